From an optimization exercise on the open Yosys and OpenROAD flow, aimed at small area; shortcuts taken in it are not production practice. Function was checked by simulation only, so behaviour that the tests miss may differ from the original. The runs stand in the order in which they began. Some may have run side by side, so a run need not build on the results above it, and the first need not be the original design. Some runs may be left out. An edit can pass the tests and still lose a function that they never use.

==> flow/design.v <==
`default_nettype none
package snn_spi_pkg;
    typedef logic [32-1:0] word_t;
    typedef logic [15:0] cfg_addr_t;
    typedef logic [27-16:0] burst_len_t;
    typedef enum logic [2:0] {
        CFG   = 3'd0,
        NEUR  = 3'd1,
        ONEUR = 3'd2,
        WINP  = 3'd3,
        WREC  = 3'd4,
        WOUT  = 3'd5
    } mem_target_e;
    typedef struct packed {
        logic        wr_valid;
        logic        rd_valid;
        mem_target_e target;
        cfg_addr_t   addr;
        word_t       data;
    } spi_event_t;
    typedef struct packed {
        logic       en_conf;
        logic [8:0] ro_stage_sel;
        logic       get_clkint_out;
        logic       get_tar_req_out;
    } cfg_top_t;
    typedef struct packed {
        logic       rst_mode;
        logic [2:0] do_eprop;
        logic       local_tick;
        logic       error_halt;
        logic [2:0] fp_loc_winp;
        logic [2:0] fp_loc_wrec;
        logic [2:0] fp_loc_wout;
        logic [2:0] fp_loc_tinp;
        logic [2:0] fp_loc_trec;
        logic [2:0] fp_loc_tout;
        logic [3:0] learn_sig_scale;
        logic [2:0] regul_mode;
        logic [1:0] regul_w;
        logic       en_stoch_round;
        logic [7:0] sram_speedmode;
        logic       timing_mode;
        logic       regression;
        logic       single_label;
        logic       no_out_act;
        logic       send_per_timestep;
        logic       send_label_only;
        logic       noise_en;
        logic       force_traces;
    } cfg_ctrl_t;
    typedef struct packed {
        logic [31:0]  cycles_per_tick;
        logic [127:0] alpha_conf;
        logic [7:0]   kappa;
        logic [7:0]   num_inp_neur;
        logic [7:0]   num_rec_neur;
        logic [3:0]   num_out_neur;
    } cfg_net_t;
    typedef struct packed {
        logic [5-1:0] prog;
        logic [5-1:0] read;
        cfg_addr_t            addr;
        word_t                data;
    } mem_req_t;
endpackage
`default_nettype wire
`default_nettype none
module snn_spi_top (
    input  wire logic                SCK,
    input  wire logic                RST_async,
    input  wire logic                MOSI,
    output wire logic                MISO,
    output wire logic [11:0]         cfg_top,
    output wire logic [49:0]         cfg_ctrl,
    output wire logic [187:0]        cfg_net,
    output wire logic [57:0]         mem_req,
    input  wire logic [31:0]         mem_rdata
);
    logic [31:0] sr;
    logic [4:0]  bit_cnt;
    logic        pend;       
    logic        mvalid;     
    logic [4:0]  mprog;
    logic [4:0]  mread;
    logic [15:0] maddr;
    logic [31:0] mdata;
    logic        read_any;
    assign read_any = |mread;
    always_ff @(posedge SCK) begin
        if (read_any) sr <= mem_rdata;
        else          sr <= {sr[30:0], MOSI};
    end
    always_ff @(posedge SCK) begin
        if (RST_async) begin
            bit_cnt <= '0;
            pend    <= 1'b0;
        end else begin
            bit_cnt <= bit_cnt + 5'd1;
            pend    <= (bit_cnt == 5'd31);
        end
    end
    always_ff @(posedge SCK) begin
        if (RST_async)              mvalid <= 1'b0;
        else if (bit_cnt == 5'd1)   mvalid <= read_any;
    end
    assign MISO = sr[31] & mvalid;
    logic [11:0] rem;        
    logic        f_rd;
    logic [2:0]  f_tgt;
    logic [15:0] ac;         
    logic [15:0] ac_inc;
    logic        in_cmd;
    assign in_cmd = (rem == 12'd0);
    assign ac_inc = ac + 16'd1;
    always_ff @(posedge SCK) begin
        if (RST_async) begin
            rem <= '0;
        end else if (pend) begin
            if (in_cmd) rem <= sr[27:16];
            else        rem <= rem - 12'd1;
        end
    end
    always_ff @(posedge SCK) begin
        if (pend) begin
            if (in_cmd) begin
                f_rd  <= sr[31];
                f_tgt <= sr[30:28];
                ac    <= sr[15:0];
            end else begin
                ac    <= ac_inc;
            end
        end
    end
    logic [2:0] ev_tgt;
    logic [4:0] sel;
    logic       ev_wr;
    logic       ev_rd;
    assign ev_tgt = in_cmd ? sr[30:28] : f_tgt;
    always_comb begin
        case (ev_tgt)
            3'd1:    sel = 5'b00001;
            3'd2:    sel = 5'b00010;
            3'd3:    sel = 5'b00100;
            3'd4:    sel = 5'b01000;
            3'd5:    sel = 5'b10000;
            default: sel = 5'b00000;
        endcase
    end
    assign ev_wr = pend && !in_cmd && !f_rd;
    assign ev_rd = pend && (in_cmd ? (sr[31] && (sr[27:16] != 12'd0))
                                   : (f_rd && (rem != 12'd1)));
    logic mem_wr;
    logic mem_rd;
    logic cfg_wr;
    assign mem_wr = ev_wr && (|sel);
    assign mem_rd = ev_rd && (|sel);
    assign cfg_wr = ev_wr && (f_tgt == 3'd0);
    always_ff @(posedge SCK) begin
        if (RST_async) begin
            mprog <= '0;
            mread <= '0;
        end else begin
            mprog <= mem_wr ? sel : 5'b0;
            mread <= mem_rd ? sel : 5'b0;
        end
    end
    always_ff @(posedge SCK) begin
        if (RST_async) begin
            maddr <= '0;
        end else if (mem_wr || mem_rd) begin
            maddr <= in_cmd ? sr[15:0] : (f_rd ? ac_inc : ac);
        end
    end
    always_ff @(posedge SCK) begin
        if (RST_async)   mdata <= '0;
        else if (mem_wr) mdata <= sr;
    end
    assign mem_req = {mprog, mread, maddr, mdata};
    logic        hi_zero;
    logic [6:0]  a;
    assign hi_zero = (ac[15:7] == 9'd0);
    assign a       = ac[6:0];
    logic       cfg_hit;
    assign cfg_hit = cfg_wr && hi_zero;
    logic       en_conf, get_clkint_out, get_tar_req_out;
    logic [8:0] ro_stage_sel;
    logic       rst_mode, local_tick, error_halt;
    logic [2:0] do_eprop;
    logic [2:0] fp_loc_winp, fp_loc_wrec, fp_loc_wout;
    logic [2:0] fp_loc_tinp, fp_loc_trec, fp_loc_tout;
    logic [3:0] learn_sig_scale;
    logic [2:0] regul_mode;
    logic [1:0] regul_w;
    logic       en_stoch_round;
    logic [7:0] sram_speedmode;
    logic       timing_mode, regression, single_label, no_out_act;
    logic       send_per_timestep, send_label_only, noise_en, force_traces;
    logic [31:0]  cycles_per_tick;
    logic [31:0]  alpha0, alpha1, alpha2, alpha3;
    logic [7:0]   kappa, num_inp_neur, num_rec_neur;
    logic [3:0]   num_out_neur;
    always_ff @(posedge SCK) begin
        if (RST_async) begin
            en_conf           <= 1'b1;
            ro_stage_sel      <= '0;
            get_clkint_out    <= 1'b0;
            get_tar_req_out   <= 1'b1;
            rst_mode          <= 1'b0;
            do_eprop          <= 3'd7;
            local_tick        <= 1'b0;
            error_halt        <= 1'b1;
            fp_loc_winp       <= '0;
            fp_loc_wrec       <= '0;
            fp_loc_wout       <= '0;
            fp_loc_tinp       <= '0;
            fp_loc_trec       <= '0;
            fp_loc_tout       <= '0;
            learn_sig_scale   <= '0;
            regul_mode        <= '0;
            regul_w           <= '0;
            en_stoch_round    <= 1'b0;
            sram_speedmode    <= '0;
            timing_mode       <= 1'b0;
            regression        <= 1'b0;
            single_label      <= 1'b1;
            no_out_act        <= 1'b0;
            send_per_timestep <= 1'b0;
            send_label_only   <= 1'b1;
            noise_en          <= 1'b0;
            force_traces      <= 1'b0;
            cycles_per_tick   <= '0;
            alpha0          <= '0;
            alpha1          <= '0;
            alpha2          <= '0;
            alpha3          <= '0;
            kappa             <= 8'h7A;
            num_inp_neur      <= 8'hFF;
            num_rec_neur      <= 8'hFF;
            num_out_neur      <= 4'hF;
        end else begin
            if (cfg_hit && a == 7'd0)  en_conf           <= sr[0];
            if (cfg_hit && a == 7'd1)  ro_stage_sel      <= sr[8:0];
            if (cfg_hit && a == 7'd2)  get_clkint_out    <= sr[0];
            if (cfg_hit && a == 7'd3)  get_tar_req_out   <= sr[0];
            if (cfg_hit && a == 7'd8)  rst_mode          <= sr[0];
            if (cfg_hit && a == 7'd9)  do_eprop          <= sr[2:0];
            if (cfg_hit && a == 7'd10) local_tick        <= sr[0];
            if (cfg_hit && a == 7'd11) error_halt        <= sr[0];
            if (cfg_hit && a == 7'd12) fp_loc_winp       <= sr[2:0];
            if (cfg_hit && a == 7'd13) fp_loc_wrec       <= sr[2:0];
            if (cfg_hit && a == 7'd14) fp_loc_wout       <= sr[2:0];
            if (cfg_hit && a == 7'd15) fp_loc_tinp       <= sr[2:0];
            if (cfg_hit && a == 7'd16) fp_loc_trec       <= sr[2:0];
            if (cfg_hit && a == 7'd17) fp_loc_tout       <= sr[2:0];
            if (cfg_hit && a == 7'd18) learn_sig_scale   <= sr[3:0];
            if (cfg_hit && a == 7'd19) regul_mode        <= sr[2:0];
            if (cfg_hit && a == 7'd20) regul_w           <= sr[1:0];
            if (cfg_hit && a == 7'd21) en_stoch_round    <= sr[0];
            if (cfg_hit && a == 7'd22) sram_speedmode    <= sr[7:0];
            if (cfg_hit && a == 7'd23) timing_mode       <= sr[0];
            if (cfg_hit && a == 7'd25) regression        <= sr[0];
            if (cfg_hit && a == 7'd26) single_label      <= sr[0];
            if (cfg_hit && a == 7'd27) no_out_act        <= sr[0];
            if (cfg_hit && a == 7'd30) send_per_timestep <= sr[0];
            if (cfg_hit && a == 7'd31) send_label_only   <= sr[0];
            if (cfg_hit && a == 7'd32) noise_en          <= sr[0];
            if (cfg_hit && a == 7'd33) force_traces      <= sr[0];
            if (cfg_hit && a == 7'd64) cycles_per_tick   <= sr;
            if (cfg_hit && a == 7'd65) alpha0          <= sr;
            if (cfg_hit && a == 7'd66) alpha1          <= sr;
            if (cfg_hit && a == 7'd67) alpha2          <= sr;
            if (cfg_hit && a == 7'd68) alpha3          <= sr;
            if (cfg_hit && a == 7'd69) kappa             <= sr[7:0];
            if (cfg_hit && a == 7'd94) num_inp_neur      <= sr[7:0];
            if (cfg_hit && a == 7'd95) num_rec_neur      <= sr[7:0];
            if (cfg_hit && a == 7'd96) num_out_neur      <= sr[3:0];
        end
    end
    assign cfg_top  = {en_conf, ro_stage_sel, get_clkint_out, get_tar_req_out};
    assign cfg_ctrl = {rst_mode, do_eprop, local_tick, error_halt,
                       fp_loc_winp, fp_loc_wrec, fp_loc_wout,
                       fp_loc_tinp, fp_loc_trec, fp_loc_tout,
                       learn_sig_scale, regul_mode, regul_w,
                       en_stoch_round, sram_speedmode, timing_mode,
                       regression, single_label, no_out_act, send_per_timestep,
                       send_label_only, noise_en, force_traces};
    assign cfg_net  = {cycles_per_tick, alpha3, alpha2, alpha1, alpha0,
                       kappa, num_inp_neur, num_rec_neur, num_out_neur};
endmodule
`default_nettype wire
==> flow/run.sh <==
#!/bin/bash
# synth_recipe.tcl (not shown) runs the flow's synth.tcl, then flattens the netlist and writes it again
# the make line also repeats each setting of config.mk as NAME=value (left out here)
make -C /OpenROAD-flow-scripts/flow DESIGN_CONFIG=/design/flow/config.mk WORK_HOME=/design/flow/orfs CLKGATE_MAP_FILE= SYNTH_SCRIPT=/design/flow/synth_recipe.tcl finish
==> flow/config.mk <==
export PLATFORM = sky130hd
export DESIGN_NAME = snn_spi_top
export DESIGN_NICKNAME = snn_spi_top
export VERILOG_FILES = /design/flow/design.v
export SDC_FILE = /design/flow/constraint.sdc
export NUM_CORES = 4
export LEC_CHECK = 0
export CAP_MARGIN = 20
export CORE_MARGIN = 2
export CORE_UTILIZATION = 25
export SLEW_MARGIN = 20
==> flow/constraint.sdc <==
create_clock -name core_clock -period 5.0 [get_ports {SCK}]
set_input_delay 1.0000 -clock core_clock [delete_from_list [all_inputs] [get_ports {SCK}]]
set_output_delay 1.0000 -clock core_clock [all_outputs]
set_load 0.01 [all_outputs]
==> results of run 1 <==
[registers in the layout, indices dropped and copies added, names as in the netlist, 4 cells and up]
| signal | count |
|---|---|
| ro_stage_sel | 9 |
| kappa | 8 |
| sr | 32 |
| num_rec_neur | 8 |
| alpha1 | 32 |
| learn_sig_scale | 4 |
| rem | 12 |
| sram_speedmode | 8 |
| num_inp_neur | 8 |
| alpha2 | 32 |
| alpha3 | 32 |
| mprog | 5 |
| bit_cnt | 5 |
| num_out_neur | 4 |
| mread | 5 |
| alpha0 | 32 |
| cycles_per_tick | 32 |
| maddr | 16 |
| mdata | 32 |
| ac | 16 |
[routing by layer]
layer | share of wire, % | GRT usage (%) | vias up
met5 | 0 | 0 | -
met4 | 3.4 | 6.35 | 0
met3 | 7.1 | 4.59 | 114
li1 | - | - | 6373
met1 | 43 | 22.4 | 6474
met2 | 46 | 28.3 | 463
[worst max-delay path, cell delays in order, from the launching register on]
cell and delay (ps):
edfxtp_1 490, nor4_1 800, and4b_1 630, and4_2 860
nand2_1 120, a21oi_1 180
[synthesized netlist by cell type, drive strengths merged (2+ instances only)]
library cell | instances | area share (%)
nor2b | 34 | 1.4
buf | 56 | 2.1
a211oi | 5 | 0.25
o2bb2ai | 2 | 0.12
mux2i | 72 | 4.7
xor2 | 12 | 0.69
and4 | 8 | 0.46
xnor2 | 17 | 0.98
nand2 | 414 | 10
a311oi | 5 | 0.29
a22oi | 2 | 0.099
o22ai | 2 | 0.082
dfxtp | 359 | 47
nand2b | 13 | 0.54
o41ai | 15 | 1.3
o211ai | 4 | 0.23
or4 | 5 | 0.27
a41oi | 5 | 0.29
and3 | 5 | 0.21
edfxtp | 20 | 4.0
nand4 | 32 | 1.4
and2 | 12 | 0.49
a21oi | 229 | 7.5
nor3 | 29 | 0.96
o21ai | 30 | 0.99
inv | 15 | 0.37
nor4 | 17 | 0.80
or3 | 5 | 0.21
a221oi | 3 | 0.17
nand3 | 13 | 0.43
nor2 | 128 | 3.2
a211o | 10 | 0.58
mux2 | 35 | 2.6
a31o | 2 | 0.12
clkbuf | 129 | 3.2
ha | 10 | 0.82
[layout make-up]
type / count / area share [%]
diodes: 1 / 0.0123
clock buffers: 65 / 6.22
clock inverters: 11 / 0.435
inverters: 15 / 0.276
multi-input cells: 1186 / 32.2
flip-flops and latches: 379 / 38.1
well taps: 782 / 4.79
repair buffers: 371 / 18.0
[logic make-up (layout without fill, tap and decap cells)]
logic type,Yosys count,count (layout),share of synthesized area (%)
and+or+nand+nor,722,722,20.9
DFF,379,379,51.3
AOI/OAI and AO/OA,318,318,12.3
buffers and inverters,200,462,5.67
muxes,107,107,7.34
xor gates and xnor gates,29,29,1.67
adders and majority gates,10,10,0.824
other,0,1,0
[metrics by stage]
step,util (%),worst slack (ps),area (µm²)
after floorplan,-,2320,15200
after global placement,31.6,1880,19100
after detailed placement,31.6,1830,19100
after CTS,33.9,1790,20400
after global routing,33.9,1610,20400
final,33.9,1800,20400
[worst paths after layout]
path / start / to / slack, ps / cells after the start
hold / removal: alpha2[25]$_SDFFE_PP0P_ / alpha2[25]$_SDFFE_PP0P_ / 450 / 2
hold reg to reg: alpha2[25]$_SDFFE_PP0P_ / alpha2[25]$_SDFFE_PP0P_ / 450 / 2
setup / recovery: f_tgt[1]$_DFFE_PP_ / alpha3[25]$_SDFFE_PP0P_ / 1800 / 5
setup reg to reg: f_tgt[1]$_DFFE_PP_ / alpha3[25]$_SDFFE_PP0P_ / 1800 / 5
==> results by group, run 1 <==
Layout
  • NumNets Final: 2041
  • Most common cell after layout, fill and taps aside: nand2_1
  • Fin cells: 2810
  • Area grow syn2layout: 34.5%
  • Commonest cells after routing, fill and taps aside: nand2_1, dfxtp_1, clkdlybuf4s50_1
  • Sequential Area: 7790 µm²
  • Fillers: 6189
  • Multi-input gate area: 6570 µm²
  • Share of layout cells above drive strength 1: 7.40%

Placed design
  • HPWL Detailed: 38300 µm
  • Placed cells: 2733
  • GP Congestion: 0.878
  • IO Port Bufs: 343

GRT
  • Remaining Overflow, GRT: 0
  • Gr usage total: 17.5%
  • First-pass GRT wire length: 83700 µm
  • Initial antenna violation count: 2
  • Largest net degree at the start of global routing: 140
  • Number of global-route vias before repair: 13100

Floorplanning
  • Full die area: 62800 µm²
  • Row cnt: 90
  • Initial Util: 25.2%
  • Io pins: 344
  • Die Span X: 251 µm
  • Core Box Area: 60200 µm²
  • Height of the die: 251 µm

Clocking
  • Resize count post-CTS: 0
  • CTS tree: done
  • Root Buffer Master: clkbuf_16
  • Clk slew on worst S/H paths: 60 ps
  • H-tree level count: 2
  • Hold_buf cts: 0
  • Number of setup buffers added after CTS: 0
  • CTS Buf Count: 43
  • CTS sink cnt: 379
  • CTS Buffer Depth: 3
  • Worst skew pair latency: 560 ps

Timing
  • Period utilization: 64.1%
  • Worst-Margin Slew: 934 ps
  • Tmin final: 3200 ps
  • Layout Skew: 13.4 ps
  • Setup violators final: 0
  • WHS: 446 ps
  • Fmax: 312 MHz
  • Setup TNS: 0 ps
  • RSZ-0062 raised after global routing: false
  • Number of max-slew violations in the final report: 0
  • Final hold violation count: 0
  • Slew headroom: 37.8%

Yosys
  • EDFF count, synth: 20
  • Synth Flop Type: dfxtp_1
  • Sequential fraction of the synthesis area: 51.3%
  • Synthesized instance count: 1765
  • Syn Area/Cell: 8.61 µm²
  • Yosys cell types: 58
  • Post-synthesis net count: 1810
  • Async SR Flop Fraction: 0%
  • Cell area after synthesis: 15200 µm²
  • Synthesized flop and latch total: 379
  • YS warnings: 1

Critical path
  • CP Data Arrival Time: 3690 ps
  • CP Capture Type: flop
  • Critical path class: reg2reg
  • CP Max Fanout: 32
  • Startpoint types: flop
  • Worst endpoint required time: 5480 ps

Run status
  • Status: no timing/DRC/antenna violations

Detailed routing
  • Vias: 13400
  • Routed wire length: 57000 µm
  • Vias/cell: 4.78
  • Remaining DRCs: 0
  • Avg WL per Cell: 20.3 µm
  • Violation count after the first detailed-route iteration: 1002
  • Final ANT Viol Nets: 0
  • First-pass detailed-route iteration total: 5

Hold path
  • Hold Path Class: reg2reg

Run
  • Total of max-cap violations: 0
Power of run 1 is not shown: the default activity estimate is doubtful for this run.
==> inputs of run 2 (changes only) <==
==> flow/flow/run.sh (new file) <==
#!/bin/bash
# Standard ORFS layout with smaller port buffers and a leaner clock tree.
set -euo pipefail
bash standard.sh \
  "BUFFER_PORTS_ARGS=-buffer_cell sky130_fd_sc_hd__buf_1" \
  "CTS_ARGS=-sink_clustering_enable -repair_clock_nets -dont_use_dummy_load -buf_list {sky130_fd_sc_hd__clkbuf_4 sky130_fd_sc_hd__clkbuf_8}" \
  "RECOVER_POWER=100" \
  finish > make_finish.log 2>&1
==> flow/standard.sh (new file) <==
#!/bin/bash
# synth_recipe.tcl (not shown) runs the flow's synth.tcl, then flattens the netlist and writes it again
# the make line also repeats each setting of config.mk as NAME=value (left out here)
make -C /OpenROAD-flow-scripts/flow DESIGN_CONFIG=/design/flow/config.mk WORK_HOME=/design/flow/orfs CLKGATE_MAP_FILE= SYNTH_SCRIPT=/design/flow/synth_recipe.tcl "${@:-finish}"
--- a/flow/config.mk
+++ b/flow/config.mk
@@ -7,5 +7,5 @@
 export LEC_CHECK = 0
 export CAP_MARGIN = 20
 export CORE_MARGIN = 2
-export CORE_UTILIZATION = 25
+export CORE_UTILIZATION = 50
 export SLEW_MARGIN = 20
removed: flow/run.sh
==> results by group, run 2 <==
Timing
  • Fmax: 257 MHz (-18%)
  • Setup TNS: 0 ps (unchanged)
  • Worst-Margin Slew: 2630 ps (+1700 ps)
  • Tmin final: 3890 ps (+687 ps)
  • WHS: 449 ps (+2.81 ps)
  • Final hold violation count: 0 (unchanged)
  • Number of max-slew violations in the final report: 321 (+321)
  • Period utilization: 77.8% (+14 points)
  • Setup violators final: 0 (unchanged)
  • RSZ-0062 raised after global routing: false
  • Layout Skew: 68.6 ps (+55.2 ps)
  • Slew headroom: -75.3% (-110 points)

Critical path
  • Worst r2r dst: maddr[7]$_SDFFE_PP0P_
  • CP Capture Type: flop
  • CP cell instances: clkbuf_1 -> clkbuf_4 -> a211o_1 -> mux2i_1
  • CP Max Fanout: 155 (+380%)
  • Startpoint types: input pin
  • CP Buf/Inv Count: 2 (+2)
  • Worst endpoint required time: 5390 ps (-90 ps)
  • Family with the most delay on the worst path: buffers and inverters
  • Number of cells on the worst reg-to-reg path: 6 (+1)
  • Setup slack, reg-to-reg: 1310 ps (-490 ps)
  • CP Data Arrival Time: 4280 ps (+590 ps)
  • CP Launch Point: RST_async
  • Max incr delay on CP: 1550 ps (+690 ps)
  • Worst path slowest cell: clkbuf_4
  • RR Startpoint: pend$_SDFF_PP0_
  • Critical path class: in2reg

Yosys
  • Synth Flop Type: dfxtp_1
  • Post-synthesis net count: 1810 (unchanged)
  • Synthesized instance count: 1765 (unchanged)
  • Compound-cell area share of the yosys netlist: 12.3% (unchanged)
  • Async SR Flop Fraction: 0% (unchanged)
  • Yosys cell types: 58 (unchanged)
  • Cell area after synthesis: 15200 µm² (unchanged)
  • EDFF count, synth: 20 (unchanged)
  • Synth top cells by count: nand2_1, dfxtp_1, a21oi_1
  • Mux contribution to synthesized area: 7.34% (unchanged)
  • Most area-consuming cells after synthesis: dfxtp_1, nand2_1, a21oi_1, mux2i_1, edfxtp_1
  • Simple-Gate Fraction of Synth Area: 20.9% (unchanged)
  • Xor/xnor share of the synthesized area: 1.67% (unchanged)
  • Synthesized flop and latch total: 379 (unchanged)
  • Sequential fraction of the synthesis area: 51.3% (unchanged)
  • Cell accounting for the most synthesized area: dfxtp_1
  • Largest family of logic cells by synthesized area: simple AND/OR/NAND/NOR gates
  • Post-synthesis adder-cell area fraction: 0.824% (unchanged)
  • Syn Area/Cell: 8.61 µm² (unchanged)
  • Synth top area share: 47.3% (unchanged)
  • Most frequent cell after synthesis: nand2_1
  • YS warnings: 1 (unchanged)

Hold path
  • WHS Endpoint: alpha1[28]$_SDFFE_PP0P_
  • Hold Crit Start: alpha1[28]$_SDFFE_PP0P_
  • Hold Path Class: reg2reg
  • Hold Crit Depth: 2 (unchanged)

Clocking
  • Number of setup buffers added after CTS: 0 (unchanged)
  • Root Buffer Master: clkbuf_8
  • Hold_buf cts: 0 (unchanged)
  • CTS sink cnt: 379 (unchanged)
  • H-tree level count: 3 (+1)
  • CTS tree: done
  • CTS Buffer Depth: 3 (unchanged)
  • Resize count post-CTS: 0 (unchanged)
  • Clk slew on worst S/H paths: 50 ps (about the same)
  • CTS Buf Count: 66 (+53%)
  • Worst skew pair latency: 590 ps (+30 ps)

Detailed routing
  • Remaining DRCs: 0 (unchanged)
  • Routed wire length: 49200 µm (-14%)
  • Violation count after the first detailed-route iteration: 1030 (+2.8%)
  • Vias/cell: 5.49 (+15%)
  • First-pass detailed-route iteration total: 5 (unchanged)
  • Avg WL per Cell: 20.5 µm (+0.86%)
  • Final ANT Viol Nets: 0 (unchanged)
  • Vias: 13200 (-1.6%)

Run
  • Total of max-cap violations: 5 (+5)

GRT
  • Number of global-route vias before repair: 12300 (-5.9%)
  • Remaining Overflow, GRT: 0 (unchanged)
  • Largest net degree at the start of global routing: 156 (+11%)
  • Gr usage total: 30.1% (+13 points)
  • Initial antenna violation count: 1 (-1)
  • First-pass GRT wire length: 73200 µm (-13%)

Floorplanning
  • Core Box Area: 29800 µm² (-51%)
  • Height of the die: 178 µm (-29%)
  • Row cnt: 63 (-30%)
  • Full die area: 31800 µm² (-49%)
  • Die Span X: 178 µm (-29%)
  • Io pins: 344 (unchanged)
  • Initial Util: 51.0% (+26 points)

Layout
  • NumNets Final: 2062 (+1.0%)
  • Most common cell after layout, fill and taps aside: nand2_1
  • Share of layout cells above drive strength 1: 7.00% (-0.40 points)
  • Commonest cells after routing, fill and taps aside: nand2_1, dfxtp_1, buf_1
  • Final instance area: 17300 µm² (-16%)
  • Area grow syn2layout: 13.6%
  • Fillers: 2840 (-54%)

Run status
  • Status: finished with violations
  • Fail Reasons: max-capacitance violations, max-slew violations

Placed design
  • IO Port Bufs: 343 (unchanged)
  • HPWL Detailed: 32400 µm (-15%)
  • GP Congestion: 0.866 (-1.4%)
  • Post-DP Area: 16400 µm² (-14%)
-- run 2: cell counts after synthesis --
No cell type changed its count.
-- run 2: logic make-up after synthesis --
kind of cell / count (synthesis)
xor+xnor: 29
mux: 107
fa+ha+maj: 10
simple gates: 722
flops: 379
buf+inv: 200
compound gates: 318
-- run 2: cell type report --
type / instances / area, µm² / share of cell area (%)
tap: 390 / 488 / 2.83
sequential: 379 / 7790 / 45.1
antenna: 1 / 2.50 / 0.0145
timing repair buffer: 369 / 1470 / 8.51
multi-input combinational: 1186 / 6540 / 37.9
inverter: 15 / 56.3 / 0.326
clock buffer: 66 / 908 / 5.26
-- run 2: worst max path at each step --
| stage | end | slack [ps] | cells past startpoint |
|---|---|---|---|
| 6_report | maddr[9]$_SDFFE_PP0P_ | 1110 | 4 |
| 4_1_cts | alpha0[27]$_SDFFE_PP0P_ | 1830 | 6 |
| 5_1_grt | maddr[9]$_SDFFE_PP0P_ | 830 | 4 |
| 3_5_place_dp | alpha0[27]$_SDFFE_PP0P_ | 1810 | 6 |
| 3_3_place_gp | alpha0[30]$_SDFFE_PP0P_ | 1920 | 6 |
| 2_1_floorplan | num_rec_neur[5]$_SDFFE_PP1P_ | 2320 | 7 |
-- run 2: tightest hold or removal path: stages, from the launching register on --
cell and delay [ps]:
dfxtp_1 300, nand2_1 50, a21oi_1 50
-- run 2: stage by stage --
step           setup slack, ps  cells  utilization, %
2_1_floorplan             2320   1765               -
3_3_place_gp              1920   2339            55.0
3_5_place_dp              1810   2339            55.0
4_1_cts                   1830   2405            58.0
5_1_grt                    827   2406            57.9
6_report                  1110   2406            57.9
-- run 2: per-layer routing --
layer	GRT usage (%)	part of all wire (%)
met5	0	0
met4	9.93	2.8
met3	8.84	8.7
met2	46.0	45
met1	40.9	43
Power of run 2 is not shown: the default activity estimate is doubtful for this run.
==> inputs of run 3 (changes only) <==
==> flow/design.v (replaced) <==
`default_nettype none
package snn_spi_pkg;
    typedef logic [32-1:0] word_t;
    typedef logic [15:0] cfg_addr_t;
    typedef logic [27-16:0] burst_len_t;
    typedef enum logic [2:0] {
        CFG   = 3'd0,
        NEUR  = 3'd1,
        ONEUR = 3'd2,
        WINP  = 3'd3,
        WREC  = 3'd4,
        WOUT  = 3'd5
    } mem_target_e;
    typedef struct packed {
        logic        wr_valid;
        logic        rd_valid;
        mem_target_e target;
        cfg_addr_t   addr;
        word_t       data;
    } spi_event_t;
    typedef struct packed {
        logic       en_conf;
        logic [8:0] ro_stage_sel;
        logic       get_clkint_out;
        logic       get_tar_req_out;
    } cfg_top_t;
    typedef struct packed {
        logic       rst_mode;
        logic [2:0] do_eprop;
        logic       local_tick;
        logic       error_halt;
        logic [2:0] fp_loc_winp;
        logic [2:0] fp_loc_wrec;
        logic [2:0] fp_loc_wout;
        logic [2:0] fp_loc_tinp;
        logic [2:0] fp_loc_trec;
        logic [2:0] fp_loc_tout;
        logic [3:0] learn_sig_scale;
        logic [2:0] regul_mode;
        logic [1:0] regul_w;
        logic       en_stoch_round;
        logic [7:0] sram_speedmode;
        logic       timing_mode;
        logic       regression;
        logic       single_label;
        logic       no_out_act;
        logic       send_per_timestep;
        logic       send_label_only;
        logic       noise_en;
        logic       force_traces;
    } cfg_ctrl_t;
    typedef struct packed {
        logic [31:0]  cycles_per_tick;
        logic [127:0] alpha_conf;
        logic [7:0]   kappa;
        logic [7:0]   num_inp_neur;
        logic [7:0]   num_rec_neur;
        logic [3:0]   num_out_neur;
    } cfg_net_t;
    typedef struct packed {
        logic [5-1:0] prog;
        logic [5-1:0] read;
        cfg_addr_t            addr;
        word_t                data;
    } mem_req_t;
endpackage
`default_nettype wire
`default_nettype none
module snn_spi_top (
    input  wire logic                SCK,
    input  wire logic                RST_async,
    input  wire logic                MOSI,
    output wire logic                MISO,
    output wire logic [11:0]         cfg_top,
    output wire logic [49:0]         cfg_ctrl,
    output wire logic [187:0]        cfg_net,
    output wire logic [57:0]         mem_req,
    input  wire logic [31:0]         mem_rdata
);
    logic [31:0] sr;
    logic [4:0]  bit_cnt;
    logic        pend;       
    logic        mvalid;     
    logic        pq;         
    logic        rq;         
    logic [31:0] d_zero;     
    logic [31:0] d_one;      
    assign d_zero = sr & ~{32{RST_async}};
    assign d_one  = sr |  {32{RST_async}};
    logic [4:0]  tgt_oh;     
    logic        read_any;
    always_ff @(posedge SCK) begin
        if (read_any) sr <= mem_rdata;
        else          sr <= {sr[30:0], MOSI};
    end
    always_ff @(posedge SCK) begin
        if (RST_async) begin
            bit_cnt <= '0;
            pend    <= 1'b0;
        end else begin
            bit_cnt <= bit_cnt + 5'd1;
            pend    <= (bit_cnt == 5'd31);
        end
    end
    always_ff @(posedge SCK) begin
        if (RST_async)              mvalid <= 1'b0;
        else if (bit_cnt == 5'd1)   mvalid <= read_any;
    end
    assign MISO = sr[31] & mvalid;
    logic [11:0] rem;        
    logic        f_rd;
    logic [2:0]  f_tgt;
    logic [15:0] ac;         
    logic [15:0] ac_d;
    logic        ld_cmd;
    logic        ac_inc;
    logic        in_cmd;
    assign in_cmd = (rem == 12'd0);
    assign ld_cmd = pend && in_cmd;
    always_ff @(posedge SCK) begin
        if (RST_async) begin
            rem <= '0;
        end else if (pend) begin
            if (in_cmd) rem <= sr[27:16];
            else        rem <= rem - 12'd1;
        end
    end
    always_ff @(posedge SCK) begin
        if (ld_cmd) begin
            f_rd  <= sr[31];
            f_tgt <= sr[30:28];
        end
    end
    assign ac_inc = (pend && !in_cmd && f_rd) || pq;
    assign ac_d   = ld_cmd ? sr[15:0] : (ac_inc ? ac + 16'd1 : ac);
    always_ff @(posedge SCK) begin
        ac <= ac_d;
    end
    logic [2:0] ev_tgt;
    logic       ev_tgt_mem;
    logic       ev_wr;
    logic       ev_rd;
    assign ev_tgt     = in_cmd ? sr[30:28] : f_tgt;
    assign ev_tgt_mem = (ev_tgt != 3'd0) && (ev_tgt < 3'd6);
    assign ev_wr = pend && !in_cmd && !f_rd;
    assign ev_rd = pend && (in_cmd ? (sr[31] && (sr[27:16] != 12'd0))
                                   : (f_rd && (rem != 12'd1)));
    always_ff @(posedge SCK) begin
        if (RST_async) begin
            pq <= 1'b0;
            rq <= 1'b0;
        end else begin
            pq <= ev_wr;
            rq <= ev_rd;
        end
    end
    logic [15:0] maddr;
    logic [31:0] mdata;
    always_comb begin
        case (f_tgt)
            3'd1:    tgt_oh = 5'b00001;
            3'd2:    tgt_oh = 5'b00010;
            3'd3:    tgt_oh = 5'b00100;
            3'd4:    tgt_oh = 5'b01000;
            3'd5:    tgt_oh = 5'b10000;
            default: tgt_oh = 5'b00000;
        endcase
    end
    assign read_any = rq && (|tgt_oh);
    always_ff @(posedge SCK) begin
        if (RST_async || ((ev_wr || ev_rd) && ev_tgt_mem))
            maddr <= ac_d & ~{16{RST_async}};
    end
    always_ff @(posedge SCK) begin
        if (RST_async || (ev_wr && ev_tgt_mem)) mdata <= d_zero;
    end
    assign mem_req = {tgt_oh & {5{pq}}, tgt_oh & {5{rq}}, maddr, mdata};
    logic cfg_wr;
    assign cfg_wr = ev_wr && (f_tgt == 3'd0);
    logic        hi_zero;
    logic [6:0]  a;
    assign hi_zero = (ac[15:7] == 9'd0);
    assign a       = ac[6:0];
    logic       cfg_hit;
    assign cfg_hit = cfg_wr && hi_zero;
    logic en_conf;
    logic [8:0] ro_stage_sel;
    logic get_clkint_out;
    logic get_tar_req_out;
    logic rst_mode;
    logic [2:0] do_eprop;
    logic local_tick;
    logic error_halt;
    logic [2:0] fp_loc_winp;
    logic [2:0] fp_loc_wrec;
    logic [2:0] fp_loc_wout;
    logic [2:0] fp_loc_tinp;
    logic [2:0] fp_loc_trec;
    logic [2:0] fp_loc_tout;
    logic [3:0] learn_sig_scale;
    logic [2:0] regul_mode;
    logic [1:0] regul_w;
    logic en_stoch_round;
    logic [7:0] sram_speedmode;
    logic timing_mode;
    logic regression;
    logic single_label;
    logic no_out_act;
    logic send_per_timestep;
    logic send_label_only;
    logic noise_en;
    logic force_traces;
    logic [31:0] cycles_per_tick;
    logic [31:0] alpha0;
    logic [31:0] alpha1;
    logic [31:0] alpha2;
    logic [31:0] alpha3;
    logic [7:0] kappa;
    logic [7:0] num_inp_neur;
    logic [7:0] num_rec_neur;
    logic [3:0] num_out_neur;
    always_ff @(posedge SCK) if (RST_async || (cfg_hit && a == 7'd0)) en_conf <= d_one[0];
    always_ff @(posedge SCK) if (RST_async || (cfg_hit && a == 7'd1)) ro_stage_sel <= d_zero[8:0];
    always_ff @(posedge SCK) if (RST_async || (cfg_hit && a == 7'd2)) get_clkint_out <= d_zero[0];
    always_ff @(posedge SCK) if (RST_async || (cfg_hit && a == 7'd3)) get_tar_req_out <= d_one[0];
    always_ff @(posedge SCK) if (RST_async || (cfg_hit && a == 7'd8)) rst_mode <= d_zero[0];
    always_ff @(posedge SCK) if (RST_async || (cfg_hit && a == 7'd9)) do_eprop <= {d_one[2], d_one[1], d_one[0]};
    always_ff @(posedge SCK) if (RST_async || (cfg_hit && a == 7'd10)) local_tick <= d_zero[0];
    always_ff @(posedge SCK) if (RST_async || (cfg_hit && a == 7'd11)) error_halt <= d_one[0];
    always_ff @(posedge SCK) if (RST_async || (cfg_hit && a == 7'd12)) fp_loc_winp <= d_zero[2:0];
    always_ff @(posedge SCK) if (RST_async || (cfg_hit && a == 7'd13)) fp_loc_wrec <= d_zero[2:0];
    always_ff @(posedge SCK) if (RST_async || (cfg_hit && a == 7'd14)) fp_loc_wout <= d_zero[2:0];
    always_ff @(posedge SCK) if (RST_async || (cfg_hit && a == 7'd15)) fp_loc_tinp <= d_zero[2:0];
    always_ff @(posedge SCK) if (RST_async || (cfg_hit && a == 7'd16)) fp_loc_trec <= d_zero[2:0];
    always_ff @(posedge SCK) if (RST_async || (cfg_hit && a == 7'd17)) fp_loc_tout <= d_zero[2:0];
    always_ff @(posedge SCK) if (RST_async || (cfg_hit && a == 7'd18)) learn_sig_scale <= d_zero[3:0];
    always_ff @(posedge SCK) if (RST_async || (cfg_hit && a == 7'd19)) regul_mode <= d_zero[2:0];
    always_ff @(posedge SCK) if (RST_async || (cfg_hit && a == 7'd20)) regul_w <= d_zero[1:0];
    always_ff @(posedge SCK) if (RST_async || (cfg_hit && a == 7'd21)) en_stoch_round <= d_zero[0];
    always_ff @(posedge SCK) if (RST_async || (cfg_hit && a == 7'd22)) sram_speedmode <= d_zero[7:0];
    always_ff @(posedge SCK) if (RST_async || (cfg_hit && a == 7'd23)) timing_mode <= d_zero[0];
    always_ff @(posedge SCK) if (RST_async || (cfg_hit && a == 7'd25)) regression <= d_zero[0];
    always_ff @(posedge SCK) if (RST_async || (cfg_hit && a == 7'd26)) single_label <= d_one[0];
    always_ff @(posedge SCK) if (RST_async || (cfg_hit && a == 7'd27)) no_out_act <= d_zero[0];
    always_ff @(posedge SCK) if (RST_async || (cfg_hit && a == 7'd30)) send_per_timestep <= d_zero[0];
    always_ff @(posedge SCK) if (RST_async || (cfg_hit && a == 7'd31)) send_label_only <= d_one[0];
    always_ff @(posedge SCK) if (RST_async || (cfg_hit && a == 7'd32)) noise_en <= d_zero[0];
    always_ff @(posedge SCK) if (RST_async || (cfg_hit && a == 7'd33)) force_traces <= d_zero[0];
    always_ff @(posedge SCK) if (RST_async || (cfg_hit && a == 7'd64)) cycles_per_tick <= d_zero[31:0];
    always_ff @(posedge SCK) if (RST_async || (cfg_hit && a == 7'd65)) alpha0 <= d_zero[31:0];
    always_ff @(posedge SCK) if (RST_async || (cfg_hit && a == 7'd66)) alpha1 <= d_zero[31:0];
    always_ff @(posedge SCK) if (RST_async || (cfg_hit && a == 7'd67)) alpha2 <= d_zero[31:0];
    always_ff @(posedge SCK) if (RST_async || (cfg_hit && a == 7'd68)) alpha3 <= d_zero[31:0];
    always_ff @(posedge SCK) if (RST_async || (cfg_hit && a == 7'd69)) kappa <= {d_zero[7], d_one[6], d_one[5], d_one[4], d_one[3], d_zero[2], d_one[1], d_zero[0]};
    always_ff @(posedge SCK) if (RST_async || (cfg_hit && a == 7'd94)) num_inp_neur <= {d_one[7], d_one[6], d_one[5], d_one[4], d_one[3], d_one[2], d_one[1], d_one[0]};
    always_ff @(posedge SCK) if (RST_async || (cfg_hit && a == 7'd95)) num_rec_neur <= {d_one[7], d_one[6], d_one[5], d_one[4], d_one[3], d_one[2], d_one[1], d_one[0]};
    always_ff @(posedge SCK) if (RST_async || (cfg_hit && a == 7'd96)) num_out_neur <= {d_one[3], d_one[2], d_one[1], d_one[0]};
    assign cfg_top  = {en_conf, ro_stage_sel, get_clkint_out, get_tar_req_out};
    assign cfg_ctrl = {rst_mode, do_eprop, local_tick, error_halt,
                       fp_loc_winp, fp_loc_wrec, fp_loc_wout,
                       fp_loc_tinp, fp_loc_trec, fp_loc_tout,
                       learn_sig_scale, regul_mode, regul_w,
                       en_stoch_round, sram_speedmode, timing_mode,
                       regression, single_label, no_out_act, send_per_timestep,
                       send_label_only, noise_en, force_traces};
    assign cfg_net  = {cycles_per_tick, alpha3, alpha2, alpha1, alpha0,
                       kappa, num_inp_neur, num_rec_neur, num_out_neur};
endmodule
`default_nettype wire
==> flow/flow/run.sh (replaced) <==
#!/bin/bash
# The standard ORFS layout, with the smallest buffer on the ports and a
# clock tree of fewer, larger sink clusters.
set -euo pipefail
bash standard.sh \
  "BUFFER_PORTS_ARGS=-buffer_cell sky130_fd_sc_hd__buf_1" \
  "CTS_ARGS=-sink_clustering_enable -repair_clock_nets -dont_use_dummy_load -sink_clustering_size 15 -sink_clustering_max_diameter 60 -buf_list {sky130_fd_sc_hd__clkbuf_8}" \
  finish > make_finish.log 2>&1
==> results by group, run 3 <==
Run status
  • Status: no timing/DRC/antenna violations

Clocking
  • CTS tree: done
  • CTS sink cnt: 371 (-2.1%)
  • Root Buffer Master: clkbuf_8
  • H-tree level count: 1 (-2)
  • Clk slew on worst S/H paths: 80 ps (+30 ps)
  • Hold_buf cts: 0 (unchanged)
  • CTS Buffer Depth: 3 (unchanged)
  • Number of setup buffers added after CTS: 0 (unchanged)
  • Worst skew pair latency: 590 ps (about the same)
  • Resize count post-CTS: 0 (unchanged)
  • CTS Buf Count: 29 (-56%)

Placed design
  • Placed cells: 1446 (-38%)
  • IO Port Bufs: 343 (unchanged)
  • GP Congestion: 0.836 (-3.5%)
  • HPWL Detailed: 23000 µm (-29%)

Yosys
  • Syn Area/Cell: 16.4 µm² (+91%)
  • YS warnings: 1 (unchanged)
  • Synth top area share: 68.3% (+21 points)
  • Post-synthesis net count: 854 (-53%)
  • Synth top cells by count: edfxtp_1, dfxtp_1, nor2_1
  • Yosys cell types: 45 (-22%)
  • Synthesized flop and latch total: 371 (-2.1%)
  • Cell area after synthesis: 13300 µm² (-13%)
  • Sequential fraction of the synthesis area: 78.7% (+27 points)
  • Most area-consuming cells after synthesis: edfxtp_1, dfxtp_1, mux2_2, nor2b_1, a21o_1
  • Synth Flop Type: edfxtp_1
  • Synthesized instance count: 809 (-54%)
  • EDFF count, synth: 302 (+1400%)
  • Cell accounting for the most synthesized area: edfxtp_1
  • Async SR Flop Fraction: 0% (unchanged)
  • Most frequent cell after synthesis: edfxtp_1

Floorplanning
  • Io pins: 344 (unchanged)
  • Row cnt: 59 (-6.3%)
  • Height of the die: 167 µm (-6.4%)
  • Die Span X: 167 µm (-6.4%)
  • Core Box Area: 26100 µm² (-13%)
  • Initial Util: 51.0% (about the same)
  • Full die area: 27900 µm² (-12%)

Layout
  • Share of layout cells above drive strength 1: 8.60% (+1.6 points)
  • Fin cells: 1479 (-39%)
  • Most common cell after layout, fill and taps aside: buf_1
  • Commonest cells after routing, fill and taps aside: buf_1, edfxtp_1, dfxtp_1
  • Area grow syn2layout: 14.4%
  • NumNets Final: 1187 (-42%)

Timing
  • Slew headroom: 28.1% (+100 points)
  • Final hold violation count: 0 (unchanged)
  • Setup violators final: 0 (unchanged)
  • Tmin final: 3140 ps (-745 ps)
  • Worst-Margin Slew: 1080 ps (-1550 ps)
  • Number of max-slew violations in the final report: 0 (-100%)
  • Layout Skew: 51.2 ps (-17.4 ps)
  • RSZ-0062 raised after global routing: false
  • Fmax: 318 MHz (+24%)
  • Setup TNS: 0 ps (unchanged)
  • Period utilization: 62.9% (-15 points)

Hold path
  • Hold Path Class: reg2reg
  • Hold Crit Start: bit_cnt[0]$_SDFF_PP0_
  • Hold Crit Depth: 1 (-1)
  • WHS Endpoint: bit_cnt[0]$_SDFF_PP0_

Detailed routing
  • Top Metal Used: met4
  • Routed length on met3: 2560 µm (-40%)
  • Routed wl met2: 15100 µm (-32%)
  • Violation count after the first detailed-route iteration: 621 (-40%)
  • Avg WL per Cell: 22.4 µm (+9.6%)
  • First-pass detailed-route iteration total: 5 (unchanged)
  • Vias/cell: 5.46 (-0.62%)
  • Vias: 8070 (-39%)
  • Routed wire length: 33200 µm (-33%)
  • Wl on met1: 14600 µm (-32%)
  • Final ANT Viol Nets: 0 (unchanged)
  • Remaining DRCs: 0 (unchanged)

Critical path
  • CP Max Fanout: 32 (-79%)
  • CP cell instances: inv_1 -> ha_1 -> nand4_1 -> nand4b_1 -> nor3_1 -> a31o_2
  • CP Capture Type: flop
  • Worst endpoint required time: 5190 ps (-200 ps)
  • Worst r2r dst: alpha2[27]$_DFFE_PP_
  • Number of cells on the worst reg-to-reg path: 6 (unchanged)
  • CP Data Arrival Time: 3330 ps (-950 ps)
  • Worst path slowest cell: a31o_2
  • RR Startpoint: rem[0]$_SDFFE_PP0P_
  • Setup slack, reg-to-reg: 1860 ps (+550 ps)
  • Max incr delay on CP: 890 ps (-660 ps)
  • Critical path class: reg2reg
  • Startpoint types: flop

GRT
  • Initial antenna violation count: 3 (+2)
  • Gr usage total: 23.1% (-7.1 points)
  • Remaining Overflow, GRT: 0 (unchanged)
  • Number of global-route vias before repair: 7745 (-37%)
  • Largest net degree at the start of global routing: 72 (-54%)
  • First-pass GRT wire length: 49000 µm (-33%)

Run
  • Total of max-cap violations: 0 (-5)
[run 3: cell types whose count changed after synthesis, moves of 24 or more]
cell and delta:
a21oi_1 -204, nand4_1 -24, clkbuf_1 -108, nand2_1 -386, nor2_1 -72, edfxtp_1 +282, mux2i_1 -70, dfxtp_1 -290
a21o_1 +28
[run 3: worst max path at each step]
stage                              startpoint                           end  slack, ps  cells after the start
after global routing      rem[0]$_SDFFE_PP0P_          alpha2[27]$_DFFE_PP_       1610                      6
after CTS                 rem[0]$_SDFFE_PP0P_          alpha2[26]$_DFFE_PP_       1850                      6
final                     rem[0]$_SDFFE_PP0P_          alpha2[27]$_DFFE_PP_       1860                      6
after detailed placement  rem[0]$_SDFFE_PP0P_          alpha2[21]$_DFFE_PP_       1820                      6
after global placement    rem[0]$_SDFFE_PP0P_          alpha2[25]$_DFFE_PP_       1920                      6
after floorplan                     RST_async  cycles_per_tick[0]$_DFFE_PP_       2340                      3
[run 3: stage by stage]
stage	util, %	area (µm²)	setup slack, ps	hold WS (ps)
after floorplan	-	13300	2340	433
after global placement	56.7	14800	1920	453
after detailed placement	56.7	14800	1820	466
after CTS	58.3	15200	1850	486
after global routing	58.3	15200	1610	512
final	58.3	15200	1860	479
[run 3: cell type report]
type                       instances  area (µm²)
inverter                          10        37.5
fill                            2108       10900
tap                              335         419
multi-input combinational        382        2550
sequential                       371       10500
antenna                            4        10.0
timing repair buffer             348        1330
clock buffer                      29         399
[run 3: cells by family (layout without fill, tap and decap cells)]
group	Yosys count	after routing	share of synthesized area [%]
AOI/OAI and AO/OA	101	101	5.20
xor gates and xnor gates	18	18	1.19
adders and majority gates	10	10	0.942
buffers and inverters	56	387	2.18
DFF	371	371	78.7
muxes	35	35	2.95
other	0	4	0
and+or+nand+nor	218	218	8.86
[run 3: metal layers]
layer | up-vias | GRT usage (%)
met5 | - | 0
met4 | 0 | 6.82
met3 | 53 | 4.68
met2 | 373 | 35.9
met1 | 3985 | 33.2
li1 | 3659 | -
[run 3: worst max-delay path: cells and delay by family (launching register included)]
kind	cells	cell delay [ps]
buffers and inverters	1	90
AOI/OAI and AO/OA	1	890
adders and majority gates	1	270
DFF	1	420
and+or+nand+nor	3	1070
Power of run 3 is not shown: the default activity estimate is doubtful for this run.
==> inputs of run 4 (changes only) <==
--- a/flow/design.v
+++ b/flow/design.v
@@ -98,7 +98,7 @@
             bit_cnt <= '0;
             pend    <= 1'b0;
         end else begin
-            bit_cnt <= bit_cnt + 5'd1;
+            bit_cnt <= bit_cnt ^ {&bit_cnt[3:0], &bit_cnt[2:0], &bit_cnt[1:0], bit_cnt[0], 1'b1};
             pend    <= (bit_cnt == 5'd31);
         end
     end
@@ -117,13 +117,16 @@
     logic        in_cmd;
     assign in_cmd = (rem == 12'd0);
     assign ld_cmd = pend && in_cmd;
-    always_ff @(posedge SCK) begin
-        if (RST_async) begin
-            rem <= '0;
-        end else if (pend) begin
-            if (in_cmd) rem <= sr[27:16];
-            else        rem <= rem - 12'd1;
-        end
+    logic [12:0] rem_b;
+    logic [11:0] rem_d;
+    assign rem_b[0] = pend && !in_cmd;
+    for (genvar i = 0; i < 12; i++) begin : g_rem
+        assign rem_b[i+1] = rem_b[i] && !rem[i];
+    end
+    assign rem_d = ld_cmd ? sr[27:16] : (rem ^ rem_b[11:0]);
+    always_ff @(posedge SCK) begin
+        if (RST_async) rem <= '0;
+        else           rem <= rem_d;
     end
     always_ff @(posedge SCK) begin
         if (ld_cmd) begin
@@ -132,7 +135,12 @@
         end
     end
     assign ac_inc = (pend && !in_cmd && f_rd) || pq;
-    assign ac_d   = ld_cmd ? sr[15:0] : (ac_inc ? ac + 16'd1 : ac);
+    logic [16:0] ac_c;
+    assign ac_c[0] = ac_inc;
+    for (genvar i = 0; i < 16; i++) begin : g_ac
+        assign ac_c[i+1] = ac_c[i] && ac[i];
+    end
+    assign ac_d   = ld_cmd ? sr[15:0] : (ac ^ ac_c[15:0]);
     always_ff @(posedge SCK) begin
         ac <= ac_d;
     end
==> results by group, run 4 <==
Clocking
  • CTS Buffer Depth: 3 (unchanged)
  • Clk slew on worst S/H paths: 100 ps (+20 ps)
  • Root Buffer Master: clkbuf_8
  • CTS Buf Count: 30 (+3.4%)
  • Worst skew pair latency: 600 ps (about the same)
  • Resize count post-CTS: 0 (unchanged)
  • Hold_buf cts: 0 (unchanged)
  • H-tree level count: 1 (unchanged)
  • Number of setup buffers added after CTS: 0 (unchanged)
  • CTS sink cnt: 371 (unchanged)
  • CTS tree: done

Hold path
  • Hold Path Class: reg2reg
  • WHS Endpoint: f_rd$_DFFE_PP_
  • Hold Crit Depth: 0 (-1)
  • Hold Crit Start: sr[31]$_DFF_P_

Yosys
  • Cell area after synthesis: 13100 µm² (-1.5%)
  • Most frequent cell after synthesis: edfxtp_1
  • YS warnings: 1 (unchanged)
  • Post-synthesis net count: 810 (-5.2%)
  • Yosys cell types: 45 (unchanged)
  • Syn Area/Cell: 17.6 µm² (+6.9%)
  • Synth Flop Type: edfxtp_1
  • EDFF count, synth: 302 (unchanged)
  • Synth top area share: 69.4% (+1.1 points)
  • Most area-consuming cells after synthesis: edfxtp_1, dfxtp_1, ha_1, a31o_1, mux2_2
  • Synth top cells by count: edfxtp_1, dfxtp_1, a31o_1
  • Synthesized flop and latch total: 371 (unchanged)
  • Synthesized instance count: 745 (-7.9%)
  • Sequential fraction of the synthesis area: 79.9% (+1.2 points)
  • Async SR Flop Fraction: 0% (unchanged)
  • Cell accounting for the most synthesized area: edfxtp_1

Timing
  • Setup violators final: 0 (unchanged)
  • Layout Skew: 48.3 ps (-2.96 ps)
  • WHS: 419 ps (-60.2 ps)
  • Slew headroom: 28.8% (+0.69 points)
  • Worst-Margin Slew: 1060 ps (-18.3 ps)
  • Period utilization: 92.1% (+29 points)
  • RSZ-0062 raised after global routing: false
  • Number of max-slew violations in the final report: 0 (unchanged)
  • Setup TNS: 0 ps (unchanged)
  • Final hold violation count: 0 (unchanged)
  • Tmin final: 4610 ps (+1460 ps)
  • Fmax: 217 MHz (-32%)

Run
  • Total of max-cap violations: 0 (unchanged)

Layout
  • Most common cell after layout, fill and taps aside: buf_1
  • NumNets Final: 1153 (-2.9%)
  • Share of layout cells above drive strength 1: 8.38% (-0.22 points)
  • Fin cells: 1424 (-3.7%)
  • Sequential Area: 10500 µm² (unchanged)
  • Area grow syn2layout: 15.2%
  • Fillers: 2060 (-2.3%)
  • Commonest cells after routing, fill and taps aside: buf_1, edfxtp_1, dfxtp_1
  • Multi-input gate area: 2310 µm² (-9.3%)
  • Post-layout util: 58.3% (about the same)

GRT
  • Met3 Usage GRT: 4.47% (-0.21 points)
  • Number of global-route vias before repair: 7171 (-7.4%)
  • GRT met1 Usage: 33.2% (+0.064 points)
  • Remaining Overflow, GRT: 0 (unchanged)
  • GRT met2 Usage: 35.0% (-0.98 points)
  • Largest net degree at the start of global routing: 80 (+11%)
  • GRT busiest layer: met2
  • Gr usage total: 22.6% (-0.48 points)
  • First-pass GRT wire length: 47200 µm (-3.7%)
  • Initial antenna violation count: 2 (-1)

Floorplanning
  • Die Span X: 166 µm (-0.76%)
  • Full die area: 27500 µm² (-1.5%)
  • Initial Util: 50.6% (-0.36 points)
  • Io pins: 344 (unchanged)
  • Height of the die: 166 µm (-0.76%)
  • Core Box Area: 25800 µm² (-0.85%)
  • Row cnt: 59 (unchanged)

Placed design
  • HPWL Detailed: 22400 µm (-2.4%)
  • IO Port Bufs: 343 (unchanged)
  • GP Congestion: 0.811 (-2.9%)
  • Placed cells: 1391 (-3.8%)

Critical path
  • CP Buf/Inv Count: 0 (-1)
  • Max incr delay on CP: 360 ps (-530 ps)
  • CP cell instances: nor4_2 -> and4_1 -> nor2_1 -> a21o_1 -> ha_1 -> ha_1 -> ha_1 -> ha_1 -> ha_1 -> ha_1 -> ha_1 -> ha_1 -> ha_1 -> ha_1 -> ha_1 -> ha_1 -> ha_1 -> ha_1 -> ha_1 -> xor2_1 -> a21oi_1 -> nor3_1
  • Worst r2r dst: maddr[15]$_DFFE_PP_
  • Critical path class: reg2reg
  • CP Data Arrival Time: 4930 ps (+1600 ps)
  • Family with the most delay on the worst path: adder cells
  • Setup slack, reg-to-reg: 390 ps (-1460 ps)
  • CP Capture Type: flop
  • Worst endpoint required time: 5320 ps (+130 ps)
  • CP Max Fanout: 3 (-91%)
  • RR Startpoint: rem[1]$_SDFF_PP0_
  • Startpoint types: flop
  • Worst path most repeated cell: ha_1
  • Number of cells on the worst reg-to-reg path: 22 (+16)
  • Worst path slowest cell: nor4_2

Detailed routing
  • Routed wire length: 31900 µm (-3.7%)
  • Violation count after the first detailed-route iteration: 780 (+26%)
  • Final ANT Viol Nets: 0 (unchanged)
  • Vias: 7589 (-6.0%)
  • Avg WL per Cell: 22.4 µm (about the same)
  • Vias/cell: 5.33 (-2.3%)
  • First-pass detailed-route iteration total: 5 (unchanged)
  • Remaining DRCs: 0 (unchanged)

Run status
  • Status: no timing/DRC/antenna violations
==> run 4: changes by cell type after synthesis, sizes merged, moves of 7 or more <==
cell    previous run  this run
nor2              56        20
xnor2             16         2
ha                10        30
a31o              11        36
a21o              28         1
a211oi            19        12
nand3              9        17
a21oi             25        18
and2               8         1
==> run 4: cell type report <==
type | instances | area share [%]
diodes | 3 | 0.0499
clock buffers | 30 | 2.74
inverters | 16 | 0.399
multi-input cells | 312 | 15.4
flip-flops and latches | 371 | 69.4
well taps | 335 | 2.78
repair buffers | 357 | 9.27
==> run 4: cells by family (layout without fill, tap and decap cells) <==
kind of cell	after synthesis	after routing	synth area share, %
compound gates	87	87	4.77
other cells	0	3	0
xor+xnor	3	3	0.201
simple gates	158	158	6.75
flops	371	371	79.9
fa+ha+maj	30	30	2.87
buf+inv	62	403	2.58
mux	34	34	2.91
==> run 4: worst max path at each step <==
stage / to / cells after the start / slack (ps) / start
after detailed placement: maddr[15]$_DFFE_PP_ / 22 / 410 / rem[9]$_SDFF_PP0_
after CTS: maddr[15]$_DFFE_PP_ / 22 / 390 / rem[9]$_SDFF_PP0_
final: maddr[15]$_DFFE_PP_ / 22 / 390 / rem[1]$_SDFF_PP0_
after global routing: maddr[15]$_DFFE_PP_ / 22 / 180 / rem[1]$_SDFF_PP0_
after global placement: maddr[15]$_DFFE_PP_ / 22 / 470 / rem[9]$_SDFF_PP0_
after floorplan: maddr[15]$_DFFE_PP_ / 24 / 500 / rem[9]$_SDFF_PP0_
==> run 4: stage by stage <==
step           instance area, µm²  worst slack, ps
3_3_place_gp                14600              470
4_1_cts                     15000              387
3_5_place_dp                14600              409
5_1_grt                     15100              177
2_1_floorplan               13100              505
6_report                    15100              394
==> run 4: routing by layer <==
metal	vias up	part of all wire (%)
li1	3467	-
met1	3737	45
met2	340	46
met3	45	7.0
met4	0	2.2
met5	-	0
Power of run 4 is not shown: the default activity estimate is doubtful for this run.
==> inputs of run 5 (changes only) <==
==> flow/flow/run.sh (replaced) <==
#!/bin/bash
# The standard ORFS layout with three changes that only affect area:
#  - synthesis maps the combinational logic with an area-oriented ABC script
#    (registers are mapped before ABC runs, so they are the standard ones);
#  - the smallest buffer on the ports;
#  - a clock tree of fewer, larger sink clusters and no dummy loads.
set -euo pipefail
here=$(pwd)
{
  cat <<TCL
proc abc {args} {
  set i [lsearch -exact \$args -script]
  if {\$i >= 0} { lset args [expr {\$i + 1}] $here/flow/abc_area_map.script }
  yosys abc {*}\$args
}
TCL
  cat synth_recipe.tcl
} > flow_synth.tcl
bash standard.sh \
  "SYNTH_SCRIPT=$here/flow_synth.tcl" \
  "BUFFER_PORTS_ARGS=-buffer_cell sky130_fd_sc_hd__buf_1" \
  "CTS_ARGS=-sink_clustering_enable -repair_clock_nets -dont_use_dummy_load -sink_clustering_size 10 -sink_clustering_max_diameter 40 -buf_list {sky130_fd_sc_hd__clkbuf_4}" \
  finish > make_finish.log 2>&1
==> flow/flow/abc_area_map.script (new file) <==
strash
dch
map -a
topo
stime -c
==> results by group, run 5 <==
Run status
  • Status: no timing/DRC/antenna violations

Clocking
  • Number of setup buffers added after CTS: 0 (unchanged)
  • Root Buffer Master: clkbuf_4
  • H-tree level count: 2 (+1)
  • Resize count post-CTS: 0 (unchanged)
  • Hold_buf cts: 0 (unchanged)
  • CTS Buffer Depth: 3 (unchanged)
  • CTS sink cnt: 371 (unchanged)
  • Worst skew pair latency: 680 ps (+80 ps)
  • CTS tree: done
  • Clk slew on worst S/H paths: 100 ps (about the same)
  • CTS Buf Count: 47 (+57%)

Timing
  • RSZ-0062 raised after global routing: false
  • Final hold violation count: 0 (unchanged)
  • Layout Skew: 83.0 ps (+34.8 ps)
  • Tmin final: 4580 ps (-22.2 ps)
  • Worst-Margin Slew: 996 ps (-64.5 ps)
  • Slew headroom: 33.5% (+4.8 points)
  • Fmax: 218 MHz (+0.48%)
  • Setup violators final: 0 (unchanged)
  • Setup TNS: 0 ps (unchanged)
  • Final WS setup: 416 ps (+22.2 ps)
  • Period utilization: 91.7% (-0.44 points)
  • Number of max-slew violations in the final report: 0 (unchanged)

Hold path
  • WHS Endpoint: ac[4]$_DFF_P_
  • Hold Crit Depth: 2 (+2)
  • Hold Path Class: reg2reg
  • Hold Crit Start: sr[4]$_DFF_P_

Layout
  • Post-layout util: 59.3% (+1.0 points)
  • Most common cell after layout, fill and taps aside: buf_1
  • Final instance area: 14800 µm² (-1.4%)
  • NumNets Final: 1279 (+11%)
  • Commonest cells after routing, fill and taps aside: buf_1, edfxtp_1, nand2_1
  • Area grow syn2layout: 17.2%
  • Share of layout cells above drive strength 1: 6.68% (-1.7 points)

Critical path
  • Setup slack, reg-to-reg: 420 ps (+20 ps)
  • CP Capture Type: flop
  • Critical path class: reg2reg
  • Number of cells on the worst reg-to-reg path: 24 (+9.1%)
  • Worst endpoint required time: 5500 ps (+180 ps)
  • Startpoint types: flop
  • CP Data Arrival Time: 5080 ps (+150 ps)
  • CP Max Fanout: 4 (+1)
  • CP cell instances: nor4_1 -> nand2_1 -> nor2_1 -> nor2_1 -> nand2_1 -> nand2_1 -> ha_1 -> ha_1 -> ha_1 -> ha_1 -> ha_1 -> ha_1 -> ha_1 -> ha_1 -> ha_1 -> ha_1 -> ha_1 -> ha_1 -> ha_1 -> ha_1 -> ha_1 -> xnor2_1 -> or2_2 -> a21oi_1
  • Worst r2r dst: maddr[15]$_DFFE_PP_
  • Worst path most repeated cell: ha_1
  • RR Startpoint: rem[9]$_SDFF_PP0_
  • Worst path slowest cell: dfxtp_1
  • Max incr delay on CP: 320 ps (-40 ps)

GRT
  • Initial antenna violation count: 2 (unchanged)
  • Largest net degree at the start of global routing: 59 (-26%)
  • Number of global-route vias before repair: 7774 (+8.4%)
  • Remaining Overflow, GRT: 0 (unchanged)
  • First-pass GRT wire length: 44700 µm (-5.2%)
  • Gr usage total: 22.6% (-0.032 points)

Placed design
  • GP Congestion: 0.827 (+2.0%)
  • IO Port Bufs: 343 (unchanged)
  • Worst slack, placed: 443 ps (+33.7 ps)
  • Post-DP Area: 14500 µm² (-0.91%)
  • HPWL Detailed: 21300 µm (-5.0%)

Run
  • Total of max-cap violations: 0 (unchanged)

Floorplanning
  • Core Box Area: 25000 µm² (-3.1%)
  • Die Span X: 163 µm (-1.5%)
  • Io pins: 344 (unchanged)
  • Initial Util: 50.6% (about the same)
  • Row cnt: 58 (-1.7%)
  • Height of the die: 163 µm (-1.5%)
  • Full die area: 26600 µm² (-3.0%)

Yosys
  • Yosys cell types: 24 (-47%)
  • Cell area after synthesis: 12700 µm² (-3.1%)
  • Synth top cells by count: edfxtp_1, nand2_1, o21ai_0
  • YS warnings: 1 (unchanged)
  • Syn Area/Cell: 15.5 µm² (-12%)
  • Synthesized flop and latch total: 371 (unchanged)
  • Synthesized instance count: 817 (+9.7%)
  • Cell accounting for the most synthesized area: edfxtp_1
  • EDFF count, synth: 302 (unchanged)
  • Sequential fraction of the synthesis area: 82.5% (+2.5 points)
  • Most frequent cell after synthesis: edfxtp_1
  • Synth Flop Type: edfxtp_1
  • Async SR Flop Fraction: 0% (unchanged)
  • Most area-consuming cells after synthesis: edfxtp_1, dfxtp_1, nand2_1, o21ai_0, ha_1
  • Post-synthesis net count: 882 (+8.9%)
  • Synth top area share: 71.6% (+2.2 points)

Detailed routing
  • Avg WL per Cell: 19.8 µm (-12%)
  • Remaining DRCs: 0 (unchanged)
  • Vias: 7839 (+3.3%)
  • First-pass detailed-route iteration total: 5 (unchanged)
  • Routed wire length: 30500 µm (-4.5%)
  • Vias/cell: 5.08 (-4.7%)
  • Violation count after the first detailed-route iteration: 593 (-24%)
  • Final ANT Viol Nets: 0 (unchanged)
==> run 5: layout make-up <==
cell class                 instances  area, µm²
antenna                            2       5.00
clock buffer                      47        353
fill                            2132      10200
inverter                          76        285
multi-input combinational        355       1900
sequential                       371      10500
tap                              330        413
timing repair buffer             363       1440
==> run 5: cells by family after synthesis <==
family | share of synthesized area [%]
fa+ha+maj | 2.96
xor+xnor | 0.0691
compound gates | 4.77
buf+inv | 3.14
simple gates | 6.52
flops | 82.5
mux | 0.0888
==> run 5: worst max path at each step <==
| stage | startpoint | end | slack, ps |
|---|---|---|---|
| after CTS | rem[9]$_SDFF_PP0_ | maddr[15]$_DFFE_PP_ | 340 |
| final | rem[9]$_SDFF_PP0_ | maddr[15]$_DFFE_PP_ | 420 |
| after floorplan | rem[6]$_SDFF_PP0_ | maddr[0]$_DFFE_PP_ | 640 |
| after global placement | rem[9]$_SDFF_PP0_ | maddr[15]$_DFFE_PP_ | 480 |
| after detailed placement | rem[9]$_SDFF_PP0_ | maddr[15]$_DFFE_PP_ | 440 |
| after global routing | rem[9]$_SDFF_PP0_ | maddr[15]$_DFFE_PP_ | 90 |
==> run 5: through the flow <==
stage          instances  hold WS, ps
4_1_cts             1542          431
2_1_floorplan        817          406
3_3_place_gp        1495          424
5_1_grt             1544          449
3_5_place_dp        1495          434
6_report            1544          436
==> run 5: per-layer routing <==
layer	GRT usage [%]	share of wire (%)	routed length (µm)	up-vias
li1	-	-	-	3695
met1	29.8	42	12900	3729
met2	36.9	47	14300	362
met3	6.32	8.8	2690	53
met4	6.23	2.0	606	0
met5	0	0	0	-
==> run 5: critical path: cells and delay by family, from the launching register on <==
kind	cells	cell delay, ps
simple gates	7	1070
fa+ha+maj	15	2750
flops	1	320
compound gates	1	130
xor+xnor	1	120
Power of run 5 is not shown: the default activity estimate is doubtful for this run.
==> inputs of run 6 (changes only) <==
--- a/flow/config.mk
+++ b/flow/config.mk
@@ -7,5 +7,5 @@
 export LEC_CHECK = 0
 export CAP_MARGIN = 20
 export CORE_MARGIN = 2
-export CORE_UTILIZATION = 50
+export CORE_UTILIZATION = 80
 export SLEW_MARGIN = 20
==> results by group, run 6 <==
Yosys
  • Async SR Flop Fraction: 0% (unchanged)
  • Cell area after synthesis: 12700 µm² (unchanged)
  • Syn Area/Cell: 15.5 µm² (unchanged)
  • Synthesized flop and latch total: 371 (unchanged)
  • Most frequent cell after synthesis: edfxtp_1
  • Synth top cells by count: edfxtp_1, nand2_1, o21ai_0
  • Post-synthesis net count: 882 (unchanged)
  • Synthesized instance count: 817 (unchanged)
  • Most area-consuming cells after synthesis: edfxtp_1, dfxtp_1, nand2_1, o21ai_0, ha_1
  • YS warnings: 1 (unchanged)
  • Cell accounting for the most synthesized area: edfxtp_1
  • Synth Flop Type: edfxtp_1
  • Sequential fraction of the synthesis area: 82.5% (unchanged)
  • EDFF count, synth: 302 (unchanged)
  • Synth top area share: 71.6% (unchanged)
  • Yosys cell types: 24 (unchanged)

Timing
  • Worst-Margin Slew: 941 ps (-55.2 ps)
  • Fmax: 196 MHz (-10%)
  • Number of max-slew violations in the final report: 0 (unchanged)
  • Period utilization: 102% (+10 points)
  • Setup violators final: 1 (+1)
  • Tmin final: 5090 ps (+511 ps)
  • Slew headroom: 36.6% (+3.1 points)
  • Layout Skew: 81.5 ps (-1.49 ps)
  • Final WS setup: -94.9 ps (-511 ps)
  • Final hold violation count: 0 (unchanged)

Clocking
  • CTS Buf Count: 43 (-8.5%)
  • Root Buffer Master: clkbuf_4
  • Number of setup buffers added after CTS: 0 (unchanged)
  • CTS tree: done
  • CTS sink cnt: 371 (unchanged)
  • CTS Buffer Depth: 3 (unchanged)
  • Worst skew pair latency: 720 ps (+40 ps)
  • Hold_buf cts: 0 (unchanged)
  • Clk slew on worst S/H paths: 120 ps (+20 ps)
  • H-tree level count: 2 (unchanged)

Critical path
  • Startpoint types: flop
  • Number of cells on the worst reg-to-reg path: 24 (unchanged)
  • CP Capture Type: flop
  • CP Data Arrival Time: 5670 ps (+590 ps)
  • Worst endpoint required time: 5570 ps (+70 ps)
  • Critical path class: reg2reg
  • CP Max Fanout: 4 (unchanged)

Layout
  • Fin cells: 1423 (-7.8%)
  • Commonest cells after routing, fill and taps aside: buf_1, edfxtp_1, nand2_1
  • Area grow syn2layout: 15.8%
  • Share of layout cells above drive strength 1: 6.56% (-0.13 points)
  • Most common cell after layout, fill and taps aside: buf_1
  • NumNets Final: 1272 (-0.55%)

GRT
  • Remaining Overflow, GRT: 0 (unchanged)
  • First-pass GRT wire length: 52400 µm (+17%)
  • Gr usage total: 43.1% (+21 points)
  • Initial antenna violation count: 1 (-1)
  • Number of global-route vias before repair: 8996 (+16%)
  • Largest net degree at the start of global routing: 56 (-5.1%)

Floorplanning
  • Io pins: 344 (unchanged)
  • Core Box Area: 15700 µm² (-37%)
  • Full die area: 16900 µm² (-37%)
  • Row cnt: 46 (-21%)
  • Initial Util: 81.0% (+30 points)
  • Die Span X: 130 µm (-20%)
  • Height of the die: 130 µm (-20%)

Detailed routing
  • Violation count after the first detailed-route iteration: 1280 (+120%)
  • Routed wire length: 37000 µm (+21%)
  • Final ANT Viol Nets: 0 (unchanged)
  • First-pass detailed-route iteration total: 7 (+2)
  • Vias/cell: 6.41 (+26%)
  • Avg WL per Cell: 26.0 µm (+31%)
  • Remaining DRCs: 0 (unchanged)
  • Vias: 9116 (+16%)

Placed design
  • HPWL Detailed: 22200 µm (+4.4%)
  • IO Port Bufs: 343 (unchanged)
  • GP Congestion: 0.898 (+8.6%)
  • Placed cells: 1378 (-7.8%)

Run
  • Total of max-cap violations: 0 (unchanged)

Run status
  • Fail Reasons: negative setup slack
  • Status: finished with violations

Hold path
  • Hold Crit Depth: 0 (-2)
  • Hold Path Class: reg2reg
## run 6: cell counts after synthesis
No cell type changed its count.
## run 6: metrics by stage
step	utilization [%]	setup WS (ps)	hold WS, ps	TNS [ps]	cell area, µm²
final	93.8	-94.9	439	-94.9	14700
after global routing	93.8	-243	461	-429	14700
after CTS	93.6	81.4	456	0	14700
after detailed placement	91.5	259	435	0	14300
after global placement	91.5	522	420	0	14300
after floorplan	-	638	406	0	12700
## run 6: worst max-delay path, cell delays in order (launching register included)
cell and delay (ps):
dfxtp_1 390, nor4_2 550, nand2_2 150, nor2_2 130, nor2_1 90, nand2_1 90, nand2_1 70, ha_1 190
ha_1 170, ha_1 180, ha_1 190, ha_1 190, ha_1 190, ha_1 220, ha_1 200, ha_1 190
ha_1 190, ha_1 190, ha_1 220, ha_1 210, ha_1 190, ha_1 190, xnor2_1 120, or2_2 320
a21oi_1 140
## run 6: what timing repair did
action                                 CTS  global route
endpoints found under the hold margin    0             0
pin swaps                                0             1
setup endpoints to repair                1             2
resized for setup                        1             4
## run 6: cell families after synthesis
kind of cell               count (synthesis)  share of synthesized area, %
DFF                                      371                          82.5
AOI/OAI and AO/OA                        117                          4.77
buffers and inverters                     91                          3.14
adders and majority gates                 30                          2.96
and+or+nand+nor                          206                          6.52
muxes                                      1                        0.0888
xor gates and xnor gates                   1                        0.0691
## run 6: worst paths after layout
kind / startpoint / end / slack [ps]
setup / recovery: rem[9]$_SDFF_PP0_ / maddr[15]$_DFFE_PP_ / -90
setup reg to reg: rem[9]$_SDFF_PP0_ / maddr[15]$_DFFE_PP_ / -90
hold reg to reg: sr[28]$_DFF_P_ / f_tgt[0]$_DFFE_PP_ / 440
hold / removal: sr[28]$_DFF_P_ / f_tgt[0]$_DFFE_PP_ / 440
## run 6: layout make-up
type,count,area (µm²)
sequential,371,10500
antenna,2,5.00
fill,477,973
timing repair buffer,360,1420
tap,216,270
inverter,76,285
clock buffer,43,323
multi-input combinational,355,1930
## run 6: metal layers
metal / global-route usage, % / part of all wire [%]
met2: 73.8 / 51
met5: 0 / 0
met4: 22.2 / 6.0
met1: 49.2 / 30
met3: 13.6 / 14
Power of run 6 is not shown: the default activity estimate is doubtful for this run.
==> inputs of run 7 (changes only) <==
--- a/flow/config.mk
+++ b/flow/config.mk
@@ -7,5 +7,5 @@
 export LEC_CHECK = 0
 export CAP_MARGIN = 20
 export CORE_MARGIN = 2
-export CORE_UTILIZATION = 80
+export CORE_UTILIZATION = 65
 export SLEW_MARGIN = 20
==> results by group, run 7 <==
Critical path
  • CP Capture Type: flop
  • CP Data Arrival Time: 5120 ps (-550 ps)
  • CP Max Fanout: 4 (unchanged)
  • RR Startpoint: rem[6]$_SDFF_PP0_
  • Worst endpoint required time: 5500 ps (-70 ps)
  • Critical path class: reg2reg
  • Worst r2r dst: maddr[15]$_DFFE_PP_
  • Setup slack, reg-to-reg: 380 ps (+480 ps)
  • Number of cells on the worst reg-to-reg path: 24 (unchanged)
  • Startpoint types: flop

Yosys
  • Synth top cells by count: edfxtp_1, nand2_1, o21ai_0
  • Synthesized flop and latch total: 371 (unchanged)
  • Async SR Flop Fraction: 0% (unchanged)
  • Synth top area share: 71.6% (unchanged)
  • Most frequent cell after synthesis: edfxtp_1
  • YS warnings: 1 (unchanged)
  • Post-synthesis net count: 882 (unchanged)
  • Sequential fraction of the synthesis area: 82.5% (unchanged)
  • Cell area after synthesis: 12700 µm² (unchanged)
  • Most area-consuming cells after synthesis: edfxtp_1, dfxtp_1, nand2_1, o21ai_0, ha_1
  • Cell accounting for the most synthesized area: edfxtp_1
  • Yosys cell types: 24 (unchanged)
  • Synthesized instance count: 817 (unchanged)
  • Syn Area/Cell: 15.5 µm² (unchanged)
  • Synth Flop Type: edfxtp_1
  • EDFF count, synth: 302 (unchanged)

Detailed routing
  • First-pass detailed-route iteration total: 5 (-2)
  • Violation count after the first detailed-route iteration: 513 (-60%)
  • Routed wire length: 28100 µm (-24%)
  • Remaining DRCs: 0 (unchanged)
  • Vias: 7794 (-15%)
  • Vias/cell: 5.29 (-17%)
  • Avg WL per Cell: 19.1 µm (-26%)
  • Final ANT Viol Nets: 0 (unchanged)

Hold path
  • WHS Endpoint: f_tgt[0]$_DFFE_PP_
  • Hold Path Class: reg2reg
  • Hold Crit Depth: 0 (unchanged)
  • Hold Crit Start: sr[28]$_DFF_P_

Clocking
  • CTS tree: done
  • Number of setup buffers added after CTS: 0 (unchanged)
  • CTS sink cnt: 371 (unchanged)
  • CTS Buffer Depth: 3 (unchanged)
  • Worst skew pair latency: 650 ps (-70 ps)
  • Root Buffer Master: clkbuf_4
  • Hold_buf cts: 0 (unchanged)
  • Clk slew on worst S/H paths: 100 ps (-20 ps)
  • CTS Buf Count: 45 (+4.7%)
  • H-tree level count: 2 (unchanged)

GRT
  • Remaining Overflow, GRT: 0 (unchanged)
  • Number of global-route vias before repair: 7422 (-17%)
  • Gr usage total: 26.9% (-16 points)
  • First-pass GRT wire length: 41100 µm (-22%)
  • Largest net degree at the start of global routing: 59 (+5.4%)
  • Initial antenna violation count: 2 (+1)

Floorplanning
  • Full die area: 20600 µm² (+22%)
  • Height of the die: 144 µm (+11%)
  • Row cnt: 51 (+11%)
  • Die Span X: 144 µm (+11%)
  • Core Box Area: 19300 µm² (+23%)
  • Io pins: 344 (unchanged)
  • Initial Util: 65.8% (-15 points)

Timing
  • Final hold violation count: 0 (unchanged)
  • Setup violators final: 0 (-1)
  • Layout Skew: 39.6 ps (-41.9 ps)
  • Period utilization: 92.3% (-9.6 points)
  • RSZ-0062 raised after global routing: false
  • Slew headroom: 34.2% (-2.4 points)
  • Number of max-slew violations in the final report: 0 (unchanged)
  • WHS: 436 ps (-2.94 ps)
  • Worst-Margin Slew: 976 ps (+35.3 ps)
  • Setup TNS: 0 ps (+94.9 ps)
  • Fmax: 217 MHz (+10%)
  • Tmin final: 4620 ps (-480 ps)

Layout
  • Final instance area: 14700 µm² (+0.41%)
  • Area grow syn2layout: 16.3%
  • Share of layout cells above drive strength 1: 6.63% (+0.072 points)
  • Commonest cells after routing, fill and taps aside: buf_1, edfxtp_1, nand2_1
  • Most common cell after layout, fill and taps aside: buf_1
  • Fillers: 1298 (+170%)
  • NumNets Final: 1274 (+0.16%)

Run
  • Total of max-cap violations: 0 (unchanged)

Placed design
  • GP Congestion: 0.864 (-3.8%)
  • HPWL Detailed: 19500 µm (-12%)
  • IO Port Bufs: 343 (unchanged)
  • Post-DP Area: 14400 µm² (+0.49%)

Run status
  • Status: no timing/DRC/antenna violations
[run 7: cells by family (layout without fill, tap and decap cells)]
kind of cell               Yosys count  in the layout  share of synthesized area (%)
other                                0              1                              0
AOI/OAI and AO/OA                  117            117                           4.77
and+or+nand+nor                    206            206                           6.52
buffers and inverters               91            481                           3.14
DFF                                371            371                           82.5
adders and majority gates           30             30                           2.96
muxes                                1              1                         0.0888
xor gates and xnor gates             1              1                         0.0691
[run 7: worst max-delay path by stage]
stage               depth (start not counted)  slack, ps         startpoint             endpoint
floorplan                                   6        640  rem[6]$_SDFF_PP0_   maddr[0]$_DFFE_PP_
global placement                           24        400  rem[9]$_SDFF_PP0_  maddr[15]$_DFFE_PP_
detailed placement                         24        280  rem[9]$_SDFF_PP0_  maddr[15]$_DFFE_PP_
CTS                                        24        240  rem[9]$_SDFF_PP0_  maddr[15]$_DFFE_PP_
global route                               24         20  rem[9]$_SDFF_PP0_  maddr[15]$_DFFE_PP_
finish                                     24        380  rem[6]$_SDFF_PP0_  maddr[15]$_DFFE_PP_
[run 7: critical path: stages (launching register included)]
cell and delay [ps]:
dfxtp_1 320, nor4_1 290, nand2_1 130, nor2_2 170, nor2_1 110, nand2_1 90
nand2_1 80, ha_1 190, ha_1 180, ha_1 180, ha_1 180, ha_1 190
ha_1 190, ha_1 180, ha_1 180, ha_1 190, ha_1 190, ha_1 190
ha_1 190, ha_1 190, ha_1 180, ha_1 180, xnor2_1 120, or2_2 300
a21oi_1 120
[run 7: area by class of cell]
type	count	area (µm²)	area share, %
Antenna cell	1	2.50	0.0170
Timing Repair Buffer	360	1420	9.61
Inverter	76	285	1.94
Sequential cell	371	10500	70.9
Tap cell	265	332	2.25
Multi-Input combinational cell	355	1920	13.0
Clock buffer	45	338	2.29
[run 7: repair_timing]
action / 4_1_cts / 5_1_grt
hold endpoints to repair: 0 / 0
endpoints found under the setup margin: 0 / 1
gates resized for setup: 0 / 2
[run 7: layer usage]
layer,global-route usage (%),vias up,routed length (µm)
met5,0,-,13
met2,44.1,367,13700
met3,7.66,51,2480
li1,-,3694,-
met1,35.1,3680,11200
met4,8.67,2,762
[run 7: stage by stage]
stage | std cells | utilization (%) | setup WS, ps
global placement | 1427 | 74.7 | 397
floorplan | 817 | - | 638
finish | 1473 | 76.5 | 385
detailed placement | 1427 | 74.7 | 279
global route | 1473 | 76.5 | 15.3
CTS | 1472 | 76.4 | 236
Power of run 7 is not shown: the default activity estimate is doubtful for this run.
==> inputs of run 8 (changes only) <==
--- a/flow/design.v
+++ b/flow/design.v
@@ -81,6 +81,7 @@
     logic [4:0]  bit_cnt;
     logic        pend;       
     logic        mvalid;     
+    logic        sq;         
     logic        pq;         
     logic        rq;         
     logic [31:0] d_zero;     
@@ -98,13 +99,13 @@
             bit_cnt <= '0;
             pend    <= 1'b0;
         end else begin
-            bit_cnt <= bit_cnt ^ {&bit_cnt[3:0], &bit_cnt[2:0], &bit_cnt[1:0], bit_cnt[0], 1'b1};
-            pend    <= (bit_cnt == 5'd31);
+            bit_cnt <= {bit_cnt[3:0], bit_cnt[4] ^ bit_cnt[2] ^ (bit_cnt[3:0] == 4'd0)};
+            pend    <= (bit_cnt == 5'd16);
         end
     end
     always_ff @(posedge SCK) begin
         if (RST_async)              mvalid <= 1'b0;
-        else if (bit_cnt == 5'd1)   mvalid <= read_any;
+        else if (bit_cnt == 5'd1)   mvalid <= read_any;    
     end
     assign MISO = sr[31] & mvalid;
     logic [11:0] rem;        
@@ -155,11 +156,9 @@
                                    : (f_rd && (rem != 12'd1)));
     always_ff @(posedge SCK) begin
         if (RST_async) begin
-            pq <= 1'b0;
-            rq <= 1'b0;
+            sq <= 1'b0;
         end else begin
-            pq <= ev_wr;
-            rq <= ev_rd;
+            sq <= ev_wr || ev_rd;
         end
     end
     logic [15:0] maddr;
@@ -174,6 +173,8 @@
             default: tgt_oh = 5'b00000;
         endcase
     end
+    assign pq       = sq && !f_rd;
+    assign rq       = sq && f_rd;
     assign read_any = rq && (|tgt_oh);
     always_ff @(posedge SCK) begin
         if (RST_async || ((ev_wr || ev_rd) && ev_tgt_mem))
==> results by group, run 8 <==
Placed design
  • HPWL Detailed: 20800 µm (+6.5%)
  • GP Congestion: 0.905 (+4.8%)
  • Post-DP Area: 14300 µm² (-0.53%)
  • IO Port Bufs: 343 (unchanged)

Detailed routing
  • Routed wire length: 29400 µm (+4.6%)
  • Violation count after the first detailed-route iteration: 611 (+19%)
  • Vias/cell: 5.36 (+1.4%)
  • Remaining DRCs: 0 (unchanged)
  • Avg WL per Cell: 20.1 µm (+5.3%)
  • Final ANT Viol Nets: 0 (unchanged)
  • First-pass detailed-route iteration total: 5 (unchanged)
  • Vias: 7852 (+0.74%)

Critical path
  • Worst r2r dst: maddr[15]$_DFFE_PP_
  • CP Data Arrival Time: 5100 ps (-20 ps)
  • Critical path class: reg2reg
  • Startpoint types: flop
  • CP Launch Point: rem[8]$_SDFF_PP0_
  • CP Capture Type: flop
  • RR Startpoint: rem[8]$_SDFF_PP0_
  • CP endpoint: maddr[15]$_DFFE_PP_
  • Worst endpoint required time: 5480 ps (-20 ps)
  • Setup slack, reg-to-reg: 380 ps (about the same)
  • CP Max Fanout: 3 (-1)
  • Number of cells on the worst reg-to-reg path: 24 (unchanged)

Timing
  • Setup violators final: 0 (unchanged)
  • Number of max-slew violations in the final report: 0 (unchanged)
  • Setup TNS: 0 ps (unchanged)
  • Tmin final: 4620 ps (+3.58 ps)
  • Fmax: 217 MHz (about the same)
  • Worst-Margin Slew: 1020 ps (+42.1 ps)
  • Period utilization: 92.4% (about the same)
  • Final hold violation count: 0 (unchanged)
  • RSZ-0062 raised after global routing: false
  • Layout Skew: 65.2 ps (+25.5 ps)
  • Slew headroom: 31.6% (-2.6 points)

GRT
  • GRT busiest layer: met2
  • GRT met2 Usage: 49.3% (+5.2 points)
  • Largest net degree at the start of global routing: 64 (+8.5%)
  • Number of global-route vias before repair: 7683 (+3.5%)
  • Gr usage total: 28.8% (+2.0 points)
  • First-pass GRT wire length: 43500 µm (+6.0%)
  • GRT met1 Usage: 35.6% (+0.46 points)
  • Initial antenna violation count: 1 (-1)
  • Remaining Overflow, GRT: 0 (unchanged)
  • Met3 Usage GRT: 7.80% (+0.13 points)

Yosys
  • Synthesized flop and latch total: 370 (-0.27%)
  • Synthesized instance count: 814 (-0.37%)
  • Synth Flop Type: edfxtp_1
  • YS warnings: 1 (unchanged)
  • Synth top cells by count: edfxtp_1, nand2_1, o21ai_0
  • Cell area after synthesis: 12600 µm² (-0.42%)
  • Sequential fraction of the synthesis area: 82.6% (+0.19 points)
  • EDFF count, synth: 302 (unchanged)
  • Async SR Flop Fraction: 0% (unchanged)
  • Synth top area share: 71.9% (+0.31 points)
  • Most frequent cell after synthesis: edfxtp_1
  • Yosys cell types: 23 (-4.2%)
  • Most area-consuming cells after synthesis: edfxtp_1, dfxtp_1, o21ai_0, nand2_1, ha_1
  • Cell accounting for the most synthesized area: edfxtp_1
  • Syn Area/Cell: 15.5 µm² (about the same)
  • Post-synthesis net count: 875 (-0.79%)

Layout
  • Final instance area: 14700 µm² (-0.58%)
  • NumNets Final: 1265 (-0.71%)
  • Share of layout cells above drive strength 1: 6.16% (-0.47 points)
  • Area grow syn2layout: 16.1%
  • Commonest cells after routing, fill and taps aside: buf_1, edfxtp_1, nand2_1
  • Multi-input gate area: 1870 µm² (-2.4%)
  • Fillers: 1237 (-4.7%)
  • Most common cell after layout, fill and taps aside: buf_1
  • Sequential Area: 10400 µm² (-0.19%)

Clocking
  • CTS Buffer Depth: 3 (unchanged)
  • Number of setup buffers added after CTS: 0 (unchanged)
  • CTS sink cnt: 370 (-0.27%)
  • H-tree level count: 2 (unchanged)
  • Resize count post-CTS: 0 (unchanged)
  • CTS Buf Count: 44 (-2.2%)
  • Hold_buf cts: 0 (unchanged)
  • Root Buffer Master: clkbuf_4
  • Worst skew pair latency: 660 ps (about the same)
  • CTS tree: done
  • Clk slew on worst S/H paths: 110 ps (about the same)

Floorplanning
  • Initial Util: 66.8% (+1.0 points)
  • Height of the die: 143 µm (-0.21%)
  • Io pins: 344 (unchanged)
  • Row cnt: 50 (-2.0%)
  • Full die area: 20500 µm² (-0.42%)
  • Core Box Area: 18900 µm² (-2.0%)
  • Die Span X: 143 µm (-0.21%)

Hold path
  • Hold Crit Start: bit_cnt[3]$_SDFF_PP0_
  • Hold Path Class: reg2reg

Run status
  • Status: no timing/DRC/antenna violations

Run
  • Total of max-cap violations: 0 (unchanged)
[run 8: cell types whose count changed after synthesis, moves of 2 or more]
cell	previous run	this run
o21ai_0	78	83
ha_1	30	26
nor2_1	74	70
nand3_1	10	7
nand2_1	106	108
nand4_1	5	7
[run 8: worst max-delay path, stage by stage, from the launching register on]
cell and delay, ps:
dfxtp_1 330, nor4_1 320, nand2_1 130, nor2_1 150, nor2_1 90, nand2_1 80
nand2_1 60, ha_1 180, ha_1 180, ha_1 180, ha_1 180, ha_1 180
ha_1 190, ha_1 180, ha_1 180, ha_1 200, ha_1 190, ha_1 200
ha_1 190, ha_1 180, ha_1 180, ha_1 180, xnor2_1 110, or2_2 300
a21oi_1 130
[run 8: per-layer routing]
layer  wire, µm  part of all wire (%)
met1      11200                    38
met2      14700                    50
met3       2510                   8.5
met4       1000                   3.4
met5          0                     0
[run 8: worst min-delay path by stage]
| stage | depth (start not counted) | to | slack [ps] |
|---|---|---|---|
| after floorplan | 1 | pend$_SDFF_PP0_ | 400 |
| after global placement | 2 | bit_cnt[4]$_SDFF_PP0_ | 410 |
| after detailed placement | 1 | pend$_SDFF_PP0_ | 430 |
| after CTS | 2 | bit_cnt[4]$_SDFF_PP0_ | 440 |
| after global routing | 0 | f_tgt[1]$_DFFE_PP_ | 460 |
| final | 2 | bit_cnt[4]$_SDFF_PP0_ | 430 |
[run 8: cells by family after synthesis]
group	count (synthesis)	share of synthesized area, %
flip-flops	370	82.6
AND/OR/NAND/NOR	204	6.50
AO/OA/AOI/OAI	121	4.96
buffers and inverters	91	3.15
adder cells (fa/ha/maj)	26	2.58
XOR/XNOR	1	0.0694
multiplexers	1	0.0892
[run 8: through the flow]
| step | hold WS (ps) | std cells | util, % | worst slack (ps) |
|---|---|---|---|---|
| finish | 432 | 1464 | 77.6 | 381 |
| global route | 458 | 1464 | 77.6 | 70.3 |
| CTS | 437 | 1462 | 77.5 | 359 |
| detailed placement | 426 | 1418 | 75.8 | 408 |
| global placement | 415 | 1418 | 75.8 | 508 |
| floorplan | 403 | 814 | - | 802 |
[run 8: layout make-up]
class	count	share of cell area, %
inverters	76	1.95
repair buffers	359	9.61
multi-input cells	353	12.8
well taps	260	2.22
clock buffers	44	2.25
diodes	2	0.0341
flip-flops and latches	370	71.2
Power of run 8 is not shown: the default activity estimate is doubtful for this run.
==> inputs of run 9 (changes only) <==
--- a/flow/design.v
+++ b/flow/design.v
@@ -77,7 +77,9 @@
     output wire logic [57:0]         mem_req,
     input  wire logic [31:0]         mem_rdata
 );
+    logic [31:0] sr_n;       
     logic [31:0] sr;
+    assign sr = ~sr_n;
     logic [4:0]  bit_cnt;
     logic        pend;       
     logic        mvalid;     
@@ -86,13 +88,13 @@
     logic        rq;         
     logic [31:0] d_zero;     
     logic [31:0] d_one;      
-    assign d_zero = sr & ~{32{RST_async}};
+    assign d_zero = ~(sr_n | {32{RST_async}});
     assign d_one  = sr |  {32{RST_async}};
     logic [4:0]  tgt_oh;     
     logic        read_any;
     always_ff @(posedge SCK) begin
-        if (read_any) sr <= mem_rdata;
-        else          sr <= {sr[30:0], MOSI};
+        if (read_any) sr_n <= ~mem_rdata;
+        else          sr_n <= ~{sr[30:0], MOSI};
     end
     always_ff @(posedge SCK) begin
         if (RST_async) begin
==> results by group, run 9 <==
Placed design
  • HPWL Detailed: 19800 µm (-4.5%)
  • GP Congestion: 0.846 (-6.5%)
  • Post-DP Area: 14300 µm² (-0.24%)
  • IO Port Bufs: 343 (unchanged)

Floorplanning
  • Row cnt: 50 (unchanged)
  • Initial Util: 66.8% (about the same)
  • Io pins: 344 (unchanged)
  • Core Box Area: 18800 µm² (-0.33%)
  • Height of the die: 143 µm (-0.17%)
  • Full die area: 20500 µm² (-0.33%)
  • Die Span X: 143 µm (-0.17%)

Yosys
  • Syn Area/Cell: 16.0 µm² (+3.1%)
  • Sequential fraction of the synthesis area: 82.9% (+0.29 points)
  • Synth Flop Type: edfxtp_1
  • Most frequent cell after synthesis: edfxtp_1
  • Post-synthesis net count: 848 (-3.1%)
  • Synth top area share: 72.1% (+0.25 points)
  • Async SR Flop Fraction: 0% (unchanged)
  • Cell area after synthesis: 12600 µm² (-0.35%)
  • Synth top cells by count: edfxtp_1, nor2_1, dfxtp_1
  • Cell accounting for the most synthesized area: edfxtp_1
  • Yosys cell types: 23 (unchanged)
  • Most area-consuming cells after synthesis: edfxtp_1, dfxtp_1, nor2_1, ha_1, a21oi_1
  • Synthesized instance count: 787 (-3.3%)
  • YS warnings: 1 (unchanged)
  • EDFF count, synth: 302 (unchanged)
  • Synthesized flop and latch total: 370 (unchanged)

Detailed routing
  • First-pass detailed-route iteration total: 4 (-1)
  • Vias/cell: 5.35 (-0.17%)
  • Vias: 7689 (-2.1%)
  • Final ANT Viol Nets: 0 (unchanged)
  • Avg WL per Cell: 19.6 µm (-2.5%)
  • Remaining DRCs: 0 (unchanged)
  • Violation count after the first detailed-route iteration: 515 (-16%)
  • Routed wire length: 28200 µm (-4.4%)

Timing
  • RSZ-0062 raised after global routing: false
  • Setup violators final: 0 (unchanged)
  • Worst-Margin Slew: 931 ps (-87.9 ps)
  • Fmax: 219 MHz (+1.3%)
  • WHS: 434 ps (+1.24 ps)
  • Number of max-slew violations in the final report: 0 (unchanged)
  • Period utilization: 91.2% (-1.2 points)
  • Setup TNS: 0 ps (unchanged)
  • Final hold violation count: 0 (unchanged)
  • Layout Skew: 54.7 ps (-10.4 ps)
  • Tmin final: 4560 ps (-60.1 ps)
  • Slew headroom: 37.7% (+6.1 points)

Clocking
  • CTS tree: done
  • H-tree level count: 2 (unchanged)
  • CTS Buf Count: 43 (-2.3%)
  • Clk slew on worst S/H paths: 100 ps (about the same)
  • Hold_buf cts: 0 (unchanged)
  • CTS sink cnt: 370 (unchanged)
  • Worst skew pair latency: 670 ps (about the same)
  • Number of setup buffers added after CTS: 0 (unchanged)
  • CTS Buffer Depth: 3 (unchanged)
  • Resize count post-CTS: 0 (unchanged)
  • Root Buffer Master: clkbuf_4

Critical path
  • Critical path class: reg2reg
  • CP Max Fanout: 3 (unchanged)
  • CP Capture Type: flop
  • Worst path slowest cell: nor4_1
  • CP cell instances: nor4_1 -> nand2_1 -> nor2_1 -> nor2_1 -> nand2_1 -> nand2_1 -> ha_1 -> ha_1 -> ha_1 -> ha_1 -> ha_1 -> ha_1 -> ha_1 -> ha_1 -> ha_1 -> ha_1 -> ha_1 -> ha_1 -> ha_1 -> ha_1 -> ha_1 -> xor2_1 -> nand2_1 -> a21oi_1
  • Startpoint types: flop
  • Worst path most repeated cell: ha_1
  • CP Buf/Inv Count: 0 (unchanged)
  • Family with the most delay on the worst path: adder cells
  • Max incr delay on CP: 350 ps (+20 ps)
  • CP Data Arrival Time: 4920 ps (-180 ps)
  • Worst endpoint required time: 5360 ps (-120 ps)

Layout
  • Commonest cells after routing, fill and taps aside: buf_1, edfxtp_1, nor2_1
  • Final instance area: 14600 µm² (-0.16%)
  • Diode count: 0 (-2)
  • Area grow syn2layout: 16.4%
  • NumNets Final: 1239 (-2.1%)
  • Most common cell after layout, fill and taps aside: buf_1
  • Share of layout cells above drive strength 1: 7.48% (+1.3 points)

Run
  • Total of max-cap violations: 0 (unchanged)

GRT
  • Remaining Overflow, GRT: 0 (unchanged)
  • Number of global-route vias before repair: 7341 (-4.5%)
  • Initial antenna violation count: 0 (-1)
  • First-pass GRT wire length: 41100 µm (-5.7%)
  • Largest net degree at the start of global routing: 67 (+4.7%)
  • Gr usage total: 27.3% (-1.6 points)

Run status
  • Status: no timing/DRC/antenna violations

Hold path
  • Hold Path Class: reg2reg
run 9: cell type report:
cell class	count	area, µm²
multi-input combinational	355	1930
inverter	47	176
fill	1201	4200
sequential	370	10400
clock buffer	43	323
tap	260	325
timing repair buffer	361	1440
run 9: tightest hold or removal path, delay by kind of cell (launching register included):
family / cells / cell delay [ps]
and+or+nand+nor: 1 / 30
DFF: 1 / 330
buffers and inverters: 1 / 40
run 9: final timing paths:
kind,startpoint,end,slack (ps),depth (start not counted)
worst max-delay path,rem[8]$_SDFF_PP0_,maddr[15]$_DFFE_PP_,440,24
worst min-delay path,bit_cnt[0]$_SDFF_PP0_,bit_cnt[1]$_SDFF_PP0_,430,2
worst max register to register,rem[8]$_SDFF_PP0_,maddr[15]$_DFFE_PP_,440,24
worst min register to register,bit_cnt[0]$_SDFF_PP0_,bit_cnt[1]$_SDFF_PP0_,430,2
run 9: cells by family after synthesis:
| family | Yosys count | synth area share [%] |
|---|---|---|
| DFF | 370 | 82.9 |
| AOI/OAI and AO/OA | 120 | 5.12 |
| adders and majority gates | 26 | 2.59 |
| muxes | 1 | 0.0796 |
| xor gates and xnor gates | 1 | 0.0697 |
| buffers and inverters | 62 | 2.30 |
| and+or+nand+nor | 207 | 6.90 |
run 9: metrics by stage:
stage	util (%)	setup WS, ps	instances
after floorplan	-	899	787
after CTS	77.6	397	1435
after global placement	75.8	543	1392
final	77.7	441	1436
after detailed placement	75.8	453	1392
after global routing	77.7	111	1436
run 9: per-layer routing:
layer | wire [µm] | GRT usage, % | share of wire, % | vias up
li1 | - | - | - | 3614
met4 | 444 | 7.03 | 1.6 | 0
met2 | 14100 | 45.9 | 50 | 357
met3 | 2590 | 7.78 | 9.2 | 38
met1 | 11000 | 35.4 | 39 | 3680
met5 | 0 | 0 | 0 | -
Power of run 9 is not shown: the default activity estimate is doubtful for this run.
==> inputs of run 10 (changes only) <==
==> flow/flow/abc_area_map.script (replaced) <==
strash
dc2
dch
amap
topo
stime -c
==> results by group, run 10 <==
Critical path
  • Setup slack, reg-to-reg: 370 ps (-70 ps)
  • Critical path class: reg2reg
  • Worst path most repeated cell: ha_1
  • CP endpoint: maddr[15]$_DFFE_PP_
  • Worst r2r dst: maddr[15]$_DFFE_PP_
  • Number of cells on the worst reg-to-reg path: 25 (+4.2%)
  • CP Max Fanout: 3 (unchanged)
  • CP Launch Point: rem[11]$_SDFF_PP0_
  • RR Startpoint: rem[11]$_SDFF_PP0_
  • CP Capture Type: flop
  • CP Data Arrival Time: 4970 ps (+50 ps)
  • Worst endpoint required time: 5350 ps (about the same)
  • Startpoint types: flop
  • Worst path slowest cell: nor4_1
  • Max incr delay on CP: 370 ps (+20 ps)

Placed design
  • Worst slack, placed: 302 ps (-151 ps)
  • GP Congestion: 0.866 (+2.4%)
  • IO Port Bufs: 343 (unchanged)
  • HPWL Detailed: 20600 µm (+4.0%)
  • Placed cells: 1308 (-6.0%)

Layout
  • Share of layout cells above drive strength 1: 6.44% (-1.0 points)
  • NumNets Final: 1181 (-4.7%)
  • Commonest cells after routing, fill and taps aside: buf_1, edfxtp_1, nor2_1
  • Fin cells: 1353 (-5.8%)
  • Area grow syn2layout: 16.2%
  • Fillers: 1189 (-1.0%)
  • Most common cell after layout, fill and taps aside: buf_1
  • Post-layout util: 77.1% (-0.60 points)

GRT
  • Initial antenna violation count: 1 (+1)
  • First-pass GRT wire length: 42300 µm (+2.9%)
  • Remaining Overflow, GRT: 0 (unchanged)
  • Largest net degree at the start of global routing: 49 (-27%)
  • Gr usage total: 28.8% (+1.5 points)
  • Number of global-route vias before repair: 7282 (-0.80%)

Hold path
  • Hold Path Class: reg2reg

Yosys
  • Sequential fraction of the synthesis area: 84.1% (+1.1 points)
  • Cell accounting for the most synthesized area: edfxtp_1
  • Synthesized instance count: 729 (-7.4%)
  • EDFF count, synth: 302 (unchanged)
  • Synth top area share: 73.1% (+0.97 points)
  • Yosys cell types: 26 (+13%)
  • Synth top cells by count: edfxtp_1, nor2_1, dfxtp_1
  • YS warnings: 1 (unchanged)
  • Async SR Flop Fraction: 0% (unchanged)
  • Syn Area/Cell: 17.0 µm² (+6.5%)
  • Synthesized flop and latch total: 370 (unchanged)
  • Cell area after synthesis: 12400 µm² (-1.3%)
  • Most area-consuming cells after synthesis: edfxtp_1, dfxtp_1, ha_1, nor2_1, clkinv_1
  • Synth Flop Type: edfxtp_1
  • Most frequent cell after synthesis: edfxtp_1
  • Post-synthesis net count: 790 (-6.8%)

Timing
  • Number of max-slew violations in the final report: 0 (unchanged)
  • Setup TNS: 0 ps (unchanged)
  • Period utilization: 92.5% (+1.3 points)
  • Layout Skew: 58.5 ps (+3.76 ps)
  • Tmin final: 4630 ps (+67.0 ps)
  • RSZ-0062 raised after global routing: false
  • Fmax: 216 MHz (-1.4%)
  • Final hold violation count: 0 (unchanged)
  • Slew headroom: 32.6% (-5.1 points)
  • Setup violators final: 0 (unchanged)
  • Final WS setup: 374 ps (-67.0 ps)
  • Worst-Margin Slew: 1010 ps (+76.2 ps)

Clocking
  • CTS Buf Count: 44 (+2.3%)
  • Root Buffer Master: clkbuf_4
  • Number of setup buffers added after CTS: 0 (unchanged)
  • CTS sink cnt: 370 (unchanged)
  • Clk slew on worst S/H paths: 110 ps (about the same)
  • Worst skew pair latency: 640 ps (-30 ps)
  • CTS tree: done
  • CTS Buffer Depth: 3 (unchanged)
  • H-tree level count: 2 (unchanged)
  • Hold_buf cts: 0 (unchanged)

Detailed routing
  • Avg WL per Cell: 21.6 µm (+10%)
  • Final ANT Viol Nets: 0 (unchanged)
  • First-pass detailed-route iteration total: 5 (+1)
  • Remaining DRCs: 0 (unchanged)
  • Vias/cell: 5.66 (+5.7%)
  • Vias: 7655 (-0.44%)
  • Routed wire length: 29200 µm (+3.7%)
  • Violation count after the first detailed-route iteration: 612 (+19%)

Floorplanning
  • Core Box Area: 18700 µm² (-0.66%)
  • Row cnt: 50 (unchanged)
  • Die Span X: 142 µm (-0.65%)
  • Io pins: 344 (unchanged)
  • Height of the die: 142 µm (-0.65%)
  • Initial Util: 66.3% (-0.45 points)
  • Full die area: 20200 µm² (-1.3%)

Run status
  • Status: no timing/DRC/antenna violations

Run
  • Total of max-cap violations: 0 (unchanged)
run 10: changes by cell type in the layout (fill, tap and decap cells not counted), moves of 3 or more:
cell      change
o22ai_1      +29
a21oi_1      -45
nor2_1       -31
or2_0         +3
nor3_1       +11
nand2_1      -36
clkinv_1     +12
nor2b_1       +6
or2_2        -16
or3_1         +3
a21boi_0     -11
a221oi_1     +11
run 10: repair_timing:
item	in CTS	in global routing
hold endpoints to repair	0	0
gates resized for setup	0	1
endpoints found under the setup margin	0	1
run 10: critical path, delay by kind of cell, from the launching register on:
family                     cells  cell delay (ps)
adders and majority gates     15             2770
DFF                            1              340
AOI/OAI and AO/OA              2              200
and+or+nand+nor                7              930
buffers and inverters          1              100
run 10: metrics by stage:
stage / area [µm²] / hold slack [ps]
floorplan: 12400 / 408
global placement: 14100 / 412
detailed placement: 14100 / 417
CTS: 14400 / 429
global route: 14400 / 425
finish: 14400 / 424
run 10: metal layers:
| layer | part of all wire (%) | wire length (µm) | track usage, % | up-vias |
|---|---|---|---|---|
| li1 | - | - | - | 3497 |
| met1 | 36 | 10400 | 33.6 | 3637 |
| met2 | 50 | 14500 | 48.3 | 429 |
| met3 | 9.3 | 2720 | 8.95 | 92 |
| met4 | 5.2 | 1510 | 14.9 | 0 |
| met5 | 0 | 0 | 0 | - |
run 10: cells by family (layout without fill, tap and decap cells):
| group | after synthesis | after routing | share of synthesized area [%] |
|---|---|---|---|
| buf+inv | 74 | 463 | 2.69 |
| fa+ha+maj | 26 | 26 | 2.62 |
| flops | 370 | 370 | 84.1 |
| compound gates | 106 | 106 | 5.14 |
| simple gates | 153 | 153 | 5.49 |
| other cells | 0 | 1 | 0 |
run 10: final cells by class:
class                           instances  area, µm²  area share (%)
Sequential cell                       370      10400            72.3
Multi-Input combinational cell        285       1720            11.9
Timing Repair Buffer                  360       1430            9.91
Clock buffer                           44        330            2.29
Tap cell                              234        293            2.03
Inverter                               59        221            1.54
Antenna cell                            1       2.50          0.0174
run 10: worst min-delay path by stage:
stage                               start                     to  slack, ps  depth (start not counted)
floorplan           bit_cnt[2]$_SDFF_PP0_  bit_cnt[3]$_SDFF_PP0_        410                          2
global placement    bit_cnt[3]$_SDFF_PP0_  bit_cnt[4]$_SDFF_PP0_        410                          2
detailed placement  bit_cnt[3]$_SDFF_PP0_  bit_cnt[4]$_SDFF_PP0_        420                          2
CTS                 bit_cnt[3]$_SDFF_PP0_  bit_cnt[4]$_SDFF_PP0_        430                          2
global route        bit_cnt[3]$_SDFF_PP0_  bit_cnt[4]$_SDFF_PP0_        430                          2
finish              bit_cnt[3]$_SDFF_PP0_  bit_cnt[4]$_SDFF_PP0_        420                          2
Power of run 10 is not shown: the default activity estimate is doubtful for this run.
==> inputs of run 11 (changes only) <==
--- a/flow/config.mk
+++ b/flow/config.mk
@@ -5,7 +5,7 @@
 export SDC_FILE = /design/flow/constraint.sdc
 export NUM_CORES = 4
 export LEC_CHECK = 0
-export CAP_MARGIN = 20
+export CAP_MARGIN = 5
 export CORE_MARGIN = 2
 export CORE_UTILIZATION = 65
-export SLEW_MARGIN = 20
+export SLEW_MARGIN = 5
==> results by group, run 11 <==
Yosys
  • Synth top cells by count: edfxtp_1, nor2_1, dfxtp_1
  • Sequential fraction of the synthesis area: 84.1% (unchanged)
  • EDFF count, synth: 302 (unchanged)
  • Most frequent cell after synthesis: edfxtp_1
  • Cell accounting for the most synthesized area: edfxtp_1
  • Synthesized flop and latch total: 370 (unchanged)
  • Cell area after synthesis: 12400 µm² (unchanged)
  • Synth top area share: 73.1% (unchanged)
  • Synthesized instance count: 729 (unchanged)
  • YS warnings: 1 (unchanged)
  • Yosys cell types: 26 (unchanged)
  • Most area-consuming cells after synthesis: edfxtp_1, dfxtp_1, ha_1, nor2_1, clkinv_1
  • Synth Flop Type: edfxtp_1
  • Async SR Flop Fraction: 0% (unchanged)
  • Post-synthesis net count: 790 (unchanged)
  • Syn Area/Cell: 17.0 µm² (unchanged)

Hold path
  • Hold Crit Start: bit_cnt[3]$_SDFF_PP0_
  • WHS Endpoint: bit_cnt[4]$_SDFF_PP0_
  • Hold Path Class: reg2reg
  • Hold Crit Depth: 2 (unchanged)

Critical path
  • RR Startpoint: rem[11]$_SDFF_PP0_
  • Worst path most repeated cell: ha_1
  • CP Max Fanout: 3 (unchanged)
  • Worst r2r dst: maddr[15]$_DFFE_PP_
  • Setup slack, reg-to-reg: 380 ps (about the same)
  • CP Capture Type: flop
  • Max incr delay on CP: 370 ps (about the same)
  • Worst path slowest cell: nor4_1
  • CP Launch Point: rem[11]$_SDFF_PP0_
  • Number of cells on the worst reg-to-reg path: 25 (unchanged)
  • Worst endpoint required time: 5350 ps (about the same)
  • CP Data Arrival Time: 4970 ps (about the same)
  • Critical path class: reg2reg
  • Startpoint types: flop

Layout
  • Share of layout cells above drive strength 1: 6.26% (-0.18 points)
  • Final instance area: 14400 µm² (about the same)
  • Area grow syn2layout: 16.2% (about the same)
  • Fillers: 1191 (+0.17%)
  • NumNets Final: 1181 (unchanged)
  • Most common cell after layout, fill and taps aside: buf_1
  • Commonest cells after routing, fill and taps aside: buf_1, edfxtp_1, nor2_1

Clocking
  • Worst skew pair latency: 640 ps (about the same)
  • Resize count post-CTS: 0 (unchanged)
  • Clk slew on worst S/H paths: 110 ps (about the same)
  • CTS Buffer Depth: 3 (unchanged)
  • Root Buffer Master: clkbuf_4
  • CTS tree: done
  • CTS Buf Count: 44 (unchanged)
  • Number of setup buffers added after CTS: 0 (unchanged)
  • Hold_buf cts: 0 (unchanged)
  • H-tree level count: 2 (unchanged)
  • CTS sink cnt: 370 (unchanged)

Timing
  • Number of max-slew violations in the final report: 0 (unchanged)
  • Setup TNS: 0 ps (unchanged)
  • Worst-Margin Slew: 1100 ps (+94.4 ps)
  • Layout Skew: 53.3 ps (-5.23 ps)
  • Slew headroom: 26.3% (-6.3 points)
  • Setup violators final: 0 (unchanged)
  • Period utilization: 92.5% (about the same)
  • Tmin final: 4620 ps (-3.14 ps)
  • Final hold violation count: 0 (unchanged)
  • RSZ-0062 raised after global routing: false
  • WHS: 424 ps (-0.00100 ps)
  • Fmax: 216 MHz (about the same)

Placed design
  • IO Port Bufs: 343 (unchanged)
  • HPWL Detailed: 20600 µm (unchanged)
  • GP Congestion: 0.866 (unchanged)
  • Post-DP Area: 14100 µm² (unchanged)

GRT
  • Initial antenna violation count: 1 (unchanged)
  • Number of global-route vias before repair: 7282 (unchanged)
  • First-pass GRT wire length: 42300 µm (unchanged)
  • Gr usage total: 28.8% (unchanged)
  • Remaining Overflow, GRT: 0 (unchanged)
  • Largest net degree at the start of global routing: 49 (unchanged)

Detailed routing
  • First-pass detailed-route iteration total: 5 (unchanged)
  • Vias: 7657 (+0.026%)
  • Avg WL per Cell: 21.6 µm (about the same)
  • Final ANT Viol Nets: 0 (unchanged)
  • Remaining DRCs: 0 (unchanged)
  • Violation count after the first detailed-route iteration: 611 (-0.16%)
  • Vias/cell: 5.66 (about the same)
  • Routed wire length: 29200 µm (about the same)

Floorplanning
  • Die Span X: 142 µm (unchanged)
  • Height of the die: 142 µm (unchanged)
  • Full die area: 20200 µm² (unchanged)
  • Io pins: 344 (unchanged)
  • Row cnt: 50 (unchanged)
  • Initial Util: 66.3% (unchanged)
  • Core Box Area: 18700 µm² (unchanged)

Run status
  • Status: no timing/DRC/antenna violations

Run
  • Total of max-cap violations: 0 (unchanged)
[run 11: cell counts after synthesis]
Identical to the previous run, type by type.
[run 11: per-stage QoR]
stage,utilization [%],cells,setup WS [ps]
detailed placement,75.3,1308,302
CTS,77.0,1352,230
floorplan,-,729,75.1
global placement,75.3,1308,365
global route,77.1,1353,90.5
finish,77.1,1353,377
[run 11: cell type report]
type,count,area [µm²],share of cell area [%]
inverter,59,221,1.54
tap,234,293,2.03
timing repair buffer,360,1430,9.91
sequential,370,10400,72.3
multi-input combinational,285,1710,11.9
clock buffer,44,330,2.29
antenna,1,2.50,0.0174
[run 11: critical path: cells and delay by family (launching register included)]
family	cells	cell delay [ps]
compound gates	2	200
buf+inv	1	100
simple gates	7	930
fa+ha+maj	15	2770
flops	1	340
[run 11: worst max path at each step]
stage	endpoint	slack [ps]	depth (start not counted)
global placement	maddr[15]$_DFFE_PP_	360	27
CTS	maddr[15]$_DFFE_PP_	230	27
global route	maddr[15]$_DFFE_PP_	90	27
finish	maddr[15]$_DFFE_PP_	380	25
floorplan	alpha0[0]$_DFFE_PP_	80	9
detailed placement	maddr[15]$_DFFE_PP_	300	27
[run 11: logic make-up after synthesis]
kind of cell,Yosys count,synth area share (%)
buf+inv,74,2.69
simple gates,153,5.49
fa+ha+maj,26,2.62
flops,370,84.1
compound gates,106,5.14
[run 11: metal layers]
layer / global-route usage (%) / wire length (µm) / share of wire (%)
met5: 0 / 0 / 0
met4: 14.9 / 1520 / 5.2
met3: 8.95 / 2740 / 9.4
met2: 48.3 / 14500 / 50
met1: 33.6 / 10400 / 36
Power of run 11 is not shown: the default activity estimate is doubtful for this run.
==> inputs of run 12 (changes only) <==
--- a/flow/config.mk
+++ b/flow/config.mk
@@ -5,7 +5,8 @@
 export SDC_FILE = /design/flow/constraint.sdc
 export NUM_CORES = 4
 export LEC_CHECK = 0
-export CAP_MARGIN = 5
+export CAP_MARGIN = 20
 export CORE_MARGIN = 2
 export CORE_UTILIZATION = 65
-export SLEW_MARGIN = 5
+export GPL_TIMING_DRIVEN = 0
+export SLEW_MARGIN = 20
==> results by group, run 12 <==
Timing
  • Final hold violation count: 0 (unchanged)
  • Period utilization: 94.7% (+2.2 points)
  • Number of max-slew violations in the final report: 0 (unchanged)
  • Layout Skew: 53.8 ps (+0.540 ps)
  • Worst-Margin Slew: 930 ps (-171 ps)
  • Fmax: 211 MHz (-2.3%)
  • Tmin final: 4730 ps (+110 ps)
  • Setup violators final: 0 (unchanged)
  • RSZ-0062 raised after global routing: false
  • Slew headroom: 37.6% (+11 points)

Yosys
  • Cell area after synthesis: 12400 µm² (unchanged)
  • Sequential fraction of the synthesis area: 84.1% (unchanged)
  • EDFF count, synth: 302 (unchanged)
  • YS warnings: 1 (unchanged)
  • Post-synthesis net count: 790 (unchanged)
  • Syn Area/Cell: 17.0 µm² (unchanged)
  • Async SR Flop Fraction: 0% (unchanged)
  • Synthesized instance count: 729 (unchanged)
  • Synthesized flop and latch total: 370 (unchanged)
  • Synth Flop Type: edfxtp_1
  • Most frequent cell after synthesis: edfxtp_1
  • Synth top area share: 73.1% (unchanged)
  • Cell accounting for the most synthesized area: edfxtp_1
  • Yosys cell types: 26 (unchanged)
  • Synth top cells by count: edfxtp_1, nor2_1, dfxtp_1
  • Most area-consuming cells after synthesis: edfxtp_1, dfxtp_1, ha_1, nor2_1, clkinv_1

GRT
  • Largest net degree at the start of global routing: 49 (unchanged)
  • Number of global-route vias before repair: 7323 (+0.56%)
  • Initial antenna violation count: 1 (unchanged)
  • Remaining Overflow, GRT: 0 (unchanged)
  • Gr usage total: 29.2% (+0.39 points)
  • First-pass GRT wire length: 43000 µm (+1.8%)

Layout
  • NumNets Final: 1196 (+1.3%)
  • Post-layout util: 79.1% (+2.0 points)
  • Final instance area: 14800 µm² (+2.7%)
  • Area grow syn2layout: 19.3%
  • Share of layout cells above drive strength 1: 8.83% (+2.6 points)
  • Most common cell after layout, fill and taps aside: buf_1
  • Commonest cells after routing, fill and taps aside: buf_1, edfxtp_1, nor2_1
  • Fin cells: 1368 (+1.1%)

Critical path
  • Setup slack, reg-to-reg: 270 ps (-110 ps)
  • Worst r2r dst: maddr[15]$_DFFE_PP_
  • Startpoint types: flop
  • Critical path class: reg2reg
  • RR Startpoint: rem[7]$_SDFF_PP0_
  • Number of cells on the worst reg-to-reg path: 27 (+8.0%)
  • CP Capture Type: flop
  • Worst endpoint required time: 5380 ps (+30 ps)
  • CP Data Arrival Time: 5110 ps (+140 ps)
  • CP Max Fanout: 3 (unchanged)

Hold path
  • Hold Crit Depth: 2 (unchanged)
  • Hold Path Class: reg2reg
  • Hold Crit Start: bit_cnt[3]$_SDFF_PP0_
  • WHS Endpoint: bit_cnt[4]$_SDFF_PP0_

Placed design
  • Placed cells: 1321 (+0.99%)
  • HPWL Detailed: 21400 µm (+3.8%)
  • GP Congestion: 0.848 (-2.2%)
  • IO Port Bufs: 343 (unchanged)
  • Post-DP Area: 14400 µm² (+2.4%)

Detailed routing
  • Avg WL per Cell: 21.7 µm (+0.43%)
  • Vias/cell: 5.64 (-0.41%)
  • Remaining DRCs: 0 (unchanged)
  • First-pass detailed-route iteration total: 5 (unchanged)
  • Vias: 7710 (+0.69%)
  • Final ANT Viol Nets: 0 (unchanged)
  • Violation count after the first detailed-route iteration: 549 (-10%)
  • Routed wire length: 29600 µm (+1.5%)

Clocking
  • CTS Buffer Depth: 3 (unchanged)
  • Hold_buf cts: 0 (unchanged)
  • Worst skew pair latency: 670 ps (+30 ps)
  • Root Buffer Master: clkbuf_4
  • Clk slew on worst S/H paths: 100 ps (about the same)
  • CTS Buf Count: 44 (unchanged)
  • CTS sink cnt: 370 (unchanged)
  • CTS tree: done
  • H-tree level count: 2 (unchanged)

Run
  • Total of max-cap violations: 0 (unchanged)

Floorplanning
  • Height of the die: 142 µm (unchanged)
  • Initial Util: 66.3% (unchanged)
  • Row cnt: 50 (unchanged)
  • Full die area: 20200 µm² (unchanged)
  • Core Box Area: 18700 µm² (unchanged)
  • Io pins: 344 (unchanged)
  • Die Span X: 142 µm (unchanged)

Run status
  • Status: no timing/DRC/antenna violations
[run 12: cell counts after synthesis]
No cell type changed its count.
[run 12: kinds of logic after synthesis]
| kind of cell | share of synthesized area (%) |
|---|---|
| flops | 84.1 |
| simple gates | 5.49 |
| compound gates | 5.14 |
| buf+inv | 2.69 |
| fa+ha+maj | 2.62 |
[run 12: how the worst max path moves through the flow]
stage	from	to	cells past startpoint
global route	rem[7]$_SDFF_PP0_	maddr[15]$_DFFE_PP_	27
CTS	rem[4]$_SDFF_PP0_	maddr[15]$_DFFE_PP_	27
floorplan	ac[11]$_DFF_P_	alpha0[0]$_DFFE_PP_	9
global placement	RST_async	alpha2[18]$_DFFE_PP_	3
finish	rem[7]$_SDFF_PP0_	maddr[15]$_DFFE_PP_	27
detailed placement	rem[4]$_SDFF_PP0_	maddr[15]$_DFFE_PP_	27
[run 12: area by class of cell]
class,instances,area (µm²)
antenna,1,2.50
buffer,15,113
clock buffer,44,330
fill,1097,3910
inverter,59,224
multi-input combinational,285,1770
sequential,370,10400
tap,234,293
timing repair buffer,360,1640
[run 12: routing by layer]
layer  vias up  wire length [µm]  track usage, %
met1      3699             10700            34.9
met2       402             15100            50.2
met5         -                 0               0
met4         0              1120            12.3
met3        78              2610            8.08
li1       3531                 -               -
[run 12: per-stage QoR]
stage / setup slack (ps) / hold slack (ps) / TNS [ps]
floorplan: 75.1 / 408 / 0
global placement: -3730 / 413 / -844830
detailed placement: 156 / 426 / 0
CTS: 101 / 413 / 0
global route: 5.39 / 440 / 0
finish: 267 / 407 / 0
[run 12: timing repair]
item	in CTS	in global routing
endpoints found under the setup margin	0	4
setup buffers	0	2
resized for setup	0	10
[run 12: worst max-delay path, cell delays in order (launching register included)]
cell	delay [ps]
dfxtp_1	310
clkinv_1	50
nand4_1	160
nor4_4	290
nand3_2	180
inv_2	90
nor2_1	80
nand2_1	100
nand2_2	60
ha_2	180
ha_1	180
ha_1	200
ha_2	180
ha_1	180
ha_1	180
ha_1	190
ha_1	190
ha_2	180
ha_1	190
ha_2	170
ha_1	180
ha_1	180
ha_1	180
ha_1	190
nor2_1	100
a21oi_1	40
o22ai_1	160
nor2_1	90
Power of run 12 is not shown: the default activity estimate is doubtful for this run.

-- afterwards: timing with drivers on the ports --
How much do the figures lean on ideal ports? The routed layouts below were timed once more, with nothing changed but the port constraints.
Step 1 assumes that a clkbuf_16 drives the clock port and a buf_2 every other input.
Step 2 adds t to the input delays and takes it off the output delays; t is the mean of the earliest and latest rising clock arrival at the registers after step 1. Input paths then give back, and output paths get back, about the clock's delay inside the block.
Three values: ideal, step 1, step 2; two values: the first two.
run	t (ns)	setup WS [ns]	hold slack, ns
run 1	0.611	1.797 / 1.797 / 1.797	0.446 / 0.446 / 0.446
run 2	0.607	1.111 / 1.122 / 0.515	0.449 / 0.449 / 0.449
run 3	0.609	1.855 / 1.855 / 1.855	0.479 / 0.479 / 0.479
run 4	0.614	0.394 / 0.394 / 0.394	0.419 / 0.419 / 0.419
run 5	0.681	0.416 / 0.416 / 0.416	0.436 / 0.436 / 0.436
run 6	0.716	-0.095 / -0.095 / -0.095	0.439 / 0.439 / 0.439
run 7	0.669	0.385 / 0.385 / 0.385	0.436 / 0.436 / 0.436
run 8	0.678	0.381 / 0.381 / 0.381	0.432 / 0.432 / 0.432
run 9	0.680	0.441 / 0.441 / 0.441	0.434 / 0.434 / 0.434
run 10	0.658	0.374 / 0.374 / 0.374	0.424 / 0.424 / 0.424
run 11	0.661	0.377 / 0.377 / 0.377	0.424 / 0.424 / 0.424
run 12	0.683	0.267 / 0.267 / 0.267	0.407 / 0.407 / 0.407
For run 2, which loses most, drivers alone change the setup slack by +0.011 ns; drivers and shift together by -0.596 ns.
